This design comes from an exercise in tuning for small area on the open sky130 flow, not from production work.
In this exercise RTL edits were held to simulation tests only and were not proved equivalent to the original.
Runs are listed by start time; runs that overlapped did not see each other's results, and the first one shown may already differ from the original design.
Not every run is shown, and edits may drop behaviour that the tests do not exercise.
Power figures rest on the tool's default switching activity, not on a simulated workload.

[flow/run.sh]
#!/bin/bash
# synth_recipe.tcl (not shown) runs the flow's synth.tcl, then flattens the netlist and writes it again
# the make line also repeats each setting of config.mk as NAME=value (left out here)
make -C /OpenROAD-flow-scripts/flow DESIGN_CONFIG=/design/flow/config.mk WORK_HOME=/design/flow/orfs CLKGATE_MAP_FILE= SYNTH_SCRIPT=/design/flow/synth_recipe.tcl finish
[flow/config.mk]
export PLATFORM = sky130hd
export DESIGN_NAME = aes_run_sequencer
export DESIGN_NICKNAME = aes_run_sequencer
export VERILOG_FILES = /design/flow/design.v
export SDC_FILE = /design/flow/constraint.sdc
export NUM_CORES = 4
export LEC_CHECK = 0
export CAP_MARGIN = 20
export CORE_MARGIN = 2
export CORE_UTILIZATION = 40
export SLEW_MARGIN = 20
[flow/constraint.sdc]
create_clock -name core_clock -period 5.0 [get_ports {clk}]
set_input_delay 1.0000 -clock core_clock [delete_from_list [all_inputs] [get_ports {clk}]]
set_output_delay 1.0000 -clock core_clock [all_outputs]
set_load 0.01 [all_outputs]
[flow/design.v]
`default_nettype none
module aes_run_sequencer #(
    parameter int DATA_W      = 128,
    parameter int TIMEOUT_CYC = 1024
) (
    input  logic               clk,
    input  logic               rst,
    input  logic               swrst,
    input  logic               run,
    input  logic               extin_en,
    input  logic [7:0]         extin_addr,
    input  logic [DATA_W-1:0]  extin_data,
    input  logic [7:0]         extout_addr,
    output logic [DATA_W-1:0]  extout_data,
    output logic [DATA_W-1:0]  core_key,
    output logic [DATA_W-1:0]  core_din,
    output logic               core_start,
    input  logic [DATA_W-1:0]  core_dout,
    input  logic               core_done,
    output logic               core_abort,
    output logic               trigger,
    output logic               busy
);
    localparam logic [7:0] C_ADDR_KEY    = 8'd0;
    localparam logic [7:0] C_ADDR_PT     = 8'd1;
    localparam logic [7:0] C_ADDR_CT     = 8'd2;
    localparam logic [7:0] C_ADDR_CFG    = 8'd3;
    localparam logic [7:0] C_ADDR_STATUS = 8'd4;
    localparam int                 C_CNT_W    = $clog2(TIMEOUT_CYC);
    localparam logic [C_CNT_W-1:0] C_TMO_LAST = C_CNT_W'(TIMEOUT_CYC - 1);
    typedef enum logic [2:0] {
        S_IDLE  = 3'd0,
        S_LOAD  = 3'd1,
        S_START = 3'd2,
        S_WAIT  = 3'd3,
        S_STORE = 3'd4
    } state_t;
    state_t r_state;
    state_t w_state_next;
    logic [DATA_W-1:0]  r_key;
    logic [DATA_W-1:0]  r_pt;
    logic [DATA_W-1:0]  r_ct;
    logic [DATA_W-1:0]  r_cfg;
    logic               r_timeout;
    logic               r_wr_drop;
    logic [7:0]         r_iter_cnt;
    logic [7:0]         r_iter_tgt;
    logic [C_CNT_W-1:0] r_tmo_cnt;
    logic [DATA_W-1:0]  r_dout_cap;
    logic [DATA_W-1:0]  r_core_key;
    logic [DATA_W-1:0]  r_core_din;
    logic               r_abort;
    logic [DATA_W-1:0]  r_extout;
    logic               w_busy;
    logic               w_core_start;
    logic               w_trigger;
    logic               w_run_accept;
    logic               w_timeout_hit;
    logic               w_iter_more;
    logic               w_writable;
    logic               w_wr_en;
    logic [7:0]         w_cfg_iter;
    logic [DATA_W-1:0]  w_rd_data;
    assign w_busy = (r_state != S_IDLE);
    assign w_writable = (extin_addr == C_ADDR_KEY) ||
                        (extin_addr == C_ADDR_PT)  ||
                        (extin_addr == C_ADDR_CFG);
    assign w_wr_en = extin_en && w_writable && !w_busy && !swrst;
    assign w_cfg_iter = (w_wr_en && (extin_addr == C_ADDR_CFG)) ?
                        extin_data[7:0] : r_cfg[7:0];
    assign w_iter_more = (({1'b0, r_iter_cnt} + 9'd1) < {1'b0, r_iter_tgt});
    always_ff @(posedge clk) begin
        if (rst) begin
            r_state <= S_IDLE;
        end else begin
            r_state <= w_state_next;
        end
    end
    always_comb begin
        w_state_next  = r_state;
        w_core_start  = 1'b0;
        w_trigger     = 1'b0;
        w_run_accept  = 1'b0;
        w_timeout_hit = 1'b0;
        case (r_state)
            S_IDLE: begin
                if (run) begin
                    w_state_next = S_LOAD;
                    w_run_accept = 1'b1;
                end
            end
            S_LOAD: begin
                w_state_next = S_START;
            end
            S_START: begin
                w_core_start = 1'b1;
                w_trigger    = 1'b1;
                w_state_next = S_WAIT;
            end
            S_WAIT: begin
                w_trigger = 1'b1;
                if (core_done) begin
                    w_state_next = S_STORE;
                end else if (r_tmo_cnt == C_TMO_LAST) begin
                    w_state_next  = S_IDLE;
                    w_timeout_hit = 1'b1;
                end
            end
            S_STORE: begin
                w_state_next = w_iter_more ? S_LOAD : S_IDLE;
            end
            default: begin
                w_state_next = S_IDLE;
            end
        endcase
        if (swrst) begin
            w_state_next  = S_IDLE;
            w_run_accept  = 1'b0;
            w_timeout_hit = 1'b0;
        end
    end
    always_ff @(posedge clk) begin
        if (rst) begin
            r_key <= '0;
            r_pt  <= '0;
            r_cfg <= '0;
        end else if (w_wr_en) begin
            case (extin_addr)
                C_ADDR_KEY: r_key <= extin_data;
                C_ADDR_PT:  r_pt  <= extin_data;
                C_ADDR_CFG: r_cfg <= extin_data;
                default: ;
            endcase
        end
    end
    always_ff @(posedge clk) begin
        if (rst) begin
            r_ct       <= '0;
            r_timeout  <= 1'b0;
            r_wr_drop  <= 1'b0;
            r_iter_cnt <= '0;
            r_iter_tgt <= '0;
            r_tmo_cnt  <= '0;
            r_dout_cap <= '0;
            r_core_key <= '0;
            r_core_din <= '0;
            r_abort    <= 1'b0;
        end else begin
            r_abort <= swrst || w_timeout_hit;
            if (swrst) begin
                r_ct       <= '0;
                r_timeout  <= 1'b0;
                r_wr_drop  <= 1'b0;
                r_iter_cnt <= '0;
                r_dout_cap <= '0;
            end else begin
                if (extin_en && w_writable && w_busy) begin
                    r_wr_drop <= 1'b1;
                end
                if (w_run_accept) begin
                    r_timeout  <= 1'b0;
                    r_wr_drop  <= 1'b0;
                    r_iter_cnt <= '0;
                    r_iter_tgt <= (w_cfg_iter == 8'd0) ? 8'd1 : w_cfg_iter;
                end
                if (w_timeout_hit) begin
                    r_timeout <= 1'b1;
                end
                case (r_state)
                    S_LOAD: begin
                        r_core_key <= r_key;
                        r_core_din <= (r_iter_cnt == 8'd0) ? r_pt : r_ct;
                    end
                    S_START: begin
                        r_tmo_cnt <= '0;
                    end
                    S_WAIT: begin
                        r_tmo_cnt <= r_tmo_cnt + C_CNT_W'(1);
                        if (core_done) begin
                            r_dout_cap <= core_dout;
                        end
                    end
                    S_STORE: begin
                        r_ct <= r_dout_cap;
                        if (r_iter_cnt != 8'hFF) begin
                            r_iter_cnt <= r_iter_cnt + 8'd1;
                        end
                    end
                    default: ;
                endcase
            end
        end
    end
    always_comb begin
        w_rd_data = '0;
        case (extout_addr)
            C_ADDR_KEY: w_rd_data = r_key;
            C_ADDR_PT:  w_rd_data = r_pt;
            C_ADDR_CT:  w_rd_data = r_ct;
            C_ADDR_CFG: w_rd_data = r_cfg;
            C_ADDR_STATUS: begin
                w_rd_data[0]    = w_busy;
                w_rd_data[1]    = r_timeout;
                w_rd_data[2]    = r_wr_drop;
                w_rd_data[15:8] = r_iter_cnt;
            end
            default: w_rd_data = '0;
        endcase
    end
    always_ff @(posedge clk) begin
        if (rst) begin
            r_extout <= '0;
        end else begin
            r_extout <= w_rd_data;
        end
    end
    assign extout_data = r_extout;
    assign core_key    = r_core_key;
    assign core_din    = r_core_din;
    assign core_start  = w_core_start;
    assign core_abort  = r_abort;
    assign trigger     = w_trigger;
    assign busy        = w_busy;
endmodule
`default_nettype wire
==> impl_metrics.csv, run 1 <==
group,metric,value,unit
outcome,outcome,"finished clean",
pwr,share_clk_of_total_power,0.464,
place,portBuffers,665,
finish,drive_gt1_frac,0.0540,
sta,fin_hold_ws,0.445,ns
floorplan,io_pins,666,
synthesis,ys_warn_count,1,
clock_network,cts_buffer_depth,3,
sta,slew_headroom,0.174,
place,gp_congestion,0.838,
routing,drt_iter0_drc,3205,
clock_network,cts_hold_buffers,0,
routing,wl_per_cell,22.2,um
global_routing,grt_pass1_wl,220000,um
flow_run,cap_violations,0,
sta,hold_violations,0,
setup_path,cp.required,4.00,ns
global_routing,grt_overflow,0,
floorplan,core-area,99900,um^2
pwr,switchingPower,0.00408,W
setup_path,worstSetupPathType,"reg -> out",
finish,syn_to_final_growth,26.9,%
sta,skew,0.0210,ns
synthesis,syn_nets,5130,
sta,tightest_slew,1.24,ns
sta,max_freq,271,MHz
setup_path,r2r-start,"r_iter_cnt[0]$_SDFF_PP0_",
pwr,sw_frac_of_total,0.233,
clock_network,cts_tree,"built",
synthesis,ys_async_sr_fraction,0,
global_routing,track_usage,0.278,
setup_path,worstSetupEndpointType,"output pin",
synthesis,yosys_most_used_dff,"dfxtp_1",
synthesis,synth_edf_count,0,
clock_network,clock_latency,0.71,ns
finish,final_nets,5567,
worst_hold_path,hold_class,"reg -> reg",
place,hpwl,91500,um
setup_path,crit_path_start_kind,"flip-flop",
routing,drc,0,
clock_network,cts_sinks,1056,
sta,slew_violations,0,
sta,tns,0,ns
pwr,pwr-share-comb,0.050,
clock_network,post_cts_buffers,0,
pwr,leakage,16.2,nW
global_routing,antenna_found_initial,25,
routing,dr_total_vias,36100,
routing,via_per_inst,5.40,
routing,first_pass_iters,6,
clock_network,root_buffer,"clkbuf_16",
setup_path,cp_max_fo,11,
synthesis,ys_seq_area_frac,0.526,
sta,rsz0062_at_grt,"false",
floorplan,die-area,103000,um^2
sta,period_needed,3.70,ns
sta,fin_crit_sh,0.739,
pwr,p_per_area,343,nW/um^2
clock_network,ctsResizeCount,0,
floorplan,rows,116,
pwr,seqPwrFrac,0.486,
pwr,internal_power,0.0134,W
clock_network,cts_buffers,111,
clock_network,clk_pin_slew,0.06,ns
setup_path,setup.worst_path.start,"r_state[1]$_SDFFE_PP0P_",
pwr,vdd_ir_drop_max,0.277,mV
floorplan,start_util,0.402,
synthesis,ys_seq_elements,1056,
routing,detail-route-antenna-nets,0,
sta,finalSetupViolCount,0,
worst_hold_path,min-delay-start,"r_dout_cap[126]$_SDFFE_PP0P_",
synthesis,postSynthAreaPerCell,8.30,um^2
synthesis,synthCells,4842,
routing,drt-total-wl,148000,um
floorplan,die_h,321,um
floorplan,die_x,321,um
setup_path,worstPathArrival,2.70,ns
finish,finish.utilization,0.511,
synthesis,ys_types,57,
synthesis,syn-cell-area,40200,um^2
clock_network,htreeDepth,3,
global_routing,grt_pass1_vias,34700,
global_routing,grt_max_degree,193,
layer usage:
| metal | share of wire | GRT usage |
|---|---|---|
| met3 | 0.082 | 0.0680 |
| met2 | 0.46 | 0.446 |
| met5 | 0.00084 | 0 |
| met1 | 0.44 | 0.370 |
| met4 | 0.025 | 0.0861 |
cells in the mapped netlist, drive strengths merged (10+ instances only):
library cell | n | share of area
nand2 | 1543 | 0.14
dfxtp | 1056 | 0.53
a21oi | 782 | 0.097
nor2 | 411 | 0.038
mux2i | 252 | 0.063
clkbuf | 208 | 0.019
buf | 186 | 0.028
a211oi | 136 | 0.028
a221oi | 117 | 0.025
mux2 | 12 | 0.0034
a22o | 11 | 0.0024
nand3 | 11 | 0.0014
nor3 | 11 | 0.0015
o21ai | 11 | 0.0014
a222oi | 10 | 0.0025
ha | 10 | 0.0031
inv | 10 | 0.00093
placed cells by master, fill, tap and decap left out, types with 3 or more instances in the layout:
| master | synthesis | routed |
|---|---|---|
| mux2_2 | 12 | 12 |
| a21oi_1 | 782 | 782 |
| nand4_1 | 3 | 3 |
| dfxtp_1 | 1056 | 1056 |
| buf_12 | 0 | 25 |
| xnor2_1 | 4 | 4 |
| a211oi_1 | 116 | 116 |
| clkinv_2 | 0 | 22 |
| clkinv_8 | 0 | 3 |
| buf_4 | 23 | 27 |
| nor2_1 | 411 | 411 |
| clkbuf_16 | 0 | 112 |
| a221oi_1 | 117 | 117 |
| diode_2 | 0 | 13 |
| o21ai_0 | 11 | 11 |
| nand3_1 | 11 | 10 |
| xor2_1 | 9 | 9 |
| nor3_1 | 10 | 10 |
| ha_1 | 10 | 10 |
| a211oi_2 | 20 | 20 |
| clkbuf_8 | 0 | 32 |
| or3_1 | 4 | 3 |
| inv_6 | 0 | 5 |
| a22o_1 | 11 | 11 |
| nor2b_1 | 4 | 3 |
| a222oi_1 | 10 | 10 |
| clkdlybuf4s50_1 | 0 | 662 |
| clkinvlp_4 | 0 | 3 |
| mux2i_1 | 252 | 252 |
| clkbuf_1 | 207 | 29 |
| nand2_1 | 1543 | 1541 |
| inv_1 | 10 | 10 |
cell type report:
class                           instances  area (um^2)
Clock buffer                          172         3340
Clock inverter                         34          245
Sequential cell                      1056        21100
Fill cell                            9673        48800
Tap cell                             1298         1620
Antenna cell                           13         32.5
Multi-Input combinational cell       3382        17200
Timing Repair Buffer                  718         7380
Inverter                               10         37.5
registers in the layout, indices dropped and copies added, names as in the netlist:
signal	count
r_ct	128
r_pt	128
r_wr_drop	1
r_core_din	128
r_extout	128
r_tmo_cnt	10
r_abort	1
r_iter_tgt	8
r_key	128
r_state	3
r_core_key	128
r_iter_cnt	8
r_cfg	128
r_timeout	1
r_dout_cap	128
final timing paths:
| kind | to | slack [ns] | cells past startpoint |
|---|---|---|---|
| worst min-delay path | r_ct[126]$_SDFFE_PP0P_ | 0.45 | 2 |
| worst max-delay path | trigger | 1.30 | 2 |
| worst min register to register | r_ct[126]$_SDFFE_PP0P_ | 0.45 | 2 |
| worst max register to register | r_core_din[102]$_SDFFE_PP0P_ | 2.02 | 7 |
cell families (layout without fill, tap and decap cells):
| group | Yosys count | after routing | synth area share |
|---|---|---|---|
| muxes | 264 | 264 | 0.0661 |
| AOI/OAI and AO/OA | 1074 | 1074 | 0.158 |
| and+or+nand+nor | 2021 | 2021 | 0.195 |
| other | 0 | 13 | 0 |
| xor gates and xnor gates | 13 | 13 | 0.00283 |
| DFF | 1056 | 1056 | 0.526 |
| adders and majority gates | 10 | 10 | 0.00311 |
| buffers and inverters | 404 | 934 | 0.0483 |
stage by stage:
step           instance area [um^2]  setup slack (ns)  cells  total power [W]
2_1_floorplan                 40200              2.66   4842          0.00903
3_3_place_gp                  47400              1.28   6464          0.00956
3_5_place_dp                  47400              1.25   6464          0.00957
4_1_cts                       51000              1.31   6670           0.0176
5_1_grt                       51000              1.28   6676           0.0180
6_report                      51000              1.30   6683           0.0175
critical path: stages (launching register included):
cell and delay [ns]:
dfxtp_1 0.66, nor2b_1 0.55, clkdlybuf4s50_1 0.79
power by group through the flow:
stage | registers (W) | logic, W | clock network [W]
floorplan | 0.00870 | 0.000330 | 0
global placement | 0.00870 | 0.000869 | 0
detailed placement | 0.00870 | 0.000870 | 0
CTS | 0.00851 | 0.000874 | 0.00825
global route | 0.00851 | 0.000926 | 0.00861
finish | 0.00851 | 0.000876 | 0.00813
==> run 2, diff against run 1 <==
==> flow/design.v (replaced) <==
`default_nettype none
module aes_run_sequencer #(
    parameter int DATA_W      = 128,
    parameter int TIMEOUT_CYC = 1024
) (
    input  logic               clk,
    input  logic               rst,
    input  logic               swrst,
    input  logic               run,
    input  logic               extin_en,
    input  logic [7:0]         extin_addr,
    input  logic [DATA_W-1:0]  extin_data,
    input  logic [7:0]         extout_addr,
    output logic [DATA_W-1:0]  extout_data,
    output logic [DATA_W-1:0]  core_key,
    output logic [DATA_W-1:0]  core_din,
    output logic               core_start,
    input  logic [DATA_W-1:0]  core_dout,
    input  logic               core_done,
    output logic               core_abort,
    output logic               trigger,
    output logic               busy
);
    localparam int                 C_CNT_W    = $clog2(TIMEOUT_CYC);
    localparam logic [C_CNT_W-1:0] C_TMO_LAST = C_CNT_W'(TIMEOUT_CYC - 1);
    localparam logic [2:0] S_IDLE  = 3'b000;
    localparam logic [2:0] S_LOAD  = 3'b100;
    localparam logic [2:0] S_STORE = 3'b101;
    localparam logic [2:0] S_START = 3'b110;
    localparam logic [2:0] S_WAIT  = 3'b111;
    logic [2:0]         r_state;
    logic [2:0]         w_state_next;
    logic [DATA_W-1:0]  r_key;
    logic [DATA_W-1:0]  r_pt;
    logic [DATA_W-1:0]  r_ct;
    logic [DATA_W-1:0]  r_cfg;
    logic [DATA_W-1:0]  r_hold;
    logic               r_pend_key;
    logic               r_pend_pt;
    logic               r_pend_ct;
    logic               r_pend_cfg;
    logic               r_sel_key;
    logic               r_sel_pt;
    logic               r_sel_ct;
    logic               r_sel_cfg;
    logic [10:0]        r_stat;
    logic               r_timeout;
    logic               r_wr_drop;
    logic [7:0]         r_iter_cnt;
    logic [C_CNT_W-1:0] r_tmo_cnt;
    logic               r_abort;
    logic               w_idle, w_load, w_start, w_wait, w_store;
    logic               w_writable;
    logic               w_wr_en;
    logic               w_run_accept;
    logic               w_timeout_hit;
    logic               w_iter_more;
    logic               w_first;
    logic               w_ld_wr, w_ld_dout, w_ld_pt, w_ld_zero;
    assign w_idle  = (r_state == S_IDLE);
    assign w_load  = (r_state == S_LOAD);
    assign w_start = (r_state == S_START);
    assign w_wait  = (r_state == S_WAIT);
    assign w_store = (r_state == S_STORE);
    assign w_writable = (extin_addr == 8'd0) || (extin_addr == 8'd1) ||
                        (extin_addr == 8'd3);
    assign w_wr_en      = extin_en && w_writable && w_idle && !swrst;
    assign w_run_accept = w_idle && run && !swrst;
    assign w_timeout_hit = w_wait && !core_done && (r_tmo_cnt == C_TMO_LAST) && !swrst;
    assign w_iter_more = ({1'b0, r_iter_cnt} + 9'd1) < {1'b0, r_cfg[7:0]};
    assign w_first     = (r_iter_cnt == 8'd0);
    always_comb begin
        w_state_next = r_state;
        case (r_state)
            S_IDLE:  if (run) w_state_next = S_LOAD;
            S_LOAD:  w_state_next = S_START;
            S_START: w_state_next = S_WAIT;
            S_WAIT: begin
                if (core_done)                     w_state_next = S_STORE;
                else if (r_tmo_cnt == C_TMO_LAST)  w_state_next = S_IDLE;
            end
            S_STORE: w_state_next = w_iter_more ? S_LOAD : S_IDLE;
            default: w_state_next = S_IDLE;
        endcase
        if (swrst) w_state_next = S_IDLE;
    end
    always_ff @(posedge clk) begin
        if (rst) r_state <= S_IDLE;
        else     r_state <= w_state_next;
    end
    assign w_ld_zero = rst || swrst;
    assign w_ld_wr   = !w_ld_zero && w_wr_en;
    assign w_ld_dout = !w_ld_zero && w_wait && core_done;
    assign w_ld_pt   = !w_ld_zero && w_load && w_first && !r_pend_pt;
    always_ff @(posedge clk) begin
        if (w_ld_zero)      r_hold <= '0;
        else if (w_ld_wr)   r_hold <= extin_data;
        else if (w_ld_dout) r_hold <= core_dout;
        else if (w_ld_pt)   r_hold <= r_pt;
    end
    always_ff @(posedge clk) begin
        if (rst) begin
            r_pend_key <= 1'b1;
            r_pend_pt  <= 1'b1;
            r_pend_ct  <= 1'b1;
            r_pend_cfg <= 1'b1;
        end else begin
            r_pend_key <= w_wr_en && (extin_addr == 8'd0);
            r_pend_pt  <= w_wr_en && (extin_addr == 8'd1);
            r_pend_cfg <= w_wr_en && (extin_addr == 8'd3);
            r_pend_ct  <= swrst || w_store;
        end
    end
    always_ff @(posedge clk) begin
        if (r_pend_key) r_key <= r_hold;
        if (r_pend_pt)  r_pt  <= r_hold;
        if (r_pend_ct)  r_ct  <= r_hold;
        if (r_pend_cfg) r_cfg <= r_hold;
    end
    always_ff @(posedge clk) begin
        if (rst) begin
            r_timeout  <= 1'b0;
            r_wr_drop  <= 1'b0;
            r_iter_cnt <= '0;
            r_abort    <= 1'b0;
        end else begin
            r_abort <= swrst || w_timeout_hit;
            if (swrst) begin
                r_timeout  <= 1'b0;
                r_wr_drop  <= 1'b0;
                r_iter_cnt <= '0;
            end else begin
                if (extin_en && w_writable && !w_idle) r_wr_drop <= 1'b1;
                if (w_run_accept) begin
                    r_timeout  <= 1'b0;
                    r_wr_drop  <= 1'b0;
                    r_iter_cnt <= '0;
                end
                if (w_timeout_hit) r_timeout <= 1'b1;
                if (w_store) r_iter_cnt <= r_iter_cnt + 8'd1;
            end
        end
    end
    always_ff @(posedge clk) begin
        if (w_start) r_tmo_cnt <= '0;
        else         r_tmo_cnt <= r_tmo_cnt + C_CNT_W'(1);
    end
    always_ff @(posedge clk) begin
        if (rst) begin
            r_sel_key <= 1'b0;
            r_sel_pt  <= 1'b0;
            r_sel_ct  <= 1'b0;
            r_sel_cfg <= 1'b0;
            r_stat    <= '0;
        end else begin
            r_sel_key <= (extout_addr == 8'd0);
            r_sel_pt  <= (extout_addr == 8'd1);
            r_sel_ct  <= (extout_addr == 8'd2);
            r_sel_cfg <= (extout_addr == 8'd3);
            r_stat    <= (extout_addr == 8'd4) ?
                         {r_iter_cnt, r_wr_drop, r_timeout, !w_idle} : 11'd0;
        end
    end
    always_comb begin
        extout_data = ({DATA_W{r_sel_key}} & r_key) |
                      ({DATA_W{r_sel_pt}}  & r_pt)  |
                      ({DATA_W{r_sel_ct}}  & r_ct)  |
                      ({DATA_W{r_sel_cfg}} & r_cfg);
        extout_data[2:0]  = extout_data[2:0]  | r_stat[2:0];
        extout_data[15:8] = extout_data[15:8] | r_stat[10:3];
    end
    assign core_key   = r_key;
    assign core_din   = r_hold;
    assign core_start = w_start;
    assign core_abort = r_abort;
    assign trigger    = w_start || w_wait;
    assign busy       = !w_idle;
endmodule
`default_nettype wire
==> run 2 against run 1 <==
Net effect:
- power decreased by 29%
- worst setup slack worse by 0.24 ns
- wire length is 37% lower
- count of clock-buffer cells in the layout is 72 lower
- via count fell by 46%
- critical path type unchanged
- first-iteration DRC count down 43%
- core utilization grew 4.8 points
==> impl_metrics.csv, run 2 <==
group,metric,value,unit
sta,fin_hold_ws,0.462,ns
pwr,p_total,0.0124,W
clock_network,clk_pin_slew,0.06,ns
setup_path,worstSetupEndpointType,"output pin",
place,portBuffers,665,
floorplan,rows,93,
clock_network,cts_buffer_depth,3,
global_routing,grt_pass1_vias,19400,
synthesis,synth_edf_count,512,
finish,final_cell_mix,"clkdlybuf4s50_1, edfxtp_1, a22oi_1",
clock_network,clock_latency,0.61,ns
routing,drt-total-wl,92800,um
setup_path,r2r_end,"r_hold[14]$_SDFFE_PP0P_",
global_routing,grt_use_met1,0.332,
floorplan,core-area,64500,um^2
floorplan,start_util,0.405,
sta,tns,0,ns
sta,skew,0.0175,ns
pwr,p_per_area,344,nW/um^2
global_routing,antenna_found_initial,15,
place,hpwl,59200,um
synthesis,syn-cell-area,26100,um^2
routing,drt_iter0_drc,1828,
finish,layout_commonest_cell,"clkdlybuf4s50_1",
synthesis,ys_seq_elements,683,
synthesis,yosys_most_used_dff,"edfxtp_1",
sta,rsz0062_at_grt,"false",
pwr,vdd_ir_drop_max,0.259,mV
synthesis,ys_warn_count,1,
clock_network,cts_hold_buffers,0,
place,pre_cts_ws,0.950,ns
place,placedCellCount,3169,
worst_hold_path,hold_class,"reg -> reg",
routing,dr_total_vias,19400,
sta,tightest_slew,1.03,ns
sta,slew_violations,0,
setup_path,cp_max_fo,43,
floorplan,io_pins,666,
synthesis,ys_async_sr_fraction,0,
sta,fin_ws,1.06,ns
clock_network,ctsResizeCount,0,
synthesis,postSynthAreaPerCell,14.7,um^2
global_routing,grt_overflow,0,
clock_network,cts_sinks,683,
setup_path,r2r-start,"r_iter_cnt[0]$_SDFFE_PP0P_",
worst_hold_path,whs_path_depth,1,
setup_path,worstPathArrival,2.94,ns
synthesis,yosysTopAreaCellShare,0.589,
worst_hold_path,min_to,"r_tmo_cnt[0]$_SDFF_PP0_",
clock_network,cts_tree,"built",
setup_path,cp.required,4.00,ns
clock_network,post_cts_buffers,0,
setup_path,worstSetupPathType,"reg -> out",
synthesis,syn_nets,2060,
synthesis,yosysMostFrequentCell,"edfxtp_1",
global_routing,grtUsageMet2,0.435,
finish,syn_to_final_growth,38.0,%
synthesis,ys_top_cells_by_area,"edfxtp_1, dfxtp_1, a22oi_1, a32o_1, o22a_1",
place,gp_congestion,0.891,
worst_hold_path,min-delay-start,"r_tmo_cnt[0]$_SDFF_PP0_",
routing,via_per_inst,5.84,
clock_network,htreeDepth,3,
setup_path,ff2ff_path_depth,7,
synthesis,ys_types,56,
synthesis,ys_seq_area_frac,0.720,
flow_run,cap_violations,0,
global_routing,busiest_layer,"met2",
finish,drive_gt1_frac,0.0632,
sta,slew_headroom,0.314,
routing,wl_per_cell,28.0,um
sta,period_needed,3.94,ns
synthesis,synthCells,1772,
clock_network,cts_buffers,74,
global_routing,grt_max_degree,79,
floorplan,die_h,259,um
global_routing,grt_pass1_wl,133000,um
routing,drc,0,
finish,instances_no_fill,3317,
synthesis,synth_largest_area_cell,"edfxtp_1",
floorplan,die_x,259,um
sta,hold_violations,0,
routing,detail-route-antenna-nets,0,
sta,max_freq,254,MHz
global_routing,track_usage,0.265,
setup_path,r2r_setup_slack,1.67,ns
sta,fin_crit_sh,0.788,
synthesis,yosys-top-cells-count,"edfxtp_1, a22oi_1, dfxtp_1",
routing,first_pass_iters,5,
floorplan,die-area,67300,um^2
setup_path,crit_path_start_kind,"flip-flop",
sta,finalSetupViolCount,0,
pwr,leakage,13.4,nW
clock_network,root_buffer,"clkbuf_16",
outcome,outcome,"finished clean",
global_routing,met3_usage,0.0778,
finish,final_nets,2678,
run 2: cell count changes in the layout (fill, tap and decap cells not counted), sizes merged, moves of 234 or more:
cell | before | now
edfxtp | 0 | 512
a22oi | 1 | 235
nand2 | 1543 | 142
mux2i | 252 | 0
nor2 | 411 | 22
a21oi | 782 | 22
dfxtp | 1056 | 171
run 2: final cells by class:
type                       count  area [um^2]
timing repair buffer         690         6980
clock inverter                38          330
tap                          855         1070
fill                        5261        28400
clock buffer                 100         2040
inverter                      14         52.6
antenna                       10         25.0
multi-input combinational    927         6690
sequential                   683        18800
run 2: worst max path at each step:
stage	from	to	slack, ns	cells past startpoint
after floorplan	r_pend_pt$_SDFF_PP1_	r_hold[100]$_SDFFE_PP0P_	0.45	6
after global placement	rst	r_hold[56]$_SDFFE_PP0P_	1.03	6
after detailed placement	rst	r_hold[41]$_SDFFE_PP0P_	0.95	6
after CTS	r_sel_pt$_SDFF_PP0_	extout_data[50]	1.03	4
after global routing	r_sel_pt$_SDFF_PP0_	extout_data[50]	0.98	4
final	r_sel_pt$_SDFF_PP0_	extout_data[50]	1.06	4
run 2: worst max-delay path, cell delays in order (launching register included):
cell	delay [ns]
dfxtp_4	0.82
buf_4	0.55
a22oi_1	0.17
nand2_1	0.10
clkdlybuf4s50_1	0.66
run 2: logic make-up (layout without fill, tap and decap cells):
kind of cell / after synthesis / in the layout / synth area share
compound gates: 548 / 548 / 0.175
xor+xnor: 13 / 13 / 0.00436
fa+ha+maj: 10 / 10 / 0.00479
buf+inv: 162 / 842 / 0.0249
flops: 683 / 683 / 0.720
other cells: 0 / 10 / 0
simple gates: 356 / 356 / 0.0704
run 2: layer usage:
layer	part of all wire	routed length (um)	up-vias
li1	-	-	8464
met5	0.00055	51	-
met3	0.096	8880	132
met2	0.49	45000	1001
met1	0.39	36000	9766
met4	0.031	2830	8
run 2: per-stage QoR:
stage          area (um^2)  utilization
3_5_place_dp         33600        0.522
2_1_floorplan        26100            -
4_1_cts              36000        0.558
6_report             36000        0.559
3_3_place_gp         33600        0.522
5_1_grt              36000        0.559
run 2: power breakdown:
| group | internal [W] | total (W) | switching [W] |
|---|---|---|---|
| clock network | 0.00309 | 0.00532 | 0.00222 |
| registers | 0.00629 | 0.00644 | 0.000151 |
| logic | 0.000344 | 0.000626 | 0.000282 |
| total | 0.00972 | 0.0124 | 0.00266 |
==> run 3, diff against run 2 <==
--- a/flow/design.v
+++ b/flow/design.v
@@ -56,7 +56,7 @@
     logic               w_timeout_hit;
     logic               w_iter_more;
     logic               w_first;
-    logic               w_ld_wr, w_ld_dout, w_ld_pt, w_ld_zero;
+    logic               w_ld_wr, w_ld_dout, w_ld_pt, w_ld_zero, w_ld_hold;
     assign w_idle  = (r_state == S_IDLE);
     assign w_load  = (r_state == S_LOAD);
     assign w_start = (r_state == S_START);
@@ -92,11 +92,17 @@
     assign w_ld_wr   = !w_ld_zero && w_wr_en;
     assign w_ld_dout = !w_ld_zero && w_wait && core_done;
     assign w_ld_pt   = !w_ld_zero && w_load && w_first && !r_pend_pt;
-    always_ff @(posedge clk) begin
-        if (w_ld_zero)      r_hold <= '0;
-        else if (w_ld_wr)   r_hold <= extin_data;
-        else if (w_ld_dout) r_hold <= core_dout;
-        else if (w_ld_pt)   r_hold <= r_pt;
+    assign w_ld_hold = !w_ld_zero && !w_ld_wr && !w_ld_dout && !w_ld_pt;
+    logic [DATA_W-1:0] w_hold_next;
+    aes_run_sequencer_ao4 #(.W(DATA_W)) u_hold_mux (
+        .s0(w_ld_wr),   .d0(extin_data),
+        .s1(w_ld_dout), .d1(core_dout),
+        .s2(w_ld_pt),   .d2(r_pt),
+        .s3(w_ld_hold), .d3(r_hold),
+        .y(w_hold_next)
+    );
+    always_ff @(posedge clk) begin
+        r_hold <= w_hold_next;
     end
     always_ff @(posedge clk) begin
         if (rst) begin
@@ -161,13 +167,18 @@
                          {r_iter_cnt, r_wr_drop, r_timeout, !w_idle} : 11'd0;
         end
     end
+    logic [DATA_W-1:0] w_slot_rd;
+    aes_run_sequencer_ao4 #(.W(DATA_W)) u_read_mux (
+        .s0(r_sel_key), .d0(r_key),
+        .s1(r_sel_pt),  .d1(r_pt),
+        .s2(r_sel_ct),  .d2(r_ct),
+        .s3(r_sel_cfg), .d3(r_cfg),
+        .y(w_slot_rd)
+    );
     always_comb begin
-        extout_data = ({DATA_W{r_sel_key}} & r_key) |
-                      ({DATA_W{r_sel_pt}}  & r_pt)  |
-                      ({DATA_W{r_sel_ct}}  & r_ct)  |
-                      ({DATA_W{r_sel_cfg}} & r_cfg);
-        extout_data[2:0]  = extout_data[2:0]  | r_stat[2:0];
-        extout_data[15:8] = extout_data[15:8] | r_stat[10:3];
+        extout_data = w_slot_rd;
+        extout_data[2:0]  = w_slot_rd[2:0]  | r_stat[2:0];
+        extout_data[15:8] = w_slot_rd[15:8] | r_stat[10:3];
     end
     assign core_key   = r_key;
     assign core_din   = r_hold;
@@ -176,4 +187,26 @@
     assign trigger    = w_start || w_wait;
     assign busy       = !w_idle;
 endmodule
+module aes_run_sequencer_ao4 #(
+    parameter int W = 128
+) (
+    input  logic         s0, s1, s2, s3,
+    input  logic [W-1:0] d0, d1, d2, d3,
+    output logic [W-1:0] y
+);
+    for (genvar i = 0; i < W; i++) begin : g_bit
+        aes_run_sequencer_ao4_bit u_bit (
+            .s0(s0), .s1(s1), .s2(s2), .s3(s3),
+            .d0(d0[i]), .d1(d1[i]), .d2(d2[i]), .d3(d3[i]),
+            .y(y[i])
+        );
+    end
+endmodule
+module aes_run_sequencer_ao4_bit (
+    input  logic s0, s1, s2, s3,
+    input  logic d0, d1, d2, d3,
+    output logic y
+);
+    assign y = (s0 & d0) | (s1 & d1) | (s2 & d2) | (s3 & d3);
+endmodule
 `default_nettype wire
--- a/flow/config.mk
+++ b/flow/config.mk
@@ -9,3 +9,5 @@
 export CORE_MARGIN = 2
 export CORE_UTILIZATION = 40
 export SLEW_MARGIN = 20
+export SYNTH_HIERARCHICAL = 1
+export SYNTH_MINIMUM_KEEP_SIZE = 0
==> run 3 against run 2 <==
Net effect:
- worst setup slack worse by 0.045 ns
- power down 0.79%
- synthesized cell count fell by 7.2%
- non-clock buffer count is 5 lower
- cell count shrank 2.2%
- clock skew is 0.0049 ns lower
- hold slack worse by 0.0058 ns
- largest power group unchanged
- register-to-register slack improved by 0.59 ns
- core utilization up 1.2 points
- wire length fell by 13%
- via count down 6.7%
- count of clock-buffer cells in the layout is 3 lower
==> impl_metrics.csv, run 3 <==
group,metric,value,unit
setup_path,slowest_stage,"dfxtp_4",
clock_network,clk_pin_slew,0.06,ns
place,portBuffers,665,
synthesis,syn_nets,1932,
place,placed_cell_area,32800,um^2
routing,drt_iter0_drc,1420,
worst_hold_path,hold_class,"reg -> reg",
setup_path,crit_path_start_kind,"flip-flop",
global_routing,grt_max_degree,129,
place,gp_congestion,0.828,
clock_network,cts_hold_buffers,0,
synthesis,ys_top_cells_by_area,"edfxtp_1, a22oi_1, dfxtp_1, nand2_1, ha_1",
pwr,pwr-share-comb,0.048,
setup_path,crit_family,"buffers and inverters",
global_routing,grt_pass1_wl,116000,um
finish,layout_commonest_cell,"clkdlybuf4s50_1",
synthesis,yosys-top-cells-count,"a22oi_1, edfxtp_1, nand2_1",
floorplan,die_x,253,um
global_routing,antenna_found_initial,2,
finish,final_nets,2682,
pwr,leakage,13.1,nW
sta,slew_violations,0,
pwr,switchingPower,0.00255,W
finish,syn_to_final_growth,41.4,%
floorplan,die-area,64100,um^2
clock_network,htreeDepth,3,
routing,drc,0,
finish,drive_gt1_frac,0.0620,
clock_network,root_buffer,"clkbuf_16",
clock_network,ctsResizeCount,0,
sta,max_freq,251,MHz
routing,drt-total-wl,80400,um
outcome,outcome,"finished clean",
finish,finalInstanceArea,35100,um^2
clock_network,cts_sinks,683,
setup_path,critPathBufInv,2,
pwr,p_per_area,350,nW/um^2
synthesis,ys_warn_count,7,
global_routing,grt_overflow,0,
sta,fin_ws,1.02,ns
routing,first_pass_iters,5,
synthesis,synth_largest_area_cell,"edfxtp_1",
global_routing,track_usage,0.242,
place,pre_cts_ws,1.62,ns
sta,period_needed,3.98,ns
finish,final_cell_mix,"clkdlybuf4s50_1, a22oi_1, edfxtp_1",
pwr,sw_frac_of_total,0.208,
sta,fin_crit_sh,0.797,
clock_network,clock_latency,0.60,ns
synthesis,yosys_most_used_dff,"edfxtp_1",
sta,slew_headroom,0.352,
setup_path,worstPathArrival,2.98,ns
synthesis,ys_types,51,
setup_path,max_stage_delay,0.80,ns
floorplan,core-area,61500,um^2
setup_path,crit_chain,"buf_4 > a22oi_1 > nand2_1 > clkdlybuf4s50_1",
synthesis,postSynthAreaPerCell,15.1,um^2
sta,tightest_slew,0.969,ns
synthesis,synth_edf_count,512,
synthesis,syn-cell-area,24800,um^2
synthesis,ys_async_sr_fraction,0,
pwr,internal_power,0.00973,W
routing,detail-route-antenna-nets,0,
floorplan,io_pins,666,
synthesis,synthCells,1644,
clock_network,cts_buffer_depth,3,
sta,finalSetupViolCount,0,
clock_network,cts_tree,"built",
global_routing,grt_pass1_vias,17700,
floorplan,start_util,0.404,
pwr,vdd_ir_drop_max,0.269,mV
sta,skew,0.0126,ns
clock_network,post_cts_buffers,0,
setup_path,cp_max_fo,46,
routing,dr_total_vias,18100,
synthesis,yosysMostFrequentCell,"a22oi_1",
sta,rsz0062_at_grt,"false",
synthesis,yosysTopAreaCellShare,0.619,
setup_path,worstSetupEndpointType,"output pin",
sta,hold_violations,0,
pwr,share_clk_of_total_power,0.428,
synthesis,ys_seq_area_frac,0.757,
clock_network,cts_buffers,72,
synthesis,ys_seq_elements,683,
routing,via_per_inst,5.57,
setup_path,cp.required,4.00,ns
routing,wl_per_cell,24.8,um
flow_run,cap_violations,0,
setup_path,worstSetupPathType,"reg -> out",
floorplan,die_h,253,um
pwr,seqPwrFrac,0.524,
floorplan,rows,91,
place,hpwl,51500,um
==> run 3: modules after synthesis (local to each module, per instance), excerpt <==
module	cells inside	area, um^2	times used
aes_run_sequencer	876	20000	1
aes_run_sequencer_ao4_bit	3	18.8	256
==> run 3: routing by layer <==
metal	global-route usage	routed length, um	vias up
li1	-	-	8197
met1	0.305	32000	9056
met2	0.417	40500	730
met3	0.0592	6300	88
met4	0.0627	1580	0
met5	0	0	-
==> run 3: power by group through the flow <==
| stage | combinational (W) | sequential, W | clock [W] |
|---|---|---|---|
| CTS | 0.000597 | 0.00643 | 0.00536 |
| global placement | 0.000589 | 0.00654 | 0 |
| detailed placement | 0.000595 | 0.00655 | 0 |
| global route | 0.000628 | 0.00645 | 0.00557 |
| floorplan | 0.000117 | 0.00658 | 0 |
| finish | 0.000590 | 0.00643 | 0.00526 |
==> run 3: path summary, 6_finish.rpt <==
check,from,end,slack (ns),cells after the start
setup / recovery,r_sel_key$_SDFF_PP0_,extout_data[90],1.02,4
setup reg to reg,r_pend_pt$_SDFF_PP1_,r_pt[105]$_DFFE_PP_,2.26,2
hold / removal,r_wr_drop$_SDFFE_PP0P_,r_wr_drop$_SDFFE_PP0P_,0.46,2
hold reg to reg,r_wr_drop$_SDFFE_PP0P_,r_wr_drop$_SDFFE_PP0P_,0.46,2
==> run 3: worst register-to-register path, cell delays in order (launching register included) <==
cell and delay [ns]:
dfxtp_4 0.75, buf_4 0.69, buf_4 0.84
==> run 3: kinds of logic (layout without fill, tap and decap cells) <==
group | Yosys count | in the layout | synth area share
simple gates | 368 | 368 | 0.0639
other cells | 0 | 2 | 0
fa+ha+maj | 10 | 10 | 0.00504
compound gates | 545 | 545 | 0.165
buf+inv | 24 | 832 | 0.00428
flops | 683 | 683 | 0.757
xor+xnor | 14 | 14 | 0.00494
==> run 3: stage by stage <==
stage          hold slack, ns  std cells  total power, W  setup TNS [ns]   util
2_1_floorplan           0.413       1644         0.00670         -0.0393      -
3_3_place_gp            0.425       3110         0.00713               0  0.533
3_5_place_dp            0.447       3110         0.00714               0  0.533
4_1_cts                 0.460       3242          0.0124               0  0.571
5_1_grt                 0.467       3244          0.0127               0  0.571
6_report                0.456       3244          0.0123               0  0.571
==> run 3: area by class of cell <==
class	instances	area, um^2
antenna	2	5.00
clock buffer	97	1990
clock inverter	35	338
fill	5020	26400
inverter	15	56.3
multi-input combinational	937	5970
sequential	683	18800
tap	790	988
timing repair buffer	685	6930
==> run 4, diff against run 3 <==
--- a/flow/config.mk
+++ b/flow/config.mk
@@ -7,7 +7,8 @@
 export LEC_CHECK = 0
 export CAP_MARGIN = 20
 export CORE_MARGIN = 2
-export CORE_UTILIZATION = 40
+export CORE_UTILIZATION = 65
+export CTS_BUF_LIST = sky130_fd_sc_hd__clkbuf_4 sky130_fd_sc_hd__clkbuf_8
 export SLEW_MARGIN = 20
 export SYNTH_HIERARCHICAL = 1
 export SYNTH_MINIMUM_KEEP_SIZE = 0
==> run 4 against run 3 <==
Net effect:
- still clean
- core utilization grew 35 points
- sequential cell count unchanged
- hold slack got worse by 0.012 ns
- sequential power is essentially flat
- design area shrank 1.7%
- cell count decreased by 6.9%
==> impl_metrics.csv, run 4 <==
group,metric,value,unit
clock_network,clock_latency,0.67,ns
sta,skew,0.0387,ns
finish,layout_commonest_cell,"clkdlybuf4s50_1",
synthesis,yosys-top-cells-count,"a22oi_1, edfxtp_1, nand2_1",
setup_path,worstSetupPathType,"reg -> out",
place,gp_congestion,0.887,
setup_path,crit_family,"buffers and inverters",
floorplan,start_util,0.659,
setup_path,critPathBufInv,2,
setup_path,worstSetupEndpointType,"output pin",
sta,period_needed,4.05,ns
routing,drc,0,
routing,first_pass_iters,7,
clock_network,clk_pin_slew,0.06,ns
synthesis,yosys_most_used_dff,"edfxtp_1",
finish,fill_cells,1345,
clock_network,cts_buffers,101,
synthesis,synth_edf_count,512,
setup_path,cp_max_fo,57,
routing,drt_iter0_drc,2792,
pwr,vdd_ir_drop_max,0.233,mV
setup_path,crit_chain,"buf_4 > a22oi_1 > nand2_1 > clkdlybuf4s50_1",
clock_network,htreeDepth,3,
synthesis,ys_warn_count,7,
setup_path,r2r_setup_slack,1.84,ns
clock_network,cts_hold_buffers,0,
pwr,internal_power,0.00915,W
setup_path,setup.worst_path.start,"r_sel_ct$_SDFF_PP0_",
pwr,leakage,13.2,nW
clock_network,cts_tree,"built",
finish,final_cell_mix,"clkdlybuf4s50_1, a22oi_1, edfxtp_1",
floorplan,rows,71,
synthesis,ys_top_cells_by_area,"edfxtp_1, a22oi_1, dfxtp_1, nand2_1, ha_1",
place,hpwl,52900,um
global_routing,antenna_found_initial,4,
routing,detail-route-antenna-nets,0,
synthesis,synth_largest_area_cell,"edfxtp_1",
floorplan,die_x,199,um
synthesis,ys_async_sr_fraction,0,
sta,slew_violations,0,
setup_path,crit_path_start_kind,"flip-flop",
sta,slew_headroom,0.222,
flow_run,cap_violations,0,
synthesis,yosysTopAreaCellShare,0.619,
clock_network,cts_buffer_depth,3,
floorplan,io_pins,666,
finish,drive_gt1_frac,0.0913,
setup_path,worstPathArrival,3.05,ns
finish,syn_to_final_growth,39.0,%
floorplan,die-area,39800,um^2
worst_hold_path,min-delay-start,"r_tmo_cnt[0]$_SDFF_PP0_",
setup_path,slowest_stage,"dfxtp_4",
synthesis,yosysMostFrequentCell,"a22oi_1",
routing,dr_total_vias,20500,
synthesis,syn_nets,1932,
outcome,outcome,"finished clean",
global_routing,grt_max_degree,129,
pwr,switchingPower,0.00264,W
sta,fin_ws,0.949,ns
global_routing,grt_pass1_wl,132000,um
pwr,sw_frac_of_total,0.224,
routing,drt-total-wl,92700,um
floorplan,core-area,37700,um^2
place,placed_cell_area,32400,um^2
setup_path,cp.required,4.00,ns
global_routing,track_usage,0.461,
routing,wl_per_cell,30.7,um
sta,rsz0062_at_grt,"false",
setup_path,max_stage_delay,0.89,ns
pwr,p_per_area,341,nW/um^2
sta,finalSetupViolCount,0,
pwr,share_clk_of_total_power,0.401,
sta,max_freq,247,MHz
synthesis,ys_seq_elements,683,
clock_network,root_buffer,"clkbuf_8",
pwr,pwr-share-comb,0.051,
sta,hold_violations,0,
global_routing,grt_overflow,0,
synthesis,ys_types,51,
worst_hold_path,hold_class,"reg -> reg",
pwr,p_total,0.0118,W
finish,final_nets,2712,
place,pre_cts_ws,1.05,ns
sta,fin_crit_sh,0.810,
synthesis,ys_seq_area_frac,0.757,
floorplan,die_h,199,um
global_routing,grt_pass1_vias,20500,
sta,tns,0,ns
synthesis,syn-cell-area,24800,um^2
place,portBuffers,665,
clock_network,post_cts_buffers,0,
setup_path,r2r-start,"r_pend_pt$_SDFF_PP1_",
finish,finalInstanceArea,34500,um^2
routing,via_per_inst,6.77,
synthesis,postSynthAreaPerCell,15.1,um^2
pwr,seqPwrFrac,0.548,
clock_network,ctsResizeCount,0,
finish,finish.utilization,0.916,
clock_network,cts_sinks,683,
sta,tightest_slew,1.17,ns
synthesis,synthCells,1644,
## run 4: worst paths after layout
| check | end | cells past startpoint |
|---|---|---|
| max reg2reg | r_hold[36]$_DFF_P_ | 6 |
| min reg2reg | r_tmo_cnt[0]$_SDFF_PP0_ | 1 |
| min | r_tmo_cnt[0]$_SDFF_PP0_ | 1 |
| max | extout_data[106] | 4 |
## run 4: layout make-up
| type | instances | area [um^2] | area share |
|---|---|---|---|
| tap | 511 | 639 | 0.0185 |
| clock inverter | 27 | 123 | 0.00355 |
| multi-input combinational | 937 | 5970 | 0.173 |
| sequential | 683 | 18800 | 0.545 |
| clock buffer | 161 | 2000 | 0.0578 |
| timing repair buffer | 686 | 6900 | 0.200 |
| antenna | 1 | 2.50 | 0.0000725 |
| inverter | 15 | 56.3 | 0.00163 |
## run 4: Yosys stat by module (local to each module, per instance), a selection
module | flip-flops and latches | copies in the design | area (um^2) | cells
aes_run_sequencer_ao4_bit | 0 | 256 | 18.8 | 3
aes_run_sequencer | 683 | 1 | 20000 | 876
## run 4: power groups by stage
stage / registers [W] / clock network, W / logic (W)
global route: 0.00647 / 0.00491 / 0.000625
CTS: 0.00645 / 0.00470 / 0.000590
detailed placement: 0.00656 / 0 / 0.000578
floorplan: 0.00658 / 0 / 0.000117
global placement: 0.00654 / 0 / 0.000562
finish: 0.00646 / 0.00472 / 0.000599
## run 4: kinds of logic after synthesis
logic type,after synthesis,synth area share
buf+inv,24,0.00428
simple gates,368,0.0639
xor+xnor,14,0.00494
fa+ha+maj,10,0.00504
flops,683,0.757
compound gates,545,0.165
## run 4: metrics by stage
step	hold slack, ns	instances
2_1_floorplan	0.413	1644
3_3_place_gp	0.426	2832
3_5_place_dp	0.430	2832
4_1_cts	0.441	3020
5_1_grt	0.465	3021
6_report	0.444	3021
## run 4: routing by layer
metal  vias to the layer above  track usage  share of wire
li1                       8242            -              -
met1                      9872        0.530           0.31
met4                         6        0.336          0.083
met2                      1914        0.721           0.47
met5                         -            0        0.00040
met3                       426        0.162           0.13
==> run 5, diff against run 4 <==
--- a/flow/design.v
+++ b/flow/design.v
@@ -21,8 +21,8 @@
     output logic               trigger,
     output logic               busy
 );
-    localparam int                 C_CNT_W    = $clog2(TIMEOUT_CYC);
-    localparam logic [C_CNT_W-1:0] C_TMO_LAST = C_CNT_W'(TIMEOUT_CYC - 1);
+    localparam int                 C_CNT_W    = 11;
+    localparam logic [C_CNT_W-1:0] C_TMO_LAST = 11'h55f;
     localparam logic [2:0] S_IDLE  = 3'b000;
     localparam logic [2:0] S_LOAD  = 3'b100;
     localparam logic [2:0] S_STORE = 3'b101;
@@ -94,11 +94,12 @@
     assign w_ld_pt   = !w_ld_zero && w_load && w_first && !r_pend_pt;
     assign w_ld_hold = !w_ld_zero && !w_ld_wr && !w_ld_dout && !w_ld_pt;
     logic [DATA_W-1:0] w_hold_next;
-    aes_run_sequencer_ao4 #(.W(DATA_W)) u_hold_mux (
+    aes_run_sequencer_ao4 #(.W(DATA_W), .EXTRA(0)) u_hold_mux (
         .s0(w_ld_wr),   .d0(extin_data),
         .s1(w_ld_dout), .d1(core_dout),
         .s2(w_ld_pt),   .d2(r_pt),
         .s3(w_ld_hold), .d3(r_hold),
+        .e('0),
         .y(w_hold_next)
     );
     always_ff @(posedge clk) begin
@@ -149,7 +150,7 @@
     end
     always_ff @(posedge clk) begin
         if (w_start) r_tmo_cnt <= '0;
-        else         r_tmo_cnt <= r_tmo_cnt + C_CNT_W'(1);
+        else         r_tmo_cnt <= {r_tmo_cnt[9:0], ~(r_tmo_cnt[10] ^ r_tmo_cnt[8])};
     end
     always_ff @(posedge clk) begin
         if (rst) begin
@@ -167,19 +168,20 @@
                          {r_iter_cnt, r_wr_drop, r_timeout, !w_idle} : 11'd0;
         end
     end
-    logic [DATA_W-1:0] w_slot_rd;
-    aes_run_sequencer_ao4 #(.W(DATA_W)) u_read_mux (
+    logic [DATA_W-1:0] w_stat_rd;
+    always_comb begin
+        w_stat_rd        = '0;
+        w_stat_rd[2:0]   = r_stat[2:0];
+        w_stat_rd[15:8]  = r_stat[10:3];
+    end
+    aes_run_sequencer_ao4 #(.W(DATA_W), .EXTRA(1)) u_read_mux (
         .s0(r_sel_key), .d0(r_key),
         .s1(r_sel_pt),  .d1(r_pt),
         .s2(r_sel_ct),  .d2(r_ct),
         .s3(r_sel_cfg), .d3(r_cfg),
-        .y(w_slot_rd)
-    );
-    always_comb begin
-        extout_data = w_slot_rd;
-        extout_data[2:0]  = w_slot_rd[2:0]  | r_stat[2:0];
-        extout_data[15:8] = w_slot_rd[15:8] | r_stat[10:3];
-    end
+        .e(w_stat_rd),
+        .y(extout_data)
+    );
     assign core_key   = r_key;
     assign core_din   = r_hold;
     assign core_start = w_start;
@@ -188,25 +190,66 @@
     assign busy       = !w_idle;
 endmodule
 module aes_run_sequencer_ao4 #(
-    parameter int W = 128
+    parameter int W     = 128,
+    parameter bit EXTRA = 0
 ) (
     input  logic         s0, s1, s2, s3,
     input  logic [W-1:0] d0, d1, d2, d3,
+    input  logic [W-1:0] e,
     output logic [W-1:0] y
 );
     for (genvar i = 0; i < W; i++) begin : g_bit
-        aes_run_sequencer_ao4_bit u_bit (
-            .s0(s0), .s1(s1), .s2(s2), .s3(s3),
-            .d0(d0[i]), .d1(d1[i]), .d2(d2[i]), .d3(d3[i]),
-            .y(y[i])
-        );
-    end
+        if (EXTRA && (i <= 2 || (i >= 8 && i <= 15))) begin : g_ext
+            aes_run_sequencer_ao5_bit u_bit (
+                .s0(s0), .s1(s1), .s2(s2), .s3(s3),
+                .d0(d0[i]), .d1(d1[i]), .d2(d2[i]), .d3(d3[i]),
+                .e(e[i]), .y(y[i])
+            );
+        end else begin : g_std
+            aes_run_sequencer_ao4_bit u_bit (
+                .s0(s0), .s1(s1), .s2(s2), .s3(s3),
+                .d0(d0[i]), .d1(d1[i]), .d2(d2[i]), .d3(d3[i]),
+                .y(y[i])
+            );
+        end
+    end
+endmodule
+module aes_run_sequencer_aoi3_bit (
+    input  logic s0, s1, s2,
+    input  logic d0, d1, d2,
+    output logic y_n
+);
+    assign y_n = ~((s0 & d0) | (s1 & d1) | (s2 & d2));
 endmodule
 module aes_run_sequencer_ao4_bit (
     input  logic s0, s1, s2, s3,
     input  logic d0, d1, d2, d3,
     output logic y
 );
-    assign y = (s0 & d0) | (s1 & d1) | (s2 & d2) | (s3 & d3);
+    logic w_n;
+    aes_run_sequencer_aoi3_bit u_aoi3 (
+        .s0(s0), .s1(s1), .s2(s2), .d0(d0), .d1(d1), .d2(d2), .y_n(w_n)
+    );
+    logic z_n;
+    aes_run_sequencer_nand2_bit u_nand_a (.a(s3), .b(d3), .y_n(z_n));
+    aes_run_sequencer_nand2_bit u_nand_b (.a(w_n), .b(z_n), .y_n(y));
+endmodule
+module aes_run_sequencer_nand2_bit (
+    input  logic a, b,
+    output logic y_n
+);
+    assign y_n = ~(a & b);
+endmodule
+module aes_run_sequencer_ao5_bit (
+    input  logic s0, s1, s2, s3,
+    input  logic d0, d1, d2, d3,
+    input  logic e,
+    output logic y
+);
+    logic w_n;
+    aes_run_sequencer_aoi3_bit u_aoi3 (
+        .s0(s0), .s1(s1), .s2(s2), .d0(d0), .d1(d1), .d2(d2), .y_n(w_n)
+    );
+    assign y = ~(w_n & ~(s3 & d3) & ~e);
 endmodule
 `default_nettype wire
==> flow/flow/run.sh (new file) <==
#!/bin/bash
# Layout flow: the standard ORFS flow (standard.sh, standard synthesis
# unchanged) with two placement/CTS settings changed:
#   * port buffers use the smallest buffer (buf_1) instead of the default
#     pick; every input and output port still gets its own buffer;
#   * CTS builds the tree from clkbuf_4/clkbuf_8 and inserts no dummy loads.
# The make output goes to flow_make.log here; each ORFS step keeps its own
# log under orfs/logs/.
set -euo pipefail
export BUFFER_PORTS_ARGS="-buffer_cell sky130_fd_sc_hd__buf_1"
export CTS_ARGS="-sink_clustering_enable -repair_clock_nets -dont_use_dummy_load -buf_list {sky130_fd_sc_hd__clkbuf_4 sky130_fd_sc_hd__clkbuf_8}"
bash standard.sh finish > flow_make.log 2>&1
==> flow/standard.sh (new file) <==
#!/bin/bash
# synth_recipe.tcl (not shown) runs the flow's synth.tcl, then flattens the netlist and writes it again
# the make line also repeats each setting of config.mk as NAME=value (left out here)
make -C /OpenROAD-flow-scripts/flow DESIGN_CONFIG=/design/flow/config.mk WORK_HOME=/design/flow/orfs CLKGATE_MAP_FILE= SYNTH_SCRIPT=/design/flow/synth_recipe.tcl "${@:-finish}"
--- a/flow/config.mk
+++ b/flow/config.mk
@@ -7,8 +7,7 @@
 export LEC_CHECK = 0
 export CAP_MARGIN = 20
 export CORE_MARGIN = 2
-export CORE_UTILIZATION = 65
-export CTS_BUF_LIST = sky130_fd_sc_hd__clkbuf_4 sky130_fd_sc_hd__clkbuf_8
+export CORE_UTILIZATION = 40
 export SLEW_MARGIN = 20
 export SYNTH_HIERARCHICAL = 1
 export SYNTH_MINIMUM_KEEP_SIZE = 0
removed: flow/run.sh
==> run 5 against run 4 <==
Net effect:
- sequential cell count increased by 1
- register-to-register slack improved by 0.33 ns
- fmax increased by 15%
- design area decreased by 14%
- first-iteration DRC count decreased by 6.2%
- die area increased by 59%
- critical path depth unchanged
- worst setup slack improved by 0.54 ns
- clock power decreased by 19%
==> impl_metrics.csv, run 5 <==
group,metric,value,unit
outcome,outcome,"finished clean",
worst_hold_path,min-delay-start,"r_tmo_cnt[5]$_SDFF_PP0_",
sta,finalSetupViolCount,0,
setup_path,cp.required,4.00,ns
global_routing,grt_pass1_vias,18200,
routing,drt-total-wl,82100,um
synthesis,synthCells,1624,
sta,slew_headroom,0.329,
sta,slew_violations,0,
sta,skew,0.0517,ns
floorplan,die_h,251,um
sta,rsz0062_at_grt,"false",
finish,final_nets,2705,
routing,drc,0,
sta,tightest_slew,1.01,ns
finish,final_cell_mix,"buf_1, nand2_1, edfxtp_1",
finish,drive_gt1_frac,0.0662,
routing,drt_iter0_drc,2620,
global_routing,track_usage,0.247,
global_routing,grt_overflow,0,
floorplan,rows,90,
global_routing,grtUsageMet2,0.405,
sta,fin_crit_sh,0.702,
setup_path,r2r_end,"r_hold[79]$_DFF_P_",
clock_network,clock_latency,0.69,ns
routing,detail-route-antenna-nets,0,
clock_network,cts_tree,"built",
pwr,p_per_area,358,nW/um^2
floorplan,start_util,0.405,
finish,syn_to_final_growth,21.8,%
setup_path,worstSetupPathType,"reg -> out",
global_routing,busiest_layer,"met2",
setup_path,cp_max_fo,73,
place,hpwl,52600,um
floorplan,core-area,60400,um^2
routing,first_pass_iters,11,
global_routing,grt_pass1_wl,117000,um
clock_network,post_cts_buffers,0,
finish,instances_no_fill,3205,
synthesis,ys_warn_count,7,
place,placed_cell_area,28200,um^2
place,gp_congestion,0.865,
clock_network,htreeDepth,3,
pwr,vdd_ir_drop_max,0.171,mV
setup_path,r2r_setup_slack,2.17,ns
finish,finalInstanceArea,29800,um^2
worst_hold_path,min_to,"r_tmo_cnt[6]$_SDFF_PP0_",
flow_run,cap_violations,0,
clock_network,clk_pin_slew,0.05,ns
sta,hold_violations,0,
floorplan,die-area,63100,um^2
place,portBuffers,665,
setup_path,worstPathArrival,2.51,ns
clock_network,cts_buffer_depth,3,
setup_path,crit_path_start_kind,"flip-flop",
routing,wl_per_cell,25.6,um
synthesis,postSynthAreaPerCell,15.1,um^2
place,pre_cts_ws,1.55,ns
clock_network,cts_hold_buffers,0,
routing,via_per_inst,5.85,
floorplan,io_pins,666,
clock_network,root_buffer,"clkbuf_8",
worst_hold_path,hold_class,"reg -> reg",
synthesis,syn_nets,1911,
setup_path,worstSetupEndpointType,"output pin",
routing,dr_total_vias,18800,
worst_hold_path,whs_path_depth,1,
place,placedCellCount,3089,
pwr,p_total,0.0107,W
global_routing,grt_max_degree,77,
pwr,leakage,11.2,nW
setup_path,r2r-start,"r_iter_cnt[0]$_SDFFE_PP0P_",
setup_path,ff2ff_path_depth,9,
global_routing,antenna_found_initial,9,
global_routing,grt_use_met1,0.312,
global_routing,met3_usage,0.0588,
sta,tns,0,ns
finish,fill_cells,5393,
sta,max_freq,285,MHz
finish,layout_commonest_cell,"buf_1",
sta,fin_ws,1.49,ns
clock_network,cts_sinks,684,
synthesis,syn-cell-area,24500,um^2
setup_path,setup.worst_path.start,"r_sel_key$_SDFF_PP0_",
floorplan,die_x,251,um
sta,period_needed,3.51,ns
clock_network,cts_buffers,109,
clock_network,ctsResizeCount,0,
-- run 5: power by group --
group / leakage [nW] / internal (W) / switching, W
Clock: 0.784 / 0.00191 / 0.00191
Sequential: 6.78 / 0.00632 / 0.000146
Combinational: 3.63 / 0.000123 / 0.000247
Total: 11.2 / 0.00835 / 0.00231
-- run 5: worst max path at each step --
| stage | end | slack (ns) | cells after the start |
|---|---|---|---|
| final | extout_data[99] | 1.49 | 4 |
| after global routing | extout_data[26] | 1.40 | 4 |
| after CTS | extout_data[99] | 1.43 | 4 |
| after detailed placement | r_hold[58]$_DFF_P_ | 1.55 | 8 |
| after global placement | r_hold[100]$_DFF_P_ | 1.57 | 8 |
| after floorplan | r_hold[0]$_DFF_P_ | 0.0005 | 5 |
-- run 5: area by class of cell --
type / instances / area (um^2) / area share
tap: 782 / 978 / 0.0329
inverter: 16 / 60.1 / 0.00202
antenna: 7 / 17.5 / 0.000588
sequential: 684 / 18800 / 0.633
clock buffer: 109 / 1500 / 0.0504
timing repair buffer: 693 / 2810 / 0.0943
multi-input combinational: 914 / 5570 / 0.187
-- run 5: per-stage QoR --
step           hold WS [ns]  utilization
2_1_floorplan         0.420            -
3_3_place_gp          0.437        0.468
3_5_place_dp          0.443        0.468
4_1_cts               0.448        0.493
5_1_grt               0.468        0.493
6_report              0.447        0.493
-- run 5: worst max-delay path, cell delays in order (launching register included) --
cell      delay, ns
dfxtp_4        0.72
buf_12         0.43
a222oi_1       0.19
nand2_1        0.10
buf_1          0.29
-- run 5: routing by layer --
layer	part of all wire	wire, um	vias to the layer above
met3	0.097	8000	166
met4	0.036	2980	4
li1	-	-	8141
met1	0.38	31400	9352
met5	0.00030	25	-
met2	0.48	39800	1090
==> run 6, diff against run 5 <==
--- a/flow/design.v
+++ b/flow/design.v
@@ -43,12 +43,19 @@
     logic               r_sel_pt;
     logic               r_sel_ct;
     logic               r_sel_cfg;
-    logic [10:0]        r_stat;
-    logic               r_timeout;
+    logic               r_sel_stat;
+    logic               r_busy_q;
+    logic               r_wr_drop_q;
     logic               r_wr_drop;
-    logic [7:0]         r_iter_cnt;
+    logic [7:0]         r_cnt_lag;
+    logic               r_cnt_clr;
+    logic               r_cnt_inc;
+    logic               r_timeout_lag;
     logic [C_CNT_W-1:0] r_tmo_cnt;
     logic               r_abort;
+    logic [7:0]         w_cnt_inc;
+    logic [7:0]         w_iter_cnt;
+    logic               w_timeout;
     logic               w_idle, w_load, w_start, w_wait, w_store;
     logic               w_writable;
     logic               w_wr_en;
@@ -67,8 +74,11 @@
     assign w_wr_en      = extin_en && w_writable && w_idle && !swrst;
     assign w_run_accept = w_idle && run && !swrst;
     assign w_timeout_hit = w_wait && !core_done && (r_tmo_cnt == C_TMO_LAST) && !swrst;
-    assign w_iter_more = ({1'b0, r_iter_cnt} + 9'd1) < {1'b0, r_cfg[7:0]};
-    assign w_first     = (r_iter_cnt == 8'd0);
+    assign w_cnt_inc  = r_cnt_lag + 8'd1;
+    assign w_iter_cnt = r_cnt_clr ? 8'd0 : (r_cnt_inc ? w_cnt_inc : r_cnt_lag);
+    assign w_timeout  = !r_cnt_clr && (r_abort || r_timeout_lag);
+    assign w_iter_more = (w_cnt_inc < r_cfg[7:0]);
+    assign w_first     = r_cnt_clr;
     always_comb begin
         w_state_next = r_state;
         case (r_state)
@@ -126,27 +136,25 @@
     end
     always_ff @(posedge clk) begin
         if (rst) begin
-            r_timeout  <= 1'b0;
-            r_wr_drop  <= 1'b0;
-            r_iter_cnt <= '0;
-            r_abort    <= 1'b0;
+            r_wr_drop <= 1'b0;
+            r_abort   <= 1'b0;
+            r_cnt_clr <= 1'b1;
+            r_cnt_inc <= 1'b0;
         end else begin
-            r_abort <= swrst || w_timeout_hit;
-            if (swrst) begin
-                r_timeout  <= 1'b0;
-                r_wr_drop  <= 1'b0;
-                r_iter_cnt <= '0;
-            end else begin
-                if (extin_en && w_writable && !w_idle) r_wr_drop <= 1'b1;
-                if (w_run_accept) begin
-                    r_timeout  <= 1'b0;
-                    r_wr_drop  <= 1'b0;
-                    r_iter_cnt <= '0;
-                end
-                if (w_timeout_hit) r_timeout <= 1'b1;
-                if (w_store) r_iter_cnt <= r_iter_cnt + 8'd1;
-            end
-        end
+            r_abort   <= swrst || w_timeout_hit;
+            r_cnt_clr <= swrst || w_run_accept;
+            r_cnt_inc <= !swrst && w_store;
+            if (swrst || w_run_accept)
+                r_wr_drop <= 1'b0;
+            else if (extin_en && w_writable && !w_idle)
+                r_wr_drop <= 1'b1;
+        end
+    end
+    always_ff @(posedge clk) begin
+        r_cnt_lag     <= w_iter_cnt;
+        r_timeout_lag <= w_timeout;
+        r_busy_q      <= !w_idle;
+        r_wr_drop_q   <= r_wr_drop;
     end
     always_ff @(posedge clk) begin
         if (w_start) r_tmo_cnt <= '0;
@@ -158,21 +166,22 @@
             r_sel_pt  <= 1'b0;
             r_sel_ct  <= 1'b0;
             r_sel_cfg <= 1'b0;
-            r_stat    <= '0;
+            r_sel_stat <= 1'b0;
         end else begin
             r_sel_key <= (extout_addr == 8'd0);
             r_sel_pt  <= (extout_addr == 8'd1);
             r_sel_ct  <= (extout_addr == 8'd2);
             r_sel_cfg <= (extout_addr == 8'd3);
-            r_stat    <= (extout_addr == 8'd4) ?
-                         {r_iter_cnt, r_wr_drop, r_timeout, !w_idle} : 11'd0;
+            r_sel_stat <= (extout_addr == 8'd4);
         end
     end
     logic [DATA_W-1:0] w_stat_rd;
     always_comb begin
         w_stat_rd        = '0;
-        w_stat_rd[2:0]   = r_stat[2:0];
-        w_stat_rd[15:8]  = r_stat[10:3];
+        w_stat_rd[0]     = r_sel_stat && r_busy_q;
+        w_stat_rd[1]     = r_sel_stat && r_timeout_lag;
+        w_stat_rd[2]     = r_sel_stat && r_wr_drop_q;
+        w_stat_rd[15:8]  = {8{r_sel_stat}} & r_cnt_lag;
     end
     aes_run_sequencer_ao4 #(.W(DATA_W), .EXTRA(1)) u_read_mux (
         .s0(r_sel_key), .d0(r_key),
==> flow/flow/run.sh (replaced) <==
#!/bin/bash
# Layout flow: the standard ORFS flow (standard.sh, standard synthesis
# unchanged) with two placement/CTS settings changed:
#   * port buffers use the smallest buffer (buf_1) instead of the default
#     pick; every input and output port still gets its own buffer;
#   * CTS builds the tree from clkbuf_8 with clusters of up to 16 sinks
#     within 50 um, and inserts no dummy loads.
# The make output goes to flow_make.log here; each ORFS step keeps its own
# log under orfs/logs/.
set -euo pipefail
export BUFFER_PORTS_ARGS="-buffer_cell sky130_fd_sc_hd__buf_1"
export CTS_ARGS="-sink_clustering_enable -repair_clock_nets -dont_use_dummy_load -sink_clustering_size 16 -sink_clustering_max_diameter 50 -buf_list {sky130_fd_sc_hd__clkbuf_8}"
bash standard.sh finish > flow_make.log 2>&1
--- a/flow/config.mk
+++ b/flow/config.mk
@@ -7,7 +7,7 @@
 export LEC_CHECK = 0
 export CAP_MARGIN = 20
 export CORE_MARGIN = 2
-export CORE_UTILIZATION = 40
+export CORE_UTILIZATION = 60
 export SLEW_MARGIN = 20
 export SYNTH_HIERARCHICAL = 1
 export SYNTH_MINIMUM_KEEP_SIZE = 0
==> run 6 against run 5 <==
Net effect:
- synthesized area fell by 1.1%
- sequential power shrank 0.9%
- cell count is 11% lower
- global-route usage rose by 11 points
- critical endpoint is now extout_data[79]
- highest routed layer unchanged
==> impl_metrics.csv, run 6 <==
group,metric,value,unit
routing,drt_iter0_drc,3377,
setup_path,cp.required,4.00,ns
floorplan,io_pins,666,
pwr,p_per_area,329,nW/um^2
setup_path,endpoint,"extout_data[79]",
routing,via_per_inst,6.43,
finish,final_cell_mix,"buf_1, nand2_1, edfxtp_1",
global_routing,track_usage,0.361,
clock_network,cts_hold_buffers,0,
pwr,leakage,10.7,nW
place,portBuffers,665,
sta,tightest_slew,1.08,ns
setup_path,worstPathArrival,2.67,ns
setup_path,worstSetupEndpointType,"output pin",
setup_path,crit_path_start_kind,"flip-flop",
finish,syn_to_final_growth,17.5,%
global_routing,grt_max_degree,129,
synthesis,syn-cell-area,24200,um^2
finish,drive_gt1_frac,0.0412,
clock_network,post_cts_buffers,0,
finish,instances_no_fill,2868,
routing,first_pass_iters,12,
flow_run,cap_violations,0,
finish,multi_input_area,5480,um^2
worst_hold_path,hold_class,"reg -> reg",
sta,max_freq,272,MHz
sta,slew_headroom,0.280,
clock_network,clock_latency,0.67,ns
sta,finalSetupViolCount,0,
global_routing,grt_pass1_wl,112000,um
place,gp_congestion,0.905,
sta,slew_violations,0,
place,placedCellCount,2804,
routing,wl_per_cell,27.3,um
routing,detail-route-antenna-nets,0,
place,hpwl,51000,um
synthesis,synthCells,1596,
floorplan,die_x,205,um
routing,drc,0,
clock_network,clk_pin_slew,0.08,ns
sta,fin_crit_sh,0.735,
setup_path,r2r_end,"r_hold[99]$_DFF_P_",
floorplan,die_h,205,um
clock_network,cts_tree,"built",
clock_network,root_buffer,"clkbuf_8",
sta,hold_violations,0,
floorplan,start_util,0.609,
routing,drt-total-wl,78200,um
floorplan,die-area,41900,um^2
global_routing,grt_overflow,0,
sta,rsz0062_at_grt,"false",
synthesis,ys_warn_count,7,
synthesis,postSynthAreaPerCell,15.2,um^2
finish,layout_commonest_cell,"buf_1",
sta,tns,0,ns
clock_network,cts_buffer_depth,3,
pwr,vdd_ir_drop_max,0.244,mV
global_routing,grt_pass1_vias,17500,
clock_network,cts_sinks,678,
sta,period_needed,3.67,ns
finish,fill_cells,2910,
setup_path,r2r-start,"r_state[2]$_SDFFE_PP0P_",
setup_path,setup.worst_path.start,"r_sel_key$_SDFF_PP0_",
setup_path,r2r_setup_slack,2.31,ns
global_routing,antenna_found_initial,18,
worst_hold_path,min-delay-start,"r_wr_drop$_SDFFE_PP0P_",
floorplan,core-area,39700,um^2
clock_network,ctsResizeCount,0,
routing,dr_total_vias,18400,
finish,regArea,18700,um^2
clock_network,cts_buffers,52,
sta,skew,0.0363,ns
finish,final_nets,2619,
floorplan,rows,73,
setup_path,worstSetupPathType,"reg -> out",
clock_network,htreeDepth,2,
synthesis,syn_nets,1882,
outcome,outcome,"finished clean",
setup_path,cp_max_fo,45,
setup_path,ff2ff_path_depth,6,
run 6: metal layers:
metal  global-route usage  routed length [um]  part of all wire  vias to the layer above
met5                    0                  61           0.00078                        -
met4                0.172                3970             0.051                       10
met3               0.0970                9230              0.12                      201
met2                0.584               37800              0.48                     1245
met1                0.456               27200              0.35                     9046
li1                     -                   -                 -                     7925
run 6: cell type report:
| cell class | instances | share of cell area |
|---|---|---|
| Sequential cell | 678 | 0.659 |
| Multi-Input combinational cell | 900 | 0.193 |
| Timing Repair Buffer | 689 | 0.0977 |
| Clock buffer | 52 | 0.0252 |
| Tap cell | 525 | 0.0231 |
| Inverter | 12 | 0.00158 |
| Antenna cell | 12 | 0.00106 |
run 6: power by group:
part / switching [W] / internal, W
logic: 0.000238 / 0.000127
clock network: 0.00165 / 0.000929
registers: 0.000149 / 0.00625
run 6: metrics by stage:
step                      hold WS [ns]  cell area, um^2  total power (W)   util  worst slack, ns
after global placement           0.346            27700          0.00688  0.697             1.77
after floorplan                  0.332            24200          0.00665      -         0.000347
final                            0.362            28400          0.00935  0.716             1.33
after detailed placement         0.349            27700          0.00689  0.697             1.67
after CTS                        0.362            28400          0.00939  0.715             1.31
after global routing             0.371            28400          0.00963  0.715             1.23
run 6: worst min path at each step:
stage,endpoint,slack [ns],cells after the start
detailed placement,r_wr_drop_q$_DFF_P_,0.35,0
CTS,r_wr_drop_q$_DFF_P_,0.36,0
global route,r_wr_drop_q$_DFF_P_,0.37,0
global placement,r_wr_drop_q$_DFF_P_,0.35,0
finish,r_wr_drop_q$_DFF_P_,0.36,0
floorplan,r_wr_drop_q$_DFF_P_,0.33,0
run 6: worst max-delay path, stage by stage, from the launching register on:
cell	delay, ns
dfxtp_4	0.77
buf_4	0.56
a222oi_1	0.21
nand2_1	0.13
buf_1	0.27
==> run 7, diff against run 6 <==
--- a/flow/config.mk
+++ b/flow/config.mk
@@ -7,7 +7,7 @@
 export LEC_CHECK = 0
 export CAP_MARGIN = 20
 export CORE_MARGIN = 2
-export CORE_UTILIZATION = 60
+export CORE_UTILIZATION = 80
 export SLEW_MARGIN = 20
 export SYNTH_HIERARCHICAL = 1
 export SYNTH_MINIMUM_KEEP_SIZE = 0
==> run 7 against run 6 <==
Net effect:
- the run now fails in 3_2_place_iop
- synthesized cell count did not move
- synthesized area did not move
==> impl_metrics.csv, run 7 <==
group,metric,value,unit
synthesis,ys_warn_count,7,
outcome,stop_error,"[ERROR PPL-0024] Number of IO pins (666) exceeds maximum number of available positions (638). Increase the die perimeter from 711.56um to 905.76um.",
synthesis,syn-cell-area,24200,um^2
outcome,outcome,"stopped before the end",
floorplan,die_h,178,um
synthesis,synthCells,1596,
floorplan,start_util,0.814,
floorplan,rows,63,
synthesis,syn_nets,1882,
floorplan,die_x,178,um
outcome,failed_stage,"3_2_place_iop",
synthesis,postSynthAreaPerCell,15.2,um^2
==> run 8, diff against run 7 <==
--- a/flow/config.mk
+++ b/flow/config.mk
@@ -7,7 +7,7 @@
 export LEC_CHECK = 0
 export CAP_MARGIN = 20
 export CORE_MARGIN = 2
-export CORE_UTILIZATION = 80
+export CORE_UTILIZATION = 50
 export SLEW_MARGIN = 20
 export SYNTH_HIERARCHICAL = 1
 export SYNTH_MINIMUM_KEEP_SIZE = 0
==> run 8 against run 7 <==
Net effect:
- the run now finishes clean
- synthesized cell count unchanged
- synthesized area unchanged
==> impl_metrics.csv, run 8 <==
group,metric,value,unit
setup_path,crit_path_start_kind,"flip-flop",
floorplan,core-area,47700,um^2
global_routing,grt_max_degree,74,
sta,rsz0062_at_grt,"false",
worst_hold_path,hold_class,"reg -> reg",
floorplan,die_x,224,um
setup_path,worstSetupPathType,"reg -> out",
routing,wl_per_cell,27.6,um
outcome,outcome,"finished clean",
synthesis,syn_nets,1882,
setup_path,cp_max_fo,59,
clock_network,cts_sinks,678,
finish,drive_gt1_frac,0.0457,
finish,layout_commonest_cell,"buf_1",
global_routing,grt_pass1_wl,116000,um
clock_network,htreeDepth,2,
clock_network,cts_tree,"built",
sta,hold_violations,0,
clock_network,clock_latency,0.70,ns
pwr,p_per_area,333,nW/um^2
global_routing,met3_usage,0.0845,
finish,final_nets,2630,
floorplan,die-area,50200,um^2
place,portBuffers,665,
global_routing,grt_pass1_vias,17500,
place,hpwl,53700,um
clock_network,cts_hold_buffers,0,
sta,tns,0,ns
routing,first_pass_iters,8,
global_routing,antenna_found_initial,13,
place,gp_congestion,0.852,
setup_path,worstPathArrival,2.64,ns
global_routing,grtUsageMet2,0.517,
clock_network,clk_pin_slew,0.08,ns
setup_path,cp.required,4.00,ns
sta,tightest_slew,1.08,ns
global_routing,grt_use_met1,0.394,
sta,fin_crit_sh,0.727,
floorplan,die_h,224,um
clock_network,cts_buffers,59,
synthesis,postSynthAreaPerCell,15.2,um^2
sta,slew_headroom,0.281,
place,pre_cts_ws,1.63,ns
global_routing,grt_overflow,0,
floorplan,start_util,0.507,
floorplan,io_pins,666,
finish,final_cell_mix,"buf_1, nand2_1, edfxtp_1",
finish,syn_to_final_growth,18.5,%
routing,detail-route-antenna-nets,0,
clock_network,ctsResizeCount,0,
routing,drt_iter0_drc,2788,
clock_network,post_cts_buffers,0,
clock_network,root_buffer,"clkbuf_8",
global_routing,busiest_layer,"met2",
routing,drt-total-wl,82000,um
synthesis,ys_warn_count,7,
flow_run,cap_violations,0,
synthesis,syn-cell-area,24200,um^2
pwr,vdd_ir_drop_max,0.223,mV
setup_path,worstSetupEndpointType,"output pin",
sta,skew,0.0629,ns
clock_network,cts_buffer_depth,3,
global_routing,track_usage,0.313,
sta,fin_ws,1.36,ns
sta,slew_violations,0,
routing,dr_total_vias,18200,
sta,max_freq,275,MHz
synthesis,synthCells,1596,
routing,via_per_inst,6.14,
floorplan,rows,80,
pwr,leakage,10.8,nW
sta,period_needed,3.64,ns
sta,finalSetupViolCount,0,
routing,drc,0,
[run 8: path summary, 6_finish.rpt]
path	startpoint	end	slack (ns)	cells after the start
setup / recovery	r_sel_ct$_SDFF_PP0_	extout_data[127]	1.36	4
setup reg to reg	r_state[2]$_SDFFE_PP0P_	r_hold[72]$_DFF_P_	2.29	6
hold / removal	r_wr_drop$_SDFFE_PP0P_	r_wr_drop_q$_DFF_P_	0.37	0
hold reg to reg	r_wr_drop$_SDFFE_PP0P_	r_wr_drop_q$_DFF_P_	0.37	0
[run 8: power by group]
part,total [W],internal [W],switching [W]
Combinational,0.000366,0.000126,0.000240
Sequential,0.00640,0.00625,0.000152
Clock,0.00276,0.00105,0.00172
[run 8: cell type report]
class / instances / area (um^2)
tap: 615 / 769
inverter: 12 / 45.0
antenna: 11 / 27.5
sequential: 678 / 18700
timing repair buffer: 693 / 2790
multi-input combinational: 900 / 5480
fill: 3943 / 19100
clock buffer: 59 / 812
[run 8: metrics by stage]
step | area (um^2) | utilization | hold WS (ns) | power, W | std cells
final | 28700 | 0.600 | 0.366 | 0.00953 | 2968
after global routing | 28700 | 0.600 | 0.365 | 0.00981 | 2966
after floorplan | 24200 | - | 0.332 | 0.00665 | 1596
after global placement | 27800 | 0.583 | 0.348 | 0.00689 | 2898
after CTS | 28600 | 0.600 | 0.363 | 0.00960 | 2957
after detailed placement | 27800 | 0.583 | 0.352 | 0.00690 | 2898
[run 8: critical path, stage by stage (launching register included)]
cell and delay, ns:
dfxtp_4 0.95, buf_4 0.45, a222oi_1 0.15, nand2_1 0.10
buf_1 0.25
[run 8: metal layers]
layer	vias to the layer above	part of all wire
li1	7942	-
met1	9023	0.37
met2	1110	0.49
met3	154	0.11
met4	8	0.037
met5	-	0.00060
==> run 9, diff against run 8 <==
--- a/flow/config.mk
+++ b/flow/config.mk
@@ -5,9 +5,9 @@
 export SDC_FILE = /design/flow/constraint.sdc
 export NUM_CORES = 4
 export LEC_CHECK = 0
-export CAP_MARGIN = 20
+export CAP_MARGIN = 5
 export CORE_MARGIN = 2
-export CORE_UTILIZATION = 50
-export SLEW_MARGIN = 20
+export CORE_UTILIZATION = 60
+export SLEW_MARGIN = 5
 export SYNTH_HIERARCHICAL = 1
 export SYNTH_MINIMUM_KEEP_SIZE = 0
==> run 9 against run 8 <==
Net effect:
- still clean
- synthesized cell count is the same
- critical path depth did not move
- wire length decreased by 4.6%
- die area decreased by 16%
- worst setup slack worse by 0.036 ns
- register-to-register slack gained 0.02 ns
- cell count fell by 3.4%
- power fell by 1.9%
- design area is 0.78% lower
- sequential cell count stayed put
- sequential share of layout area grew 0.51 points
- highest routed layer unchanged
==> impl_metrics.csv, run 9 <==
group,metric,value,unit
outcome,outcome,"finished clean",
setup_path,cp.required,4.00,ns
setup_path,ff2ff_path_depth,6,
routing,drt-total-wl,78200,um
pwr,sw_frac_of_total,0.218,
clock_network,cts_sinks,678,
place,placedCellCount,2804,
floorplan,die_x,205,um
floorplan,start_util,0.609,
pwr,vdd_ir_drop_max,0.244,mV
floorplan,die-area,41900,um^2
sta,tightest_slew,1.08,ns
setup_path,worstPathArrival,2.67,ns
clock_network,post_cts_buffers,0,
place,portBuffers,665,
finish,fill_cells,2910,
pwr,leakage,10.7,nW
worst_hold_path,hold_class,"reg -> reg",
global_routing,grt_pass1_wl,112000,um
sta,slew_headroom,0.280,
synthesis,synthCells,1596,
place,hpwl,51000,um
global_routing,antenna_found_initial,18,
setup_path,r2r_end,"r_hold[99]$_DFF_P_",
clock_network,clk_pin_slew,0.08,ns
sta,skew,0.0363,ns
worst_hold_path,min-delay-start,"r_wr_drop$_SDFFE_PP0P_",
pwr,p_per_area,329,nW/um^2
worst_hold_path,min_to,"r_wr_drop_q$_DFF_P_",
sta,period_needed,3.67,ns
clock_network,cts_buffers,52,
place,placed_cell_area,27700,um^2
floorplan,rows,73,
routing,detail-route-antenna-nets,0,
setup_path,cp_max_fo,45,
pwr,pwr-share-comb,0.039,
routing,dr_total_vias,18400,
clock_network,cts_buffer_depth,3,
setup_path,crit_path_start_kind,"flip-flop",
clock_network,htreeDepth,2,
finish,instances_no_fill,2868,
floorplan,io_pins,666,
routing,drc,0,
setup_path,r2r-start,"r_state[2]$_SDFFE_PP0P_",
synthesis,syn_nets,1882,
clock_network,clock_latency,0.67,ns
flow_run,cap_violations,0,
sta,hold_violations,0,
global_routing,track_usage,0.361,
finish,syn_to_final_growth,17.5,%
pwr,switchingPower,0.00204,W
global_routing,grt_max_degree,129,
setup_path,worstSetupPathType,"reg -> out",
synthesis,postSynthAreaPerCell,15.2,um^2
synthesis,syn-cell-area,24200,um^2
setup_path,r2r_setup_slack,2.31,ns
sta,rsz0062_at_grt,"false",
finish,drive_gt1_frac,0.0412,
sta,finalSetupViolCount,0,
sta,max_freq,272,MHz
place,gp_congestion,0.905,
clock_network,ctsResizeCount,0,
finish,layout_commonest_cell,"buf_1",
pwr,seqPwrFrac,0.685,
floorplan,core-area,39700,um^2
synthesis,ys_warn_count,7,
routing,drt_iter0_drc,3377,
finish,finalInstanceArea,28400,um^2
worst_hold_path,whs_path_depth,0,
global_routing,grt_pass1_vias,17500,
sta,tns,0,ns
pwr,internal_power,0.00731,W
clock_network,root_buffer,"clkbuf_8",
finish,final_cell_mix,"buf_1, nand2_1, edfxtp_1",
setup_path,worstSetupEndpointType,"output pin",
global_routing,grt_overflow,0,
clock_network,cts_tree,"built",
sta,fin_crit_sh,0.735,
finish,final_nets,2619,
pwr,share_clk_of_total_power,0.276,
floorplan,die_h,205,um
routing,via_per_inst,6.43,
clock_network,cts_hold_buffers,0,
setup_path,setup.worst_path.start,"r_sel_key$_SDFF_PP0_",
routing,first_pass_iters,12,
routing,wl_per_cell,27.3,um
sta,slew_violations,0,
-- run 9: through the flow --
stage          hold WS [ns]  power [W]   util  setup WS, ns
2_1_floorplan         0.332    0.00665      -      0.000347
3_3_place_gp          0.346    0.00688  0.697          1.77
3_5_place_dp          0.349    0.00689  0.697          1.67
6_report              0.362    0.00935  0.716          1.33
4_1_cts               0.362    0.00939  0.715          1.31
5_1_grt               0.371    0.00963  0.715          1.23
-- run 9: worst max path at each step --
stage,cells past startpoint,to,slack [ns]
3_3_place_gp,7,r_hold[53]$_DFF_P_,1.77
4_1_cts,4,extout_data[126],1.31
2_1_floorplan,5,r_hold[0]$_DFF_P_,0.0003
6_report,4,extout_data[79],1.33
3_5_place_dp,7,r_hold[119]$_DFF_P_,1.67
5_1_grt,4,extout_data[79],1.23
-- run 9: final cells by class --
| type | instances | area [um^2] | share of cell area |
|---|---|---|---|
| inverters | 12 | 45.0 | 0.00158 |
| flip-flops and latches | 678 | 18700 | 0.659 |
| well taps | 525 | 657 | 0.0231 |
| repair buffers | 689 | 2780 | 0.0977 |
| clock buffers | 52 | 716 | 0.0252 |
| diodes | 12 | 30.0 | 0.00106 |
| multi-input cells | 900 | 5480 | 0.193 |
-- run 9: power groups by stage --
stage / registers (W) / logic, W / clock network, W
floorplan: 0.00656 / 0.0000929 / 0
global placement: 0.00652 / 0.000362 / 0
detailed placement: 0.00653 / 0.000367 / 0
CTS: 0.00640 / 0.000369 / 0.00262
global route: 0.00643 / 0.000392 / 0.00281
finish: 0.00640 / 0.000366 / 0.00258
-- run 9: critical path: stages (launching register included) --
cell and delay, ns:
dfxtp_4 0.77, buf_4 0.56, a222oi_1 0.21, nand2_1 0.13, buf_1 0.27
-- run 9: routing by layer --
layer / track usage / wire (um) / vias up / part of all wire
met2: 0.584 / 37800 / 1245 / 0.48
met3: 0.0970 / 9230 / 201 / 0.12
met1: 0.456 / 27200 / 9046 / 0.35
met4: 0.172 / 3970 / 10 / 0.051
met5: 0 / 61 / - / 0.00078
li1: - / - / 7925 / -
==> run 10, diff against run 9 <==
--- a/flow/design.v
+++ b/flow/design.v
@@ -109,7 +109,7 @@
         .s1(w_ld_dout), .d1(core_dout),
         .s2(w_ld_pt),   .d2(r_pt),
         .s3(w_ld_hold), .d3(r_hold),
-        .e('0),
+        .s4(1'b0),      .d4('0),
         .y(w_hold_next)
     );
     always_ff @(posedge clk) begin
@@ -178,17 +178,17 @@
     logic [DATA_W-1:0] w_stat_rd;
     always_comb begin
         w_stat_rd        = '0;
-        w_stat_rd[0]     = r_sel_stat && r_busy_q;
-        w_stat_rd[1]     = r_sel_stat && r_timeout_lag;
-        w_stat_rd[2]     = r_sel_stat && r_wr_drop_q;
-        w_stat_rd[15:8]  = {8{r_sel_stat}} & r_cnt_lag;
+        w_stat_rd[0]     = r_busy_q;
+        w_stat_rd[1]     = r_timeout_lag;
+        w_stat_rd[2]     = r_wr_drop_q;
+        w_stat_rd[15:8]  = r_cnt_lag;
     end
     aes_run_sequencer_ao4 #(.W(DATA_W), .EXTRA(1)) u_read_mux (
         .s0(r_sel_key), .d0(r_key),
         .s1(r_sel_pt),  .d1(r_pt),
         .s2(r_sel_ct),  .d2(r_ct),
         .s3(r_sel_cfg), .d3(r_cfg),
-        .e(w_stat_rd),
+        .s4(r_sel_stat), .d4(w_stat_rd),
         .y(extout_data)
     );
     assign core_key   = r_key;
@@ -202,17 +202,16 @@
     parameter int W     = 128,
     parameter bit EXTRA = 0
 ) (
-    input  logic         s0, s1, s2, s3,
-    input  logic [W-1:0] d0, d1, d2, d3,
-    input  logic [W-1:0] e,
+    input  logic         s0, s1, s2, s3, s4,
+    input  logic [W-1:0] d0, d1, d2, d3, d4,
     output logic [W-1:0] y
 );
     for (genvar i = 0; i < W; i++) begin : g_bit
         if (EXTRA && (i <= 2 || (i >= 8 && i <= 15))) begin : g_ext
             aes_run_sequencer_ao5_bit u_bit (
-                .s0(s0), .s1(s1), .s2(s2), .s3(s3),
-                .d0(d0[i]), .d1(d1[i]), .d2(d2[i]), .d3(d3[i]),
-                .e(e[i]), .y(y[i])
+                .s0(s0), .s1(s1), .s2(s2), .s3(s3), .s4(s4),
+                .d0(d0[i]), .d1(d1[i]), .d2(d2[i]), .d3(d3[i]), .d4(d4[i]),
+                .y(y[i])
             );
         end else begin : g_std
             aes_run_sequencer_ao4_bit u_bit (
@@ -250,15 +249,16 @@
     assign y_n = ~(a & b);
 endmodule
 module aes_run_sequencer_ao5_bit (
-    input  logic s0, s1, s2, s3,
-    input  logic d0, d1, d2, d3,
-    input  logic e,
+    input  logic s0, s1, s2, s3, s4,
+    input  logic d0, d1, d2, d3, d4,
     output logic y
 );
-    logic w_n;
+    logic w_n, z_n, x_n;
     aes_run_sequencer_aoi3_bit u_aoi3 (
         .s0(s0), .s1(s1), .s2(s2), .d0(d0), .d1(d1), .d2(d2), .y_n(w_n)
     );
-    assign y = ~(w_n & ~(s3 & d3) & ~e);
+    aes_run_sequencer_nand2_bit u_nand_a (.a(s3), .b(d3), .y_n(z_n));
+    aes_run_sequencer_nand2_bit u_nand_c (.a(s4), .b(d4), .y_n(x_n));
+    assign y = ~(w_n & z_n & x_n);
 endmodule
 `default_nettype wire
--- a/flow/config.mk
+++ b/flow/config.mk
@@ -5,9 +5,9 @@
 export SDC_FILE = /design/flow/constraint.sdc
 export NUM_CORES = 4
 export LEC_CHECK = 0
-export CAP_MARGIN = 5
+export CAP_MARGIN = 20
 export CORE_MARGIN = 2
-export CORE_UTILIZATION = 60
-export SLEW_MARGIN = 5
+export CORE_UTILIZATION = 50
+export SLEW_MARGIN = 20
 export SYNTH_HIERARCHICAL = 1
 export SYNTH_MINIMUM_KEEP_SIZE = 0
==> run 10 against run 9 <==
Net effect:
- critical path depth unchanged
- hold slack better by 0.0010 ns
- non-clock buffer count down 1
- global-route usage down 4.3 points
- critical endpoint is now extout_data[62]
==> impl_metrics.csv, run 10 <==
group,metric,value,unit
outcome,outcome,"finished clean",
routing,detail-route-antenna-nets,0,
pwr,pwr-share-comb,0.039,
clock_network,cts_buffers,56,
sta,fin_ws,1.46,ns
finish,layout_commonest_cell,"buf_1",
sta,max_freq,283,MHz
clock_network,cts_tree,"built",
sta,hold_violations,0,
routing,drt-total-wl,82700,um
routing,wl_per_cell,27.8,um
worst_hold_path,hold_class,"reg -> reg",
setup_path,worstSetupPathType,"reg -> out",
pwr,seqPwrFrac,0.677,
finish,instances_no_fill,2971,
setup_path,slowest_stage,"dfxtp_4",
routing,drt_iter0_drc,2810,
synthesis,ys_warn_count,7,
finish,drive_gt1_frac,0.0406,
pwr,internal_power,0.00738,W
sta,fin_hold_ws,0.363,ns
sta,rsz0062_at_grt,"false",
sta,skew,0.0496,ns
pwr,vdd_ir_drop_max,0.231,mV
flow_run,cap_violations,0,
synthesis,postSynthAreaPerCell,15.1,um^2
finish,final_cell_mix,"buf_1, nand2_1, edfxtp_1",
global_routing,grt_pass1_vias,17700,
floorplan,die_h,224,um
pwr,p_total,0.00948,W
floorplan,die_x,224,um
clock_network,root_buffer,"clkbuf_8",
global_routing,track_usage,0.318,
pwr,sw_frac_of_total,0.221,
clock_network,cts_sinks,678,
place,pre_cts_ws,1.78,ns
global_routing,grt_overflow,0,
global_routing,antenna_found_initial,21,
pwr,p_per_area,331,nW/um^2
routing,dr_total_vias,18500,
setup_path,cp.required,4.00,ns
routing,first_pass_iters,10,
sta,slew_headroom,0.250,
clock_network,clk_pin_slew,0.10,ns
setup_path,critPathBufInv,2,
floorplan,start_util,0.506,
clock_network,cts_hold_buffers,0,
sta,tns,0,ns
clock_network,post_cts_buffers,0,
clock_network,ctsResizeCount,0,
clock_network,htreeDepth,2,
synthesis,synthCells,1599,
finish,syn_to_final_growth,18.4,%
global_routing,grt_max_degree,129,
sta,period_needed,3.54,ns
place,placedCellCount,2897,
setup_path,crit_chain,"buf_4 > a222oi_1 > nand2_1 > buf_1",
synthesis,syn-cell-area,24200,um^2
finish,final_nets,2626,
floorplan,core-area,47700,um^2
sta,fin_crit_sh,0.708,
setup_path,crit_family,"buffers and inverters",
setup_path,worstSetupEndpointType,"output pin",
place,hpwl,52700,um
setup_path,cp_max_fo,37,
setup_path,crit_path_start_kind,"flip-flop",
clock_network,clock_latency,0.70,ns
synthesis,syn_nets,1885,
setup_path,max_stage_delay,0.68,ns
floorplan,rows,80,
sta,slew_violations,0,
pwr,leakage,10.7,nW
routing,via_per_inst,6.21,
sta,finalSetupViolCount,0,
pwr,switchingPower,0.00210,W
global_routing,grt_pass1_wl,117000,um
routing,drc,0,
sta,tightest_slew,1.12,ns
floorplan,io_pins,666,
setup_path,worstPathArrival,2.54,ns
pwr,share_clk_of_total_power,0.284,
place,portBuffers,665,
place,gp_congestion,0.887,
clock_network,cts_buffer_depth,3,
floorplan,die-area,50100,um^2
-- run 10: final cells by class --
type,count,area (um^2)
well taps,615,769
multi-input cells,904,5430
clock buffers,56,771
inverters,12,45.0
repair buffers,688,2820
fillers,3984,19100
flip-flops and latches,678,18700
diodes,18,45.0
-- run 10: final timing paths --
kind | slack, ns | cells past startpoint | end | start
worst max-delay path | 1.46 | 4 | extout_data[62] | r_sel_key$_SDFF_PP0_
worst min-delay path | 0.36 | 0 | r_wr_drop_q$_DFF_P_ | r_wr_drop$_SDFFE_PP0P_
worst min register to register | 0.36 | 0 | r_wr_drop_q$_DFF_P_ | r_wr_drop$_SDFFE_PP0P_
worst max register to register | 2.26 | 2 | r_pt[5]$_DFFE_PP_ | r_pend_pt$_SDFF_PP1_
-- run 10: worst register-to-register path: cells and delay by family, from the launching register on --
kind | cells | cell delay (ns)
buf+inv | 2 | 1.66
flops | 1 | 0.63
-- run 10: power groups by stage --
stage / clock network [W] / logic (W) / registers (W)
after global routing: 0.00292 / 0.000397 / 0.00644
after CTS: 0.00275 / 0.000373 / 0.00641
after floorplan: 0 / 0.0000910 / 0.00656
after detailed placement: 0 / 0.000372 / 0.00654
final: 0.00270 / 0.000369 / 0.00641
after global placement: 0 / 0.000370 / 0.00653
-- run 10: metrics by stage --
stage                     instance area, um^2  utilization
after floorplan                         24200            -
after CTS                               28600        0.598
final                                   28600        0.599
after global routing                    28600        0.599
after global placement                  27800        0.582
after detailed placement                27800        0.582
-- run 10: routing by layer --
metal	routed length (um)	up-vias	track usage
met1	30300	9173	0.403
met2	39600	1121	0.509
li1	-	7954	-
met3	8980	194	0.0880
met5	85	-	0
met4	3730	12	0.152
==> run 11, diff against run 10 <==
--- a/flow/config.mk
+++ b/flow/config.mk
@@ -7,7 +7,7 @@
 export LEC_CHECK = 0
 export CAP_MARGIN = 20
 export CORE_MARGIN = 2
-export CORE_UTILIZATION = 50
+export CORE_UTILIZATION = 60
 export SLEW_MARGIN = 20
 export SYNTH_HIERARCHICAL = 1
 export SYNTH_MINIMUM_KEEP_SIZE = 0
==> run 11 against run 10 <==
Net effect:
- still clean
- sequential share of layout area increased by 0.44 points
- clock skew increased by 0.028 ns
- synthesized cell count unchanged
- power decreased by 0.76%
- first-iteration DRC count increased by 9.5%
- global-route usage increased by 5.5 points
- clock power decreased by 3%
- worst setup slack got worse by 0.18 ns
- die area decreased by 16%
- via count increased by 1.3%
- non-clock buffer count increased by 3
- critical endpoint is now extout_data[102]
- largest cell class unchanged
==> impl_metrics.csv, run 11 <==
group,metric,value,unit
outcome,outcome,"finished clean",
setup_path,worstSetupEndpointType,"output pin",
setup_path,ff2ff_path_depth,5,
finish,layout_commonest_cell,"buf_1",
global_routing,grt_overflow,0,
synthesis,syn_nets,1885,
routing,dr_total_vias,18700,
clock_network,clk_pin_slew,0.07,ns
sta,skew,0.0773,ns
setup_path,r2r_setup_slack,2.30,ns
setup_path,setup.worst_path.start,"r_sel_ct$_SDFF_PP0_",
sta,tightest_slew,1.14,ns
place,hpwl,52400,um
synthesis,ys_warn_count,7,
setup_path,max_stage_delay,1.03,ns
setup_path,worstPathArrival,2.72,ns
finish,final_cell_mix,"buf_1, nand2_1, edfxtp_1",
clock_network,cts_buffer_depth,3,
floorplan,start_util,0.608,
finish,drive_gt1_frac,0.0406,
sta,finalSetupViolCount,0,
routing,drt-total-wl,81000,um
sta,period_needed,3.72,ns
sta,rsz0062_at_grt,"false",
finish,syn_to_final_growth,17.7,%
clock_network,root_buffer,"clkbuf_8",
setup_path,crit_family,"flip-flops",
clock_network,ctsResizeCount,0,
routing,first_pass_iters,10,
global_routing,antenna_found_initial,16,
sta,tns,0,ns
floorplan,io_pins,666,
routing,wl_per_cell,28.2,um
floorplan,rows,73,
synthesis,postSynthAreaPerCell,15.1,um^2
pwr,p_per_area,331,nW/um^2
setup_path,r2r_end,"r_hold[16]$_DFF_P_",
setup_path,cp_max_fo,67,
setup_path,critPathBufInv,2,
worst_hold_path,min-delay-start,"r_wr_drop$_SDFFE_PP0P_",
synthesis,synthCells,1599,
setup_path,r2r-start,"r_cnt_clr$_SDFF_PP1_",
setup_path,crit_path_start_kind,"flip-flop",
worst_hold_path,whs_path_depth,0,
routing,detail-route-antenna-nets,0,
synthesis,syn-cell-area,24200,um^2
clock_network,cts_buffers,53,
floorplan,die_h,205,um
global_routing,grt_pass1_vias,17700,
floorplan,core-area,39700,um^2
pwr,p_total,0.00940,W
sta,slew_headroom,0.238,
setup_path,crit_chain,"buf_12 > a222oi_1 > nand2_1 > buf_1",
global_routing,grt_max_degree,129,
flow_run,cap_violations,0,
place,pre_cts_ws,1.76,ns
clock_network,cts_hold_buffers,0,
setup_path,cp.required,4.00,ns
floorplan,die_x,205,um
worst_hold_path,min_to,"r_wr_drop_q$_DFF_P_",
worst_hold_path,hold_class,"reg -> reg",
finish,final_nets,2626,
sta,max_freq,269,MHz
sta,hold_violations,0,
place,portBuffers,665,
sta,slew_violations,0,
routing,drt_iter0_drc,3077,
pwr,vdd_ir_drop_max,0.249,mV
place,gp_congestion,0.897,
clock_network,cts_sinks,678,
pwr,leakage,10.7,nW
floorplan,die-area,41900,um^2
routing,via_per_inst,6.49,
clock_network,htreeDepth,2,
global_routing,track_usage,0.373,
setup_path,worstSetupPathType,"reg -> out",
clock_network,clock_latency,0.70,ns
setup_path,slowest_stage,"dfxtp_4",
sta,fin_ws,1.28,ns
routing,drc,0,
sta,fin_crit_sh,0.744,
clock_network,post_cts_buffers,0,
global_routing,grt_pass1_wl,114000,um
clock_network,cts_tree,"built",
==> run 11: changes by cell type in the layout (fill, tap and decap cells not counted), sizes merged <==
cell	previous run	this run
diode	18	14
clkbuf	56	53
buf	688	691
==> run 11: cell type report <==
class                           instances  area (um^2)
Antenna cell                           14         35.0
Fill cell                            2848        11300
Inverter                               12         45.0
Sequential cell                       678        18700
Clock buffer                           53          729
Multi-Input combinational cell        904         5430
Tap cell                              525          657
Timing Repair Buffer                  691         2790
==> run 11: per-stage QoR <==
step | cell area (um^2) | hold slack, ns | util | std cells
finish | 28400 | 0.368 | 0.715 | 2877
global route | 28400 | 0.375 | 0.715 | 2874
CTS | 28400 | 0.371 | 0.714 | 2863
detailed placement | 27700 | 0.344 | 0.696 | 2810
global placement | 27700 | 0.351 | 0.696 | 2810
floorplan | 24200 | 0.331 | - | 1599
==> run 11: per-layer routing <==
metal | wire [um] | share of wire | vias up | GRT usage
li1 | - | - | 7945 | -
met1 | 28000 | 0.35 | 9104 | 0.469
met2 | 38500 | 0.48 | 1415 | 0.596
met3 | 10100 | 0.12 | 214 | 0.108
met4 | 4300 | 0.053 | 8 | 0.182
met5 | 61 | 0.00075 | - | 0
==> run 11: power by group <==
group	internal (W)	leakage [nW]	switching, W
Clock	0.000946	0.381	0.00167
Sequential	0.00625	6.74	0.000161
Combinational	0.000127	3.60	0.000243
==> run 11: worst max-delay path by stage <==
stage | depth (start not counted) | to
final | 4 | extout_data[102]
after global routing | 4 | extout_data[125]
after CTS | 4 | extout_data[115]
after detailed placement | 7 | r_hold[69]$_DFF_P_
after global placement | 7 | r_hold[72]$_DFF_P_
after floorplan | 5 | r_hold[0]$_DFF_P_
==> run 11: worst reg2reg max path: stages, from the launching register on <==
cell	delay, ns
dfxtp_1	0.63
nand3_1	0.23
nor3_4	0.91
buf_4	0.56
a222oi_1	0.22
nand2_1	0.14
==> run 12, diff against run 11 <==
==> flow/flow/run.sh (replaced) <==
#!/bin/bash
# Layout flow: the standard ORFS flow (standard.sh, standard synthesis
# unchanged) with two placement/CTS settings changed:
#   * port buffers use the smallest buffer (buf_1) instead of the default
#     pick; every input and output port still gets its own buffer;
#   * CTS builds the tree from clkbuf_8 with clusters of up to 16 sinks
#     within 60 um, and inserts no dummy loads.
# The make output goes to flow_make.log here; each ORFS step keeps its own
# log under orfs/logs/.
set -euo pipefail
export BUFFER_PORTS_ARGS="-buffer_cell sky130_fd_sc_hd__buf_1"
export CTS_ARGS="-sink_clustering_enable -repair_clock_nets -dont_use_dummy_load -sink_clustering_size 16 -sink_clustering_max_diameter 60 -buf_list {sky130_fd_sc_hd__clkbuf_8}"
bash standard.sh finish > flow_make.log 2>&1
==> run 12 against run 11 <==
Net effect:
- still clean
- synthesized area stayed put
- non-clock buffer count stayed put
- register-to-register slack gained 0.02 ns
- clock power is 3% lower
- count of clock-buffer cells in the layout down 4
- wire length up 0.13%
- first-iteration DRC count grew 3.6%
- sequential power is essentially flat
- sequential share of layout area increased by 0.13 points
- critical path depth stayed put
- critical path type unchanged
- largest cell class unchanged
- largest power group unchanged
- highest routed layer unchanged
==> impl_metrics.csv, run 12 <==
group,metric,value,unit
outcome,outcome,"finished clean",
pwr,vdd_ir_drop_max,0.295,mV
clock_network,cts_buffers,49,
pwr,p_per_area,328,nW/um^2
pwr,sw_frac_of_total,0.221,
pwr,internal_power,0.00726,W
setup_path,cp_max_fo,67,
setup_path,ff2ff_path_depth,6,
global_routing,grt_pass1_vias,17700,
clock_network,root_buffer,"clkbuf_8",
finish,final_nets,2622,
setup_path,max_stage_delay,1.02,ns
clock_network,cts_hold_buffers,0,
clock_network,clock_latency,0.68,ns
routing,dr_total_vias,18800,
floorplan,die_h,205,um
synthesis,syn-cell-area,24200,um^2
pwr,p_total,0.00931,W
synthesis,postSynthAreaPerCell,15.1,um^2
place,hpwl,52400,um
sta,tightest_slew,1.09,ns
finish,syn_to_final_growth,17.4,%
sta,slew_headroom,0.272,
routing,drt_iter0_drc,3188,
sta,max_freq,270,MHz
pwr,leakage,10.7,nW
sta,skew,0.0477,ns
clock_network,post_cts_buffers,0,
routing,drc,0,
setup_path,worstSetupEndpointType,"output pin",
setup_path,worst-path-stages,4,
setup_path,cp.required,4.00,ns
clock_network,ctsResizeCount,0,
clock_network,htreeDepth,2,
worst_hold_path,whs_path_depth,0,
floorplan,rows,73,
sta,period_needed,3.71,ns
setup_path,worstPathArrival,2.71,ns
synthesis,synthCells,1599,
global_routing,track_usage,0.375,
pwr,seqPwrFrac,0.689,
setup_path,critPathBufInv,2,
flow_run,cap_violations,0,
routing,detail-route-antenna-nets,0,
place,portBuffers,665,
clock_network,clk_pin_slew,0.09,ns
setup_path,slowest_stage,"dfxtp_4",
place,placedCellCount,2810,
sta,slew_violations,0,
setup_path,crit_chain,"buf_12 > a222oi_1 > nand2_1 > buf_1",
pwr,switchingPower,0.00205,W
setup_path,worstSetupPathType,"reg -> out",
place,gp_congestion,0.897,
routing,first_pass_iters,10,
routing,wl_per_cell,28.2,um
floorplan,io_pins,666,
pwr,pwr-share-comb,0.040,
clock_network,cts_sinks,678,
routing,drt-total-wl,81100,um
setup_path,r2r_setup_slack,2.32,ns
worst_hold_path,hold_class,"reg -> reg",
setup_path,crit_path_start_kind,"flip-flop",
clock_network,cts_tree,"built",
finish,instances_no_fill,2872,
floorplan,die_x,205,um
sta,rsz0062_at_grt,"false",
pwr,share_clk_of_total_power,0.272,
synthesis,syn_nets,1885,
global_routing,grt_max_degree,129,
finish,drive_gt1_frac,0.0390,
sta,hold_violations,0,
finish,final_cell_mix,"buf_1, nand2_1, edfxtp_1",
floorplan,die-area,41900,um^2
finish,layout_commonest_cell,"buf_1",
sta,fin_crit_sh,0.742,
floorplan,core-area,39700,um^2
global_routing,grt_overflow,0,
clock_network,cts_buffer_depth,3,
sta,tns,0,ns
floorplan,start_util,0.608,
synthesis,ys_warn_count,7,
routing,via_per_inst,6.54,
setup_path,crit_family,"flip-flops",
sta,finalSetupViolCount,0,
global_routing,antenna_found_initial,16,
global_routing,grt_pass1_wl,115000,um
==> run 12: power by group through the flow <==
stage / registers [W] / logic (W) / clock network [W]
after floorplan: 0.00656 / 0.0000910 / 0
after global placement: 0.00652 / 0.000364 / 0
after detailed placement: 0.00654 / 0.000368 / 0
after CTS: 0.00641 / 0.000368 / 0.00255
after global routing: 0.00644 / 0.000394 / 0.00272
final: 0.00641 / 0.000370 / 0.00253
==> run 12: worst paths after layout <==
check / startpoint / to
hold / removal: r_wr_drop$_SDFFE_PP0P_ / r_wr_drop_q$_DFF_P_
hold reg to reg: r_wr_drop$_SDFFE_PP0P_ / r_wr_drop_q$_DFF_P_
setup reg to reg: r_state[2]$_SDFFE_PP0P_ / r_hold[16]$_DFF_P_
setup / recovery: r_sel_ct$_SDFF_PP0_ / extout_data[102]
==> run 12: final cells by class <==
cell class                      instances  area (um^2)
Multi-Input combinational cell        904         5430
Fill cell                            2861        11400
Timing Repair Buffer                  691         2790
Tap cell                              525          657
Clock buffer                           49          674
Antenna cell                           13         32.5
Inverter                               12         45.0
Sequential cell                       678        18700
==> run 12: metal layers <==
metal / up-vias / part of all wire / GRT usage
met5: - / 0.00058 / 0
met4: 6 / 0.053 / 0.196
met3: 212 / 0.12 / 0.0972
met2: 1384 / 0.48 / 0.596
met1: 9228 / 0.35 / 0.477
li1: 7940 / - / -
==> run 12: stage by stage <==
step                setup WS (ns)  area [um^2]   util  hold WS, ns
global route                 1.26        28400  0.714        0.374
global placement             1.93        27700  0.696        0.351
floorplan                  0.0402        24200      -        0.331
CTS                          1.31        28300  0.713        0.368
detailed placement           1.76        27700  0.696        0.344
finish                       1.29        28400  0.714        0.372

-- what the ideal ports hide --
The results above use ideal ports. As a check the final layouts listed here were re-extracted and re-timed, cells and wires unchanged. Step 1 assumes that a clkbuf_16 drives the clock port and a buf_2 every other input. Step 2 adds t to the input delays and takes it off the output delays; t is the mean of the earliest and latest rising clock arrival at the registers after step 1. Input paths then give back, and output paths get back, about the clock's delay inside the block. a / b / c = ideal ports / drivers / drivers and shift; a / b = the first two.
run | t (ns) | setup slack, ns | worst setup path after step 2
run 1 | 0.768 | 1.305 / 1.236 / 1.141 | input to register
run 2 | 0.657 | 1.060 / 1.003 / 0.738 | input to register
run 3 | 0.653 | 1.015 / 0.957 / 1.558 | input to register
run 4 | 0.703 | 0.949 / 0.892 / 0.671 | input to register
run 5 | 0.726 | 1.490 / 1.435 / 1.471 | input to register
run 6 | 0.712 | 1.326 / 1.270 / 1.513 | input to register
run 8 | 0.719 | 1.363 / 1.308 / 1.561 | input to register
run 9 | 0.712 | 1.326 / 1.270 / 1.513 | input to register
run 10 | 0.720 | 1.462 / 1.406 / 1.756 | input to register
run 11 | 0.716 | 1.279 / 1.225 / 1.661 | input to register
run 12 | 0.704 | 1.292 / 1.237 / 1.661 | input to register
After both steps setup and hold are still met in every run listed. For run 2, which loses most, drivers alone change the setup slack by -0.057 ns; drivers and shift together by -0.322 ns.
